What follows belongs to an exercise in optimizing a design on an open flow for small area, a short achievable clock period and few clock cycles per item; a production flow would make more cautious choices.
RTL that was checked went through simulation tests only; none was proved equivalent to the original.
Order is by start time. A run may have started before the one above it ended, and the first run may already hold edits.
Some runs may be left out. An edit can pass the tests and still lose a function that they never use.
For runs 5 and 9, only the layout was checked, not whether the RTL still works.
Power and IR drop assume default switching activity.

**design/flow/config.mk**
```make
export PLATFORM = sky130hd
export DESIGN_NAME = preemptive_priority_task_scheduler_unit
export DESIGN_NICKNAME = preemptive_priority_task_scheduler_unit
export VERILOG_FILES = /design/flow/design.v
export SDC_FILE = /design/flow/constraint.sdc
export NUM_CORES = 4
export LEC_CHECK = 0
export CAP_MARGIN = 20
export CORE_MARGIN = 2
export CORE_UTILIZATION = 40
export SLEW_MARGIN = 20
```
**design/flow/constraint.sdc**
```tcl
create_clock -name core_clock -period 6.0 [get_ports {clk}]
set_input_delay 1.2000 -clock core_clock [delete_from_list [all_inputs] [get_ports {clk}]]
set_output_delay 1.2000 -clock core_clock [all_outputs]
set_load 0.01 [all_outputs]
```
**design/flow/design.v**
```verilog
package ppts_pkg;
	localparam int MAX_TASKS_DEF = 16;
	localparam int TIME_BITS_DEF = 22;
	localparam int ARRIVAL_W = 16;
	localparam int BURST_W   = 16;
	localparam int PRIO_W    = 8;
	localparam int FIELD_W   = 22;
	localparam int TASK_NR_W = 5;
	localparam int STATUS_W  = 2;
	localparam int IN_DATA_W  = 40;
	localparam int OUT_DATA_W = 120;
	localparam logic [STATUS_W-1:0] STAT_OK         = 2'd0;
	localparam logic [STATUS_W-1:0] STAT_FULL       = 2'd1;
	localparam logic [STATUS_W-1:0] STAT_ZERO_BURST = 2'd2;
	localparam logic ACT_LOAD = 1'b0;
	localparam logic ACT_TICK = 1'b1;
	typedef enum logic [1:0] {
		S_IDLE,
		S_SCAN,
		S_FINISH
	} state_t;
	typedef struct packed {
		logic [PRIO_W-1:0]    prio;
		logic [BURST_W-1:0]   burst;
		logic [ARRIVAL_W-1:0] arrival;
	} in_t;
	typedef struct packed {
		logic                  pad;
		logic                  all_done;
		logic [FIELD_W-1:0]    response_time;
		logic [FIELD_W-1:0]    waiting_time;
		logic [FIELD_W-1:0]    turnaround_time;
		logic [FIELD_W-1:0]    completion_time;
		logic                  task_finished;
		logic [FIELD_W-1:0]    tick_time;
		logic [TASK_NR_W-1:0]  running_task;
		logic [STATUS_W-1:0]   status;
	} out_t;
	typedef struct packed {
		logic [ARRIVAL_W-1:0] arrival;
		logic [BURST_W-1:0]   burst;
		logic [PRIO_W-1:0]    prio;
		logic [BURST_W-1:0]   remaining;
		logic                 started;
	} task_t;
	typedef struct packed {
		logic scan_start;
		logic wr_en;
	} tbl_ctrl_t;
	typedef struct packed {
		logic scan_done;
		logic found;
	} tbl_stat_t;
	function automatic logic [31:0] sub_floor(input logic [31:0] a, input logic [31:0] b);
		sub_floor = (a >= b) ? (a - b) : 32'd0;
	endfunction
	function automatic logic [FIELD_W-1:0] to_field(input logic [31:0] v);
		to_field = v[FIELD_W-1:0];
	endfunction
endpackage
module ppts_table #(
	parameter int MAX_TASKS = ppts_pkg::MAX_TASKS_DEF,
	parameter int TIME_BITS = ppts_pkg::TIME_BITS_DEF
) (
	input  logic                                    clk,
	input  logic                                    arst_n,
	input  ppts_pkg::tbl_ctrl_t                     ctrl,
	input  logic [$clog2(MAX_TASKS+1)-1:0]          loaded_count,
	input  logic [TIME_BITS-1:0]                    cur_time,
	input  logic [((MAX_TASKS > 1) ? $clog2(MAX_TASKS) : 1)-1:0] wr_addr,
	input  ppts_pkg::task_t                         wr_task,
	input  logic [TIME_BITS-1:0]                    wr_fr,
	output ppts_pkg::tbl_stat_t                     stat,
	output logic [((MAX_TASKS > 1) ? $clog2(MAX_TASKS) : 1)-1:0] best_idx,
	output ppts_pkg::task_t                         best_task,
	output logic [TIME_BITS-1:0]                    best_fr
);
	localparam int CNT_W  = $clog2(MAX_TASKS + 1);
	localparam int IDX_W  = (MAX_TASKS > 1) ? $clog2(MAX_TASKS) : 1;
	localparam int TASK_W = ppts_pkg::ARRIVAL_W + 2 * ppts_pkg::BURST_W + ppts_pkg::PRIO_W + 1;
	localparam int ENT_W  = TASK_W + TIME_BITS;
	logic [ENT_W-1:0] mem [MAX_TASKS];
	logic             scanning_q;
	logic [CNT_W-1:0] cnt_q;
	logic             rd_en;
	logic [IDX_W-1:0] rd_addr;
	logic             rd_vld_s1;
	logic [IDX_W-1:0] rd_idx_s1;
	logic [ENT_W-1:0] rd_data_s1;
	ppts_pkg::task_t  rd_task;
	logic [TIME_BITS-1:0] rd_fr;
	logic             found_q;
	logic [IDX_W-1:0] best_idx_q;
	ppts_pkg::task_t  best_task_q;
	logic [TIME_BITS-1:0] best_fr_q;
	logic             ready_w;
	logic             win;
	logic             scan_done;
	assign rd_en   = scanning_q && (cnt_q != loaded_count);
	assign rd_addr = cnt_q[IDX_W-1:0];
	assign rd_task = rd_data_s1[ENT_W-1:TIME_BITS];
	assign rd_fr   = rd_data_s1[TIME_BITS-1:0];
	assign ready_w = (32'(rd_task.arrival) <= 32'(cur_time)) && (rd_task.remaining != '0);
	assign win     = rd_vld_s1 && ready_w && (!found_q || (rd_task.prio > best_task_q.prio));
	assign scan_done = scanning_q && (cnt_q == loaded_count) && !rd_vld_s1;
	always_ff @(posedge clk) begin
		if (ctrl.wr_en) begin
			mem[wr_addr] <= {wr_task, wr_fr};
		end
		if (rd_en) begin
			rd_data_s1 <= mem[rd_addr];
		end
		rd_idx_s1 <= rd_addr;
		if (win) begin
			best_idx_q  <= rd_idx_s1;
			best_task_q <= rd_task;
			best_fr_q   <= rd_fr;
		end
	end
	always_ff @(posedge clk or negedge arst_n) begin
		if (!arst_n) begin
			scanning_q <= 1'b0;
			cnt_q      <= '0;
			rd_vld_s1  <= 1'b0;
			found_q    <= 1'b0;
		end else begin
			rd_vld_s1 <= rd_en;
			if (ctrl.scan_start) begin
				scanning_q <= 1'b1;
				cnt_q      <= '0;
				found_q    <= 1'b0;
			end else begin
				if (rd_en) begin
					cnt_q <= cnt_q + 1'b1;
				end
				if (win) begin
					found_q <= 1'b1;
				end
				if (scan_done) begin
					scanning_q <= 1'b0;
				end
			end
		end
	end
	assign stat.scan_done = scan_done;
	assign stat.found     = found_q;
	assign best_idx       = best_idx_q;
	assign best_task      = best_task_q;
	assign best_fr        = best_fr_q;
endmodule
module preemptive_priority_task_scheduler_unit #(
	parameter int MAX_TASKS = ppts_pkg::MAX_TASKS_DEF,
	parameter int TIME_BITS = ppts_pkg::TIME_BITS_DEF
) (
	input  logic                              clk,
	input  logic                              arst_n,
	input  logic                              s_tvalid,
	output logic                              s_tready,
	input  logic [ppts_pkg::IN_DATA_W-1:0]    s_tdata,
	input  logic                              s_tuser,
	output logic                              m_tvalid,
	input  logic                              m_tready,
	output logic [ppts_pkg::OUT_DATA_W-1:0]   m_tdata
);
	localparam int CNT_W = $clog2(MAX_TASKS + 1);
	localparam int IDX_W = (MAX_TASKS > 1) ? $clog2(MAX_TASKS) : 1;
	localparam logic [CNT_W-1:0]     MAX_CNT  = CNT_W'(MAX_TASKS);
	localparam logic [TIME_BITS-1:0] TIME_MAX = '1;
	ppts_pkg::state_t state_q, state_d;
	logic                 act_q;
	ppts_pkg::in_t        in_q;
	ppts_pkg::in_t        in_w;
	logic [TIME_BITS-1:0] cur_time_q;
	logic [CNT_W-1:0]     loaded_q;
	logic [CNT_W-1:0]     completed_q;
	logic                 found_q;
	logic [TIME_BITS-1:0] nxt_time_q;
	logic [ppts_pkg::BURST_W-1:0] rem_q;
	logic [TIME_BITS-1:0] fr_q;
	logic [ppts_pkg::BURST_W:0]   sum_q;
	logic                 m_tvalid_q;
	ppts_pkg::out_t       out_q;
	ppts_pkg::out_t       out_d;
	ppts_pkg::tbl_ctrl_t  tbl_ctrl;
	ppts_pkg::tbl_stat_t  tbl_stat;
	logic                 scan_start;
	logic                 tbl_wr_en;
	logic [IDX_W-1:0]     wr_addr;
	ppts_pkg::task_t      wr_task;
	logic [TIME_BITS-1:0] wr_fr;
	logic [IDX_W-1:0]     best_idx;
	ppts_pkg::task_t      best_task;
	logic [TIME_BITS-1:0] best_fr;
	logic                 in_xfer;
	logic                 out_free;
	logic                 finish_go;
	logic                 load_ok;
	logic                 fin_w;
	logic [CNT_W-1:0]     loaded_nxt;
	logic [CNT_W-1:0]     completed_nxt;
	logic [31:0]          tat_w;
	logic [31:0]          wt_w;
	logic [31:0]          run_w;
	logic [31:0]          fr_w;
	logic [ppts_pkg::STATUS_W-1:0] status_w;
	assign in_w     = s_tdata;
	assign in_xfer  = s_tvalid && s_tready;
	assign out_free = !m_tvalid_q || m_tready;
	assign tbl_ctrl = {scan_start, tbl_wr_en};
	ppts_table #(
		.MAX_TASKS (MAX_TASKS),
		.TIME_BITS (TIME_BITS)
	) u_table (
		.clk          (clk),
		.arst_n       (arst_n),
		.ctrl         (tbl_ctrl),
		.loaded_count (loaded_q),
		.cur_time     (cur_time_q),
		.wr_addr      (wr_addr),
		.wr_task      (wr_task),
		.wr_fr        (wr_fr),
		.stat         (tbl_stat),
		.best_idx     (best_idx),
		.best_task    (best_task),
		.best_fr      (best_fr)
	);
	always_ff @(posedge clk or negedge arst_n) begin
		if (!arst_n) begin
			state_q <= ppts_pkg::S_IDLE;
		end else begin
			state_q <= state_d;
		end
	end
	always_comb begin
		state_d    = state_q;
		s_tready   = 1'b0;
		scan_start = 1'b0;
		finish_go  = 1'b0;
		case (state_q)
			ppts_pkg::S_IDLE: begin
				s_tready = 1'b1;
				if (s_tvalid) begin
					if (s_tuser == ppts_pkg::ACT_TICK) begin
						scan_start = 1'b1;
						state_d    = ppts_pkg::S_SCAN;
					end else begin
						state_d = ppts_pkg::S_FINISH;
					end
				end
			end
			ppts_pkg::S_SCAN: begin
				if (tbl_stat.scan_done) begin
					state_d = ppts_pkg::S_FINISH;
				end
			end
			ppts_pkg::S_FINISH: begin
				if (out_free) begin
					finish_go = 1'b1;
					state_d   = ppts_pkg::S_IDLE;
				end
			end
			default: begin
				state_d = ppts_pkg::S_IDLE;
			end
		endcase
	end
	always_comb begin
		if (loaded_q == MAX_CNT) begin
			status_w = ppts_pkg::STAT_FULL;
		end else if (in_q.burst == '0) begin
			status_w = ppts_pkg::STAT_ZERO_BURST;
		end else begin
			status_w = ppts_pkg::STAT_OK;
		end
	end
	assign load_ok = (act_q == ppts_pkg::ACT_LOAD) && (status_w == ppts_pkg::STAT_OK);
	assign fin_w   = (act_q == ppts_pkg::ACT_TICK) && found_q && (rem_q == '0);
	assign tat_w = ppts_pkg::sub_floor(32'(nxt_time_q), 32'(best_task.arrival));
	assign wt_w  = ppts_pkg::sub_floor(32'(nxt_time_q), 32'(sum_q));
	assign run_w = 32'(best_idx) + 32'd1;
	assign fr_w  = ppts_pkg::sub_floor(32'(cur_time_q), 32'(best_task.arrival));
	assign loaded_nxt    = load_ok ? (loaded_q + 1'b1) : loaded_q;
	assign completed_nxt = fin_w ? (completed_q + 1'b1) : completed_q;
	always_comb begin
		tbl_wr_en = 1'b0;
		wr_addr   = best_idx;
		wr_task   = best_task;
		wr_fr     = fr_q;
		if (act_q == ppts_pkg::ACT_LOAD) begin
			tbl_wr_en         = finish_go && load_ok;
			wr_addr           = loaded_q[IDX_W-1:0];
			wr_task.arrival   = in_q.arrival;
			wr_task.burst     = in_q.burst;
			wr_task.prio      = in_q.prio;
			wr_task.remaining = in_q.burst;
			wr_task.started   = 1'b0;
			wr_fr             = '0;
		end else begin
			tbl_wr_en         = finish_go && found_q;
			wr_task.remaining = rem_q;
			wr_task.started   = 1'b1;
		end
	end
	always_comb begin
		out_d                 = '0;
		out_d.tick_time       = ppts_pkg::to_field(32'(cur_time_q));
		out_d.all_done        = (completed_nxt == loaded_nxt);
		if (act_q == ppts_pkg::ACT_LOAD) begin
			out_d.status = status_w;
		end else begin
			if (found_q) begin
				out_d.running_task = run_w[ppts_pkg::TASK_NR_W-1:0];
			end
			if (fin_w) begin
				out_d.task_finished   = 1'b1;
				out_d.completion_time = ppts_pkg::to_field(32'(nxt_time_q));
				out_d.turnaround_time = ppts_pkg::to_field(tat_w);
				out_d.waiting_time    = ppts_pkg::to_field(wt_w);
				out_d.response_time   = ppts_pkg::to_field(32'(fr_q));
			end
		end
	end
	always_ff @(posedge clk) begin
		if (in_xfer) begin
			act_q <= s_tuser;
			in_q  <= in_w;
		end
		if ((state_q == ppts_pkg::S_SCAN) && tbl_stat.scan_done) begin
			found_q    <= tbl_stat.found;
			nxt_time_q <= (cur_time_q == TIME_MAX) ? cur_time_q : (cur_time_q + 1'b1);
			rem_q      <= best_task.remaining - 1'b1;
			fr_q       <= best_task.started ? best_fr : fr_w[TIME_BITS-1:0];
			sum_q      <= {1'b0, best_task.arrival} + {1'b0, best_task.burst};
		end
		if (finish_go) begin
			out_q <= out_d;
		end
	end
	always_ff @(posedge clk or negedge arst_n) begin
		if (!arst_n) begin
			cur_time_q  <= '0;
			loaded_q    <= '0;
			completed_q <= '0;
			m_tvalid_q  <= 1'b0;
		end else begin
			if (finish_go) begin
				loaded_q    <= loaded_nxt;
				completed_q <= completed_nxt;
				m_tvalid_q  <= 1'b1;
				if (act_q == ppts_pkg::ACT_TICK) begin
					cur_time_q <= nxt_time_q;
				end
			end else if (m_tready) begin
				m_tvalid_q <= 1'b0;
			end
		end
	end
	assign m_tvalid = m_tvalid_q;
	assign m_tdata  = out_q;
endmodule
```
**design/flow/run.sh**
```bash
#!/bin/bash
# synth_recipe.tcl (not shown) runs the flow's synth.tcl, then flattens the netlist and writes it again
# the make line also repeats each setting of config.mk as NAME=value (left out here)
make -C /OpenROAD-flow-scripts/flow DESIGN_CONFIG=/design/flow/config.mk WORK_HOME=/design/flow/orfs CLKGATE_MAP_FILE= SYNTH_SCRIPT=/design/flow/synth_recipe.tcl finish
```
==> impl_results.md, run 1 <==
- Outcome: finished clean
- Actual slew at the worst max-slew pin: 1195 ps
- Critical path required time: 6410 ps
- Hold buffer count at cts: 0
- Crit path buf inv count: 1
- Min-delay src: u_table.rd_idx_s1[3]
- Synth Register Bits: 1711
- Reg2reg path depth: 7
- Worst setup EP type: flop
- Crit path DAT: 4210 ps
- Cell Area, Placed: 73060 sq um
- Tcrit/Tclk final: 0.6330
- Synthesized instance count: 3427
- End of the worst register-to-register path: u_table.mem[13][62]
- R2r setup slk: 2200 ps
- RSZ-0062 raised after global routing: no
- Clock slew at reported path FFs: 60 ps
- Clk latency of the worst-skew pair: 820 ps
- Hold Worst Slack: 398.7 ps
- MaxCap Viol Count: 0
- DR vias: 33660
- Tmin final: 3798 ps
- Compound-Gate Fraction of Synth Area: 0.02624
- Seq/Total Area, Yosys: 0.7471
- Core Util, Final: 0.4631
- Fin Setup TNS: 0 ps
- Post-CTS Repair Setup Buffers: 0
- Pins Over Slew Limit: 0
- Combinational family with the most area after synthesis: multiplexers
- Peak VDD IR: 0.3863 mV
- Post-synth cell types: 78
- CTS H-tree depth: 4
- Pre-Repair DR Iteration Count: 6
- Max stage delay on crit path: 940 ps
- Post-Place Cells: 5725
- # DRC: 0
- Post-Syn Area per Cell: 19.97 sq um
- Initial antenna violation count: 6
- CP Launch Type: flop
- Drt total wl: 165500 microns
- Share of post-route cells with drive strength above 1: 0.2075
- Synthesis-to-finish area growth: 14.81%
- Hold depth: 0
- Xor and xnor fraction of the mapped netlist area: 0.01459
- Pleak: 0.02552 uW
- Cell Rows: 151
- Top cell type's share of synthesized area: 0.7302
- # setup viols final: 0
- Crit path kind: flop to flop
- Die Width: 417.6 microns
- Synth warnings: 2
- Core area: 169700 sq um
- Yosys top cell by area: edfxtp_1
- DP Wirelength: 100100 microns
- Simple-gate share of the synthesized area: 0.04134
- Ports: 167
- Resize count post-CTS: 0
- Number of synthesized flops with an enable pin: 1664
- Die Y-Extent: 417.6 microns
- Via/cell ratio: 5.575
- CTS Sinks: 1711
- CP cell instances: nand2_1 > nor2_1 > a21oi_1 > nor2_1 > nand2_1 > nor2_4 > buf_4
- Fin nets: 3826
- Max stage delay cell, worst path: edfxtp_1
- DR WL/cell: 27.42 microns
- Clock Path Buffers: 3
- Area contributors post-synth: edfxtp_1 (73%), mux4_2 (13%), ha_1 (1.8%), dfrtp_1 (1.6%), xnor2_1 (0.99%)
- DRT iter0 DRCs: 3801
- CTS buffer count: 171
- Vias in the first global route: 34030
- First-pass GRT wire length: 240300 microns
- Total track usage: 0.1900
- Clk root buf: clkbuf_16
- Final Skew: 44.29 ps
- Gr ovfl total: 0
- Syn_nets: 3572
- Fin. Hold Viols: 0
- Die area: 174400 sq um
- Synth async-reset ratio: 0.02513
- Port bufs: 165
- Synthesized cell area: 68430 sq um
- CP top delay family: simple AND/OR/NAND/NOR gates
- Number of fill cells: 14130
- Largest net degree at the start of global routing: 100
- Slew headroom: 0.2034
- PwrDens: 468.5 nW/um^2
- CP max FO: 42
- Initial core utilization: 0.4034
- Finished layout cell area: 78570 sq um
- Mux cell area share after synthesis: 0.1382
- Final cell count without fillers: 6037
- Fmax: 263.3 MHz
- RePlAce Congestion: 0.8300
- Final ANT Viol Nets: 0
- Main flop type after synthesis: edfxtp_1
- FF-to-FF Start: act_q
- CTS tree: built
- Hold Crit Endpoint: u_table.best_idx_q[3]
- Hold WC Path Type: flop to flop
- Adder-cell share of the synthesized area: 0.01872
==> worst max path at each step <==
stage	from	endpoint	slack, ps	depth (start not counted)
after floorplan	cur_time_q[1]	u_table.best_fr_q[0]	250	9
after global placement	m_tready	u_table.mem[1][76]	1450	7
after detailed placement	m_tready	u_table.mem[13][12]	1510	7
after CTS	act_q	u_table.mem[13][49]	2210	7
after global routing	act_q	u_table.mem[13][11]	1960	7
final	act_q	u_table.mem[13][62]	2200	7
==> power by group <==
part | total (uW) | internal (uW) | switching [uW]
clock | 10400 | 5840 | 4570
sequential | 16600 | 15300 | 1310
combinational | 9770 | 4410 | 5360
==> cell usage in the layout (no fill, tap or decap), types with 21 or more instances in the layout <==
cell type,n
nor2_1,103
edfxtp_1,1664
o21a_1,22
a21oi_1,57
mux4_2,395
clkbuf_1,28
xor2_1,37
ha_1,96
buf_4,44
xnor2_1,77
nand2b_1,34
clkdlybuf4s50_1,164
a21o_1,23
nand2_1,150
dfrtp_1,39
mux2_2,46
clkinv_1,37
nand4_1,21
clkbuf_16,172
nor3_1,37
inv_1,83
clkinv_2,32
and2_1,71
nand3_1,25
nor4_1,21
o21ai_0,62
==> routing by layer <==
layer / part of all wire / track usage
met4: 0.026 / 0.05611
met5: 0.00013 / 0
met2: 0.48 / 0.3061
met1: 0.43 / 0.2692
met3: 0.060 / 0.02859
==> cell usage after synthesis (15+ instances only) <==
cell type  instances
inv_1             84
ha_1              96
nor2b_1           20
a21oi_1           57
nand4_1           21
edfxtp_1        1664
nand2_1          150
o21a_1            22
and3_1            15
nand3_1           25
nor2_1           119
dfrtp_1           43
a21o_1            23
mux2_2            46
nor4_1            21
nand2b_1          34
buf_2             40
o21ai_0           63
and2_1            73
clkbuf_1          90
xor2_1            37
mux4_2           395
xnor2_1           77
nor3_1            38
==> registers in the layout, indices dropped and copies added (netlist names), 2 cells and up <==
signal	count
fr_q	22
loaded_q	5
u_table.best_task_q	57
u_table.mem	1264
nxt_time_q	22
out_q	119
u_table.rd_data_s1	79
u_table.best_fr_q	22
u_table.best_idx_q	4
u_table.cnt_q	5
u_table.rd_idx_s1	4
completed_q	5
in_q	40
rem_q	16
sum_q	17
cur_time_q	22
state_q	2
==> final cells by class <==
| class | count | area [sq um] | area share |
|---|---|---|---|
| Clock buffer | 202 | 4437 | 0.05647 |
| Tap cell | 2218 | 2775 | 0.03532 |
| Clock inverter | 107 | 1039 | 0.01322 |
| Inverter | 85 | 329.1 | 0.004188 |
| Sequential cell | 1711 | 51140 | 0.6509 |
| Timing Repair Buffer | 226 | 2325 | 0.02959 |
| Antenna cell | 2 | 5.005 | 0.00006370 |
| Multi-Input combinational cell | 1486 | 16520 | 0.2103 |
==> cell families (layout without fill, tap and decap cells) <==
logic type / after synthesis / count (layout)
buffers and inverters: 230 / 620
other: 1 / 3
DFF: 1711 / 1711
muxes: 445 / 445
and+or+nand+nor: 560 / 560
xor gates and xnor gates: 114 / 114
AOI/OAI and AO/OA: 266 / 266
adders and majority gates: 100 / 100
==> per-stage QoR <==
step	setup WS, ps	total power (uW)
after floorplan	253.2	23220
after global placement	1447	26640
after detailed placement	1505	26740
after CTS	2214	37190
after global routing	1963	38410
final	2202	36810
Testbench counts, summed over its fixed seeds: cycles 86,455, items 5,600.
==> inputs of run 2 (changes only) <==
==> design/flow/design.v (replaced) <==
package ppts_pkg;
	localparam int MAX_TASKS_DEF = 16;
	localparam int TIME_BITS_DEF = 22;
	localparam int ARRIVAL_W = 16;
	localparam int BURST_W   = 16;
	localparam int PRIO_W    = 8;
	localparam int FIELD_W   = 22;
	localparam int TASK_NR_W = 5;
	localparam int STATUS_W  = 2;
	localparam int IN_DATA_W  = 40;
	localparam int OUT_DATA_W = 120;
	localparam logic [STATUS_W-1:0] STAT_OK         = 2'd0;
	localparam logic [STATUS_W-1:0] STAT_FULL       = 2'd1;
	localparam logic [STATUS_W-1:0] STAT_ZERO_BURST = 2'd2;
endpackage
module preemptive_priority_task_scheduler_unit #(
	parameter int MAX_TASKS = ppts_pkg::MAX_TASKS_DEF,
	parameter int TIME_BITS = ppts_pkg::TIME_BITS_DEF
) (
	input  logic                              clk,
	input  logic                              arst_n,
	input  logic                              s_tvalid,
	output logic                              s_tready,
	input  logic [ppts_pkg::IN_DATA_W-1:0]    s_tdata,
	input  logic                              s_tuser,
	output logic                              m_tvalid,
	input  logic                              m_tready,
	output logic [ppts_pkg::OUT_DATA_W-1:0]   m_tdata
);
	localparam int N   = MAX_TASKS;
	localparam int TW  = TIME_BITS;
	localparam int AW  = ppts_pkg::ARRIVAL_W;
	localparam int BW  = ppts_pkg::BURST_W;
	localparam int PW  = ppts_pkg::PRIO_W;
	localparam int CW  = $clog2(N + 1);
	localparam int IW  = (N > 1) ? $clog2(N) : 1;
	logic [TW-1:0]          t_q;
	logic [CW-1:0]          loaded_q;
	logic [N-1:0]           live_q;
	logic [N-1:0]           arrived_q;
	logic [N-1:0]           started_q;
	logic [N-1:0][AW-1:0]   arr_q;
	logic [N-1:0][AW:0]     due_q;      
	logic [N-1:0][BW-1:0]   rem_q;
	logic [N-1:0][PW-1:0]   prio_q;
	logic [N-1:0][TW-1:0]   st_q;       
	logic [N-1:0][N-1:0]    beat_q;
	logic                   p1v_q;
	logic [N-1:0]           p1win_q;
	logic                   p1fin_q;
	logic [1:0]             p1stat_q;
	logic                   p1done_q;
	logic [TW-1:0]          p1t_q;
	logic                   p2v_q;
	logic [ppts_pkg::OUT_DATA_W-1:0] p2_q;
	logic adv, go, go_tick, go_load;
	assign adv      = !p2v_q || m_tready;
	assign s_tready = adv;
	assign go       = s_tvalid && adv;
	assign go_tick  = go && s_tuser;
	assign go_load  = go && !s_tuser;
	logic [AW-1:0] in_arr;
	logic [BW-1:0] in_bur;
	logic [PW-1:0] in_pri;
	assign in_arr = s_tdata[15:0];
	assign in_bur = s_tdata[31:16];
	assign in_pri = s_tdata[39:32];
	logic full, zb, load_ok;
	assign full    = (loaded_q == CW'(N));
	assign zb      = (in_bur == '0);
	assign load_ok = !full && !zb;
	logic [TW-1:0] t_nxt;
	assign t_nxt = (&t_q) ? t_q : (t_q + 1'b1);
	logic [N-1:0] elig;
	logic [N-1:0] win;
	logic [N-1:0] last;
	logic [N-1:0] fin_v;
	logic [N-1:0] ld;
	logic [N-1:0] ge;
	assign elig = live_q & arrived_q;
	genvar gi, gj;
	generate
		for (gi = 0; gi < N; gi++) begin : g_pick
			logic [N-1:0] blk;
			for (gj = 0; gj < N; gj++) begin : g_blk
				if (gj < gi) begin : g_lo
					assign blk[gj] = elig[gj] & beat_q[gi][gj];
				end else if (gj > gi) begin : g_hi
					assign blk[gj] = elig[gj] & ~beat_q[gj][gi];
				end else begin : g_eq
					assign blk[gj] = 1'b0;
				end
			end
			assign win[gi]  = elig[gi] & ~(|blk);
			assign last[gi] = (rem_q[gi] == BW'(1));
			assign ld[gi]   = go_load && load_ok && (loaded_q[IW-1:0] == IW'(gi));
			assign ge[gi]   = (prio_q[gi] >= in_pri);
		end
	endgenerate
	assign fin_v = win & last;
	generate
		for (gi = 0; gi < N; gi++) begin : g_ent
			always_ff @(posedge clk) begin
				if (ld[gi]) begin
					arr_q[gi]     <= in_arr;
					due_q[gi]     <= {1'b0, in_arr} + {1'b0, in_bur};
					prio_q[gi]    <= in_pri;
					beat_q[gi]    <= ge;
				end
				if (ld[gi]) begin
					rem_q[gi]     <= in_bur;
					started_q[gi] <= 1'b0;
					arrived_q[gi] <= ({{(TW-AW){1'b0}}, in_arr} <= t_q);
				end else if (go_tick) begin
					if (win[gi]) begin
						rem_q[gi]     <= rem_q[gi] - 1'b1;
						started_q[gi] <= 1'b1;
					end
					if ({{(TW-AW){1'b0}}, arr_q[gi]} == t_nxt) begin
						arrived_q[gi] <= 1'b1;
					end
				end
				if (go_tick && win[gi] && !started_q[gi]) begin
					st_q[gi] <= t_q;
				end
			end
			always_ff @(posedge clk or negedge arst_n) begin
				if (!arst_n) begin
					live_q[gi] <= 1'b0;
				end else if (ld[gi]) begin
					live_q[gi] <= 1'b1;
				end else if (go_tick && fin_v[gi]) begin
					live_q[gi] <= 1'b0;
				end
			end
		end
	endgenerate
	logic [N-1:0] live_after;
	assign live_after = s_tuser ? (live_q & ~fin_v)
	                            : (live_q | (load_ok ? (N'(1) << loaded_q[IW-1:0]) : '0));
	always_ff @(posedge clk or negedge arst_n) begin
		if (!arst_n) begin
			t_q      <= '0;
			loaded_q <= '0;
			p1v_q    <= 1'b0;
			p2v_q    <= 1'b0;
		end else begin
			if (go_tick) begin
				t_q <= t_nxt;
			end
			if (go_load && load_ok) begin
				loaded_q <= loaded_q + 1'b1;
			end
			if (adv) begin
				p1v_q <= s_tvalid;
				p2v_q <= p1v_q;
			end
		end
	end
	always_ff @(posedge clk) begin
		if (go) begin
			p1win_q  <= s_tuser ? win : '0;
			p1fin_q  <= s_tuser && (|fin_v);
			p1stat_q <= s_tuser ? ppts_pkg::STAT_OK
			          : full    ? ppts_pkg::STAT_FULL
			          : zb      ? ppts_pkg::STAT_ZERO_BURST
			          :           ppts_pkg::STAT_OK;
			p1done_q <= ~(|live_after);
			p1t_q    <= t_q;
		end
	end
	logic [AW-1:0]  w_arr;
	logic [AW:0]    w_due;
	logic [TW-1:0]  w_st;
	logic [4:0]     w_run;
	always_comb begin
		w_arr = '0;
		w_due = '0;
		w_st  = '0;
		w_run = '0;
		for (int i = 0; i < N; i++) begin
			w_arr = w_arr | (arr_q[i] & {AW{p1win_q[i]}});
			w_due = w_due | (due_q[i] & {(AW+1){p1win_q[i]}});
			w_st  = w_st  | (st_q[i]  & {TW{p1win_q[i]}});
			w_run = w_run | (5'(i + 1) & {5{p1win_q[i]}});
		end
	end
	logic [TW-1:0] comp;
	logic [TW-1:0] tat;
	logic [TW:0]   wtd;
	logic [TW-1:0] wt;
	logic [TW-1:0] resp;
	assign comp = (&p1t_q) ? p1t_q : (p1t_q + 1'b1);
	assign tat  = comp - {{(TW-AW){1'b0}}, w_arr};
	assign wtd  = {1'b0, comp} - {{(TW-AW){1'b0}}, w_due};
	assign wt   = wtd[TW] ? '0 : wtd[TW-1:0];
	assign resp = w_st - {{(TW-AW){1'b0}}, w_arr};
	always_ff @(posedge clk) begin
		if (adv && p1v_q) begin
			p2_q <= {1'b0, p1done_q,
			         p1fin_q ? resp : TW'(0),
			         p1fin_q ? wt   : TW'(0),
			         p1fin_q ? tat  : TW'(0),
			         p1fin_q ? comp : TW'(0),
			         p1fin_q,
			         p1t_q,
			         w_run,
			         p1stat_q};
		end
	end
	assign m_tvalid = p2v_q;
	assign m_tdata  = p2_q;
endmodule
==> run 2 against run 1 <==
Net effect:
- sequential power decreased by 18%
- critical path depth is 13 higher
- worst setup slack worse by 1700 ps
- critical endpoint is now m_tdata[76]
- largest cell class unchanged
- highest routed layer unchanged
==> impl_results.md, run 2 <==
- Outcome: finished clean
- Critical path required time: 6510 ps (+100 ps)
- First-pass GRT wire length: 337100 microns (+40%)
- Most frequent cells after synthesis: edfxtp_1 (1553), nor2_1 (516), a21oi_1 (353), xnor2_1 (338), nand2_1 (255)
- Adder-cell share of the synthesized area: 0.04134 (+0.02261)
- Clk root buf: clkbuf_16
- Fin nets: 6102 (+59%)
- Setup ws final: 520.7 ps (-1681 ps)
- Slew headroom: 0.1687 (-0.03466)
- # setup viols final: 0 (unchanged)
- Crit path kind: flop to flop
- Reg2reg path depth: 20 (+13)
- Share of post-route cells with drive strength above 1: 0.08955 (-0.1179)
- Synth warnings: 1 (-1)
- Initial core utilization: 0.4018 (-0.001573)
- Clock slew at reported path FFs: 60 ps (about the same)
- DP Wirelength: 149900 microns (+50%)
- Multi-input logic area: 23860 sq um (+44%)
- Final cell count without fillers: 8354 (+38%)
- Synthesized instance count: 5547 (+62%)
- MaxCap Viol Count: 0 (unchanged)
- Compound-Gate Fraction of Synth Area: 0.1095 (+0.08327)
- Die area: 186900 sq um (+7.2%)
- Clock Path Buffers: 3 (unchanged)
- Synthesis-to-finish area growth: 15.30%
- Core area: 182700 sq um (+7.7%)
- Cell Rows: 157 (+4.0%)
- Hold depth: 2 (+2)
- Most common cell in the netlist: edfxtp_1
- Resize count post-CTS: 0 (unchanged)
- Initial antenna violation count: 15 (+9)
- Most flops, register: st_q
- Die Width: 432.4 microns (+3.5%)
- # DRC: 0 (unchanged)
- Most frequent cells in the layout: edfxtp_1 (1553), nor2_1 (497), a21oi_1 (352), xnor2_1 (336), nand2_1 (255)
- Peak VDD IR: 0.2211 mV (-43%)
- Syn_nets: 5828 (+63%)
- RSZ-0062 raised after global routing: no
- Xor and xnor fraction of the mapped netlist area: 0.06815 (+0.05356)
- Clk latency of the worst-skew pair: 830 ps (about the same)
- Post-Syn Area per Cell: 13.23 sq um (-34%)
- Number of synthesized flops with an enable pin: 1553 (-6.7%)
- Seq/Total Area, Yosys: 0.6551 (-0.09201)
- Combinational family with the most area after synthesis: compound AO/OA/AOI/OAI gates
- RePlAce Congestion: 0.9340 (+13%)
- PwrDens: 333.6 nW/um^2 (-29%)
- Post-synth cell types: 93 (+19%)
- Actual slew at the worst max-slew pin: 1242 ps (+47.40 ps)
- FF-to-FF Start: p1t_q[0]
- Total track usage: 0.2480 (+0.05800)
- Total Power: 28230 uW (-23%)
- Worst setup EP type: flop
- Drt total wl: 235700 microns (+42%)
- Final Skew: 55.30 ps (+11.01 ps)
- Yosys top cell by area: edfxtp_1
- Top cell type's share of synthesized area: 0.6353 (-0.09482)
- Main flop type after synthesis: edfxtp_1
- Post-CTS Repair Setup Buffers: 0 (unchanged)
- Fmax: 182.5 MHz (-31%)
- Pre-Repair DR Iteration Count: 6 (unchanged)
- Post-Place Cells: 8033 (+40%)
- Port bufs: 165 (unchanged)
- Hold WC Path Type: flop to flop
- CP max FO: 18 (-57%)
- CP Launch Type: flop
- Vias in the first global route: 47790 (+40%)
- DR vias: 49800 (+48%)
- CTS Sinks: 1614 (-5.7%)
- Mux cell area share after synthesis: 0.001261 (-0.1369)
- Final ANT Viol Nets: 0 (unchanged)
- Crit path DAT: 5990 ps (+1780 ps)
- Area contributors post-synth: edfxtp_1 (64%), xnor2_1 (4.0%), ha_1 (4.0%), nor2_1 (2.6%), xor2_1 (2.5%)
- Synth Register Bits: 1614 (-5.7%)
- Tmin final: 5479 ps (+1681 ps)
- Reg area: 48080 sq um (-6.0%)
- Synth async-reset ratio: 0.02788 (+0.002750)
- DRT iter0 DRCs: 6237 (+64%)
- R2r setup slk: 520 ps (-1680 ps)
- Largest net degree at the start of global routing: 96 (-4.0%)
- Fin Setup TNS: 0 ps (unchanged)
- Dpl ws: 402.9 ps (-1102 ps)
- Most common cell after layout, fill and taps aside: edfxtp_1
- Tcrit/Tclk final: 0.9132 (+0.2802)
- Die Y-Extent: 432.4 microns (+3.5%)
- Ports: 167 (unchanged)
- Synthesized cell area: 73400 sq um (+7.3%)
- Top Registers: st_q x352, due_q x272
- End of the worst register-to-register path: m_tdata[76]
- Via/cell ratio: 5.961 (+6.9%)
- Hold Crit Endpoint: started_q[15]
- CTS H-tree depth: 4 (unchanged)
- CTS buffer count: 170 (-0.58%)
- Simple-gate share of the synthesized area: 0.1022 (+0.06089)
- Min-delay src: started_q[15]
- Pleak: 0.02831 uW (+11%)
- DR WL/cell: 28.22 microns (+2.9%)
- Core Util, Final: 0.4632 (about the same)
- Fin. Hold Viols: 0 (unchanged)
- Max reg flops: 352 (-72%)
- Pins Over Slew Limit: 0 (unchanged)
- Hold buffer count at cts: 0 (unchanged)
- Gr ovfl total: 0 (unchanged)
- CTS tree: built
- Number of fill cells: 16110 (+14%)
[run 2: critical path: stages (launching register included)]
cell	delay [ps]
edfxtp_1	450
ha_1	300
and4_1	270
and4_1	260
nand2_1	220
xnor2_1	370
ha_1	230
inv_1	60
fa_1	450
a21o_1	190
a21oi_1	230
o21ai_0	160
a2111oi_0	560
o31ai_1	240
o211ai_1	280
a21oi_1	140
nor3_1	140
buf_4	160
nand2_1	80
nand2_2	280
nor2_1	120
[run 2: metrics by stage]
| step | hold slack (ps) | instance area (sq um) |
|---|---|---|
| 2_1_floorplan | 400.3 | 73400 |
| 3_3_place_gp | 426.0 | 78860 |
| 3_5_place_dp | 427.1 | 78900 |
| 4_1_cts | 451.3 | 84580 |
| 5_1_grt | 440.1 | 84620 |
| 6_report | 456.8 | 84630 |
[run 2: routing by layer]
metal,part of all wire,GRT usage
met3,0.093,0.04187
met5,0.00014,0
met4,0.035,0.08575
met2,0.46,0.3943
met1,0.41,0.3440
[run 2: how the worst max path moves through the flow]
stage                startpoint     endpoint  cells past startpoint  slack, ps
finish                 p1t_q[0]  m_tdata[76]                     20        520
global route           p1t_q[0]  m_tdata[76]                     20        140
CTS                    p1t_q[0]  m_tdata[76]                     20        540
detailed placement   s_tdata[0]   due_q[235]                     15        400
global placement    s_tdata[18]   due_q[115]                     11        500
floorplan              m_tready   arr_q[224]                      7        860
[run 2: layout make-up]
type                    instances  share of cell area
multi-input cells            3520              0.2820
repair buffers                360             0.04039
inverters                     155            0.006964
flip-flops and latches       1614              0.5682
clock buffers                 226             0.05479
clock inverters                88             0.01227
diodes                          6           0.0001774
well taps                    2385             0.03526
[run 2: report_power, final]
| part | switching (uW) | internal [uW] |
|---|---|---|
| logic | 2610 | 1350 |
| clock network | 4650 | 6030 |
| registers | 442 | 13200 |
[run 2: cells by family after synthesis]
| group | count (synthesis) |
|---|---|
| AOI/OAI and AO/OA | 1179 |
| xor gates and xnor gates | 557 |
| adders and majority gates | 241 |
| buffers and inverters | 413 |
| DFF | 1614 |
| muxes | 9 |
| other | 1 |
| and+or+nand+nor | 1533 |
Testbench counts for the RTL of run 2, summed over its fixed seeds: cycles 5,616, items 5,600.
==> inputs of run 3 (changes only) <==
==> design/flow/design.v (replaced) <==
package ppts_pkg;
	localparam int MAX_TASKS_DEF = 16;
	localparam int TIME_BITS_DEF = 22;
	localparam int ARRIVAL_W = 16;
	localparam int BURST_W   = 16;
	localparam int PRIO_W    = 8;
	localparam int FIELD_W   = 22;
	localparam int TASK_NR_W = 5;
	localparam int STATUS_W  = 2;
	localparam int IN_DATA_W  = 40;
	localparam int OUT_DATA_W = 120;
	localparam logic [STATUS_W-1:0] STAT_OK         = 2'd0;
	localparam logic [STATUS_W-1:0] STAT_FULL       = 2'd1;
	localparam logic [STATUS_W-1:0] STAT_ZERO_BURST = 2'd2;
endpackage
module ppts_ks_add #(
	parameter int W = 8
) (
	input  logic [W-1:0] a,
	input  logic [W-1:0] b,
	input  logic         ci,
	output logic [W-1:0] s,
	output logic         co
);
	logic [W-1:0] p0;
	logic [W-1:0] gg;
	logic [W-1:0] pp;
	logic [W-1:0] ng;
	logic [W-1:0] np;
	always_comb begin
		p0 = a ^ b;
		gg = a & b;
		pp = p0;
		gg[0] = gg[0] | (p0[0] & ci);
		for (int d = 1; d < W; d = d * 2) begin
			ng = gg;
			np = pp;
			for (int i = d; i < W; i++) begin
				ng[i] = gg[i] | (pp[i] & gg[i-d]);
				np[i] = pp[i] & pp[i-d];
			end
			gg = ng;
			pp = np;
		end
	end
	generate
		if (W > 1) begin : g_s
			assign s = p0 ^ {gg[W-2:0], ci};
		end else begin : g_s1
			assign s = p0 ^ ci;
		end
	endgenerate
	assign co = gg[W-1];
endmodule
module preemptive_priority_task_scheduler_unit #(
	parameter int MAX_TASKS = ppts_pkg::MAX_TASKS_DEF,
	parameter int TIME_BITS = ppts_pkg::TIME_BITS_DEF
) (
	input  logic                              clk,
	input  logic                              arst_n,
	input  logic                              s_tvalid,
	output logic                              s_tready,
	input  logic [ppts_pkg::IN_DATA_W-1:0]    s_tdata,
	input  logic                              s_tuser,
	output logic                              m_tvalid,
	input  logic                              m_tready,
	output logic [ppts_pkg::OUT_DATA_W-1:0]   m_tdata
);
	localparam int N   = MAX_TASKS;
	localparam int TW  = TIME_BITS;
	localparam int AW  = ppts_pkg::ARRIVAL_W;
	localparam int BW  = ppts_pkg::BURST_W;
	localparam int PW  = ppts_pkg::PRIO_W;
	localparam int CW  = $clog2(N + 1);
	localparam int IW  = (N > 1) ? $clog2(N) : 1;
	localparam int RW  = ppts_pkg::TASK_NR_W;
	logic [TW-1:0]          t_q;        
	logic [TW-1:0]          tn_q;       
	logic [CW-1:0]          loaded_q;
	logic [N-1:0]           live_q;
	logic [N-1:0]           arrived_q;
	logic [N-1:0]           started_q;
	logic [N-1:0][AW-1:0]   arr_q;
	logic [N-1:0][AW:0]     due_q;      
	logic [N-1:0][BW-1:0]   rem_q;
	logic [N-1:0][PW-1:0]   prio_q;
	logic [N-1:0][TW-1:0]   st_q;       
	logic [N-1:0][N-1:0]    beat_q;
	localparam int QW = N + 1 + 2 + 1 + 1 + TW;
	logic                   rdy_q;
	logic [1:0]             p1c_q;
	logic [QW-1:0]          s0_q;
	logic [QW-1:0]          s1_q;
	logic [QW-1:0]          q_new;
	logic                   s2v_q;
	logic [AW-1:0]          s2arr_q;
	logic [AW:0]            s2due_q;
	logic [TW-1:0]          s2st_q;
	logic [RW-1:0]          s2run_q;
	logic                   s2fin_q;
	logic [1:0]             s2stat_q;
	logic                   s2done_q;
	logic                   s2dec_q;
	logic [TW-1:0]          s2x_q;
	logic                   p2v_q;
	logic [ppts_pkg::OUT_DATA_W-1:0] p2_q;
	logic go, go_tick, go_load, pop1, pop2, s2_free;
	logic [1:0] p1c_nxt;
	assign s_tready = rdy_q;
	assign go       = s_tvalid && rdy_q;
	assign go_tick  = go && s_tuser;
	assign go_load  = go && !s_tuser;
	assign pop2     = s2v_q && (!p2v_q || m_tready);
	assign s2_free  = !s2v_q || pop2;
	assign pop1     = (p1c_q != 2'd0) && s2_free;
	assign p1c_nxt  = p1c_q + {1'b0, go} - {1'b0, pop1};
	logic [AW-1:0] in_arr;
	logic [BW-1:0] in_bur;
	logic [PW-1:0] in_pri;
	assign in_arr = s_tdata[15:0];
	assign in_bur = s_tdata[31:16];
	assign in_pri = s_tdata[39:32];
	logic full, zb, load_ok;
	assign full    = (loaded_q == CW'(N));
	assign zb      = (in_bur == '0);
	assign load_ok = !full && !zb;
	logic [TW-1:0] tn_inc;
	logic          t_sat;
	logic          tn_sat;
	ppts_ks_add #(.W(TW)) u_tinc (.a(tn_q), .b('0), .ci(1'b1), .s(tn_inc), .co());
	assign t_sat  = &t_q;
	assign tn_sat = &tn_q;
	logic [AW:0] in_due;
	logic        in_arrived;
	ppts_ks_add #(.W(AW+1)) u_due (.a({1'b0, in_arr}), .b({1'b0, in_bur}), .ci(1'b0),
		.s(in_due), .co());
	ppts_ks_add #(.W(TW)) u_inarr (.a(t_q), .b(~{{(TW-AW){1'b0}}, in_arr}), .ci(1'b1),
		.s(), .co(in_arrived));
	logic [N-1:0] elig;
	logic [N-1:0] win;
	logic [N-1:0] last;
	logic [N-1:0] fin_v;
	logic [N-1:0] ld;
	logic [N-1:0] ge;
	logic [N-1:0] arr_now;
	logic [N-1:0][BW-1:0] rem_dec;
	assign elig = live_q & arrived_q;
	genvar gi, gj;
	generate
		for (gi = 0; gi < N; gi++) begin : g_pick
			logic [N-1:0] blk;
			for (gj = 0; gj < N; gj++) begin : g_blk
				if (gj < gi) begin : g_lo
					assign blk[gj] = elig[gj] & beat_q[gi][gj];
				end else if (gj > gi) begin : g_hi
					assign blk[gj] = elig[gj] & ~beat_q[gj][gi];
				end else begin : g_eq
					assign blk[gj] = 1'b0;
				end
			end
			assign win[gi]     = elig[gi] & ~(|blk);
			assign last[gi]    = (rem_q[gi] == BW'(1));
			assign ld[gi]      = go_load && load_ok && (loaded_q[IW-1:0] == IW'(gi));
			assign arr_now[gi] = ({{(TW-AW){1'b0}}, arr_q[gi]} == tn_q);
			ppts_ks_add #(.W(PW)) u_ge (.a(prio_q[gi]), .b(~in_pri), .ci(1'b1),
				.s(), .co(ge[gi]));
			ppts_ks_add #(.W(BW)) u_dec (.a(rem_q[gi]), .b('1), .ci(1'b0),
				.s(rem_dec[gi]), .co());
		end
	endgenerate
	assign fin_v = win & last;
	generate
		for (gi = 0; gi < N; gi++) begin : g_ent
			always_ff @(posedge clk) begin
				if (ld[gi]) begin
					arr_q[gi]     <= in_arr;
					due_q[gi]     <= in_due;
					prio_q[gi]    <= in_pri;
					beat_q[gi]    <= ge;
				end
				if (ld[gi]) begin
					rem_q[gi]     <= in_bur;
					started_q[gi] <= 1'b0;
					arrived_q[gi] <= in_arrived;
				end else if (go_tick) begin
					if (win[gi]) begin
						rem_q[gi]     <= rem_dec[gi];
						started_q[gi] <= 1'b1;
					end
					if (arr_now[gi]) begin
						arrived_q[gi] <= 1'b1;
					end
				end
				if (go_tick && win[gi] && !started_q[gi]) begin
					st_q[gi] <= t_q;
				end
			end
			always_ff @(posedge clk or negedge arst_n) begin
				if (!arst_n) begin
					live_q[gi] <= 1'b0;
				end else if (ld[gi]) begin
					live_q[gi] <= 1'b1;
				end else if (go_tick && fin_v[gi]) begin
					live_q[gi] <= 1'b0;
				end
			end
		end
	endgenerate
	logic [N-1:0] live_after;
	assign live_after = s_tuser ? (live_q & ~fin_v)
	                            : (live_q | (load_ok ? (N'(1) << loaded_q[IW-1:0]) : '0));
	always_ff @(posedge clk or negedge arst_n) begin
		if (!arst_n) begin
			t_q      <= '0;
			tn_q     <= TW'(1);
			loaded_q <= '0;
			rdy_q    <= 1'b0;
			p1c_q    <= '0;
			s2v_q    <= 1'b0;
			p2v_q    <= 1'b0;
		end else begin
			if (go_tick) begin
				t_q  <= tn_q;
				tn_q <= tn_sat ? tn_q : tn_inc;
			end
			if (go_load && load_ok) begin
				loaded_q <= loaded_q + 1'b1;
			end
			rdy_q <= (p1c_nxt <= 2'd1);
			p1c_q <= p1c_nxt;
			if (s2_free) begin
				s2v_q <= pop1;
			end
			if (!p2v_q || m_tready) begin
				p2v_q <= pop2;
			end
		end
	end
	assign q_new = {s_tuser ? win : N'(0),
	                s_tuser && (|fin_v),
	                s_tuser ? ppts_pkg::STAT_OK
	                : full  ? ppts_pkg::STAT_FULL
	                : zb    ? ppts_pkg::STAT_ZERO_BURST
	                :         ppts_pkg::STAT_OK,
	                ~(|live_after),
	                s_tuser && !t_sat,
	                s_tuser ? tn_q : t_q};
	always_ff @(posedge clk) begin
		if (go && ((p1c_q == 2'd0) || ((p1c_q == 2'd1) && pop1))) begin
			s0_q <= q_new;
		end else if (pop1 && (p1c_q == 2'd2)) begin
			s0_q <= s1_q;
		end
		if (go && (p1c_q == 2'd1) && !pop1) begin
			s1_q <= q_new;
		end
	end
	logic [N-1:0]  q_win;
	logic          q_fin;
	logic [1:0]    q_stat;
	logic          q_done;
	logic          q_dec;
	logic [TW-1:0] q_x;
	assign {q_win, q_fin, q_stat, q_done, q_dec, q_x} = s0_q;
	logic [AW-1:0]  w_arr;
	logic [AW:0]    w_due;
	logic [TW-1:0]  w_st;
	logic [RW-1:0]  w_run;
	always_comb begin
		w_arr = '0;
		w_due = '0;
		w_st  = '0;
		w_run = '0;
		for (int i = 0; i < N; i++) begin
			w_arr = w_arr | (arr_q[i] & {AW{q_win[i]}});
			w_due = w_due | (due_q[i] & {(AW+1){q_win[i]}});
			w_st  = w_st  | (st_q[i]  & {TW{q_win[i]}});
			w_run = w_run | (RW'(i + 1) & {RW{q_win[i]}});
		end
	end
	always_ff @(posedge clk) begin
		if (pop1) begin
			s2arr_q  <= w_arr;
			s2due_q  <= w_due;
			s2st_q   <= w_st;
			s2run_q  <= w_run;
			s2fin_q  <= q_fin;
			s2stat_q <= q_stat;
			s2done_q <= q_done;
			s2dec_q  <= q_dec;
			s2x_q    <= q_x;
		end
	end
	logic [TW-1:0] tick;
	logic [TW-1:0] x_dec;
	logic [TW-1:0] tat;
	logic [TW:0]   wtd;
	logic          wt_pos;
	logic [TW-1:0] wt;
	logic [TW-1:0] resp;
	ppts_ks_add #(.W(TW)) u_xdec (.a(s2x_q), .b('1), .ci(1'b0), .s(x_dec), .co());
	ppts_ks_add #(.W(TW)) u_tat (.a(s2x_q), .b(~{{(TW-AW){1'b0}}, s2arr_q}), .ci(1'b1),
		.s(tat), .co());
	ppts_ks_add #(.W(TW+1)) u_wt (.a({1'b0, s2x_q}), .b(~{{(TW-AW){1'b0}}, s2due_q}),
		.ci(1'b1), .s(wtd), .co(wt_pos));
	ppts_ks_add #(.W(TW)) u_resp (.a(s2st_q), .b(~{{(TW-AW){1'b0}}, s2arr_q}), .ci(1'b1),
		.s(resp), .co());
	assign tick = s2dec_q ? x_dec : s2x_q;
	assign wt   = wt_pos ? wtd[TW-1:0] : '0;
	always_ff @(posedge clk) begin
		if (pop2) begin
			p2_q <= {1'b0, s2done_q,
			         s2fin_q ? resp  : TW'(0),
			         s2fin_q ? wt    : TW'(0),
			         s2fin_q ? tat   : TW'(0),
			         s2fin_q ? s2x_q : TW'(0),
			         s2fin_q,
			         tick,
			         s2run_q,
			         s2stat_q};
		end
	end
	assign m_tvalid = p2v_q;
	assign m_tdata  = p2_q;
endmodule
==> run 3 against run 2 <==
Net effect:
- still clean
- sequential share of layout area grew 1.5 points
- clock power is 4% higher
- synthesized cell count increased by 4.1%
- worst setup slack improved by 800 ps
- register-to-register slack better by 800 ps
- die area rose by 7.2%
- non-clock buffer count down 7
- cell area grew 6.6%
- clock-buffer cell count grew 20
- combinational power grew 82%
- via count is 5.0% higher
- critical path type unchanged
- largest cell class unchanged
- largest power group unchanged
==> impl_results.md, run 3 <==
- Outcome: finished clean
- Pins Over Slew Limit: 0 (unchanged)
- Reg area: 52640 sq um (+9.5%)
- DR vias: 52280 (+5.0%)
- Sw frac: 0.3089 (+0.03618)
- Synth Register Bits: 1770 (+9.7%)
- Synth warnings: 6 (+5)
- Core Util, Final: 0.4623 (-0.0009770)
- Gr ovfl total: 0 (unchanged)
- Seq/Total Area, Yosys: 0.6686 (+0.01354)
- Yosys top cell by area: edfxtp_1
- Max stage delay cell, worst path: edfxtp_1
- Finished layout cell area: 90230 sq um (+6.6%)
- Max reg flops: 352 (unchanged)
- Max stage delay on crit path: 820 ps (+260 ps)
- Synthesis-to-finish area growth: 14.60%
- Via/cell ratio: 5.935 (-0.43%)
- Top cell type's share of synthesized area: 0.6423 (+0.006911)
- Fin. Hold Viols: 0 (unchanged)
- Area contributors post-synth: edfxtp_1 (64%), xnor2_1 (3.8%), ha_1 (3.6%), nand2_1 (2.6%), a22o_1 (2.5%)
- Clk latency of the worst-skew pair: 840 ps (about the same)
- CTS buffer count: 183 (+7.6%)
- Synth async-reset ratio: 0.03955 (+0.01167)
- Number of synthesized flops with an enable pin: 1684 (+8.4%)
- Hold WC Path Type: input port to asynchronous set/reset pin
- Die Y-Extent: 447.7 microns (+3.5%)
- CTS Sinks: 1770 (+9.7%)
- CP max FO: 9 (-9)
- Cell Area, Placed: 84420 sq um (+7.0%)
- # DRC: 0 (unchanged)
- Port bufs: 165 (unchanged)
- # setup viols final: 0 (unchanged)
- CTS tree: built
- Reg power frac: 0.468 (-0.014)
- Fin Setup TNS: 0 ps (unchanged)
- Final ANT Viol Nets: 0 (unchanged)
- Die area: 200400 sq um (+7.2%)
- Total track usage: 0.2553 (+0.007312)
- Crit path kind: flop to flop
- Combinational share of power: 0.210 (+0.070)
- Number of fill cells: 17160 (+6.5%)
- CP dominant cell by count: nand4_1
- Fmax: 213.8 MHz (+17%)
- Most frequent cells in the layout: edfxtp_1 (1684), nand2_1 (537), xnor2_1 (332), o21ai_0 (266), ha_1 (227)
- First-pass GRT wire length: 368600 microns (+9.3%)
- Post-CTS Repair Setup Buffers: 0 (unchanged)
- Slew headroom: 0.2168 (+0.04810)
- Ports: 167 (unchanged)
- Core area: 195200 sq um (+6.8%)
- Clk root buf: clkbuf_16
- Clock Path Buffers: 3 (unchanged)
- Share of post-route cells with drive strength above 1: 0.09047 (+0.0009155)
- Peak VDD IR: 0.2676 mV (+21%)
- Most common cell after layout, fill and taps aside: edfxtp_1
- CP Launch Type: flop
- Tmin final: 4677 ps (-801.9 ps)
- Most flops, register: st_q
- Clock slew at reported path FFs: 60 ps (about the same)
- Drt total wl: 259600 microns (+10%)
- Hold Worst Slack: 289.3 ps (-167.5 ps)
- Post-Syn Area per Cell: 13.64 sq um (+3.1%)
- Most frequent cells after synthesis: edfxtp_1 (1684), nand2_1 (540), xnor2_1 (339), o21ai_0 (267), nor2_1 (241)
- Crit path buf inv count: 0 (-2)
- CTS H-tree depth: 4 (unchanged)
- RSZ-0062 raised after global routing: no
- Initial antenna violation count: 7 (-8)
- RePlAce Congestion: 0.9535 (+2.1%)
- Hold buffer count at cts: 0 (unchanged)
- MaxCap Viol Count: 0 (unchanged)
- Fin nets: 6299 (+3.2%)
- DR WL/cell: 29.47 microns (+4.4%)
- Critical path required time: 6560 ps (+50 ps)
- Main flop type after synthesis: edfxtp_1
- Pleak: 0.03108 uW (+9.8%)
- Worst setup EP type: flop
- Pre-Repair DR Iteration Count: 7 (+1)
- Vias in the first global route: 50330 (+5.3%)
- Cell Rows: 162 (+3.2%)
- Multi-input logic area: 24600 sq um (+3.1%)
- CP cell instances: nand2_1 > nand4b_1 > nor4_2 > nand4_1 > a22o_1 > nor2_1 > nand4_1 > o31ai_1
- Syn_nets: 6050 (+3.8%)
- Synthesized cell area: 78740 sq um (+7.3%)
- Initial core utilization: 0.4034 (+0.001588)
- CP top delay family: simple AND/OR/NAND/NOR gates
- Top Registers: st_q x352, due_q x272
- Final Skew: 40.74 ps (-14.56 ps)
- Resize count post-CTS: 0 (unchanged)
- Synthesized instance count: 5774 (+4.1%)
- Clk network pwr share: 0.322 (-0.056)
- Die Width: 447.7 microns (+3.5%)
- Post-synth cell types: 76 (-18%)
- PwrDens: 380.2 nW/um^2 (+14%)
- DRT iter0 DRCs: 6851 (+9.8%)
- Largest net degree at the start of global routing: 115 (+20%)
- Tcrit/Tclk final: 0.7796 (-0.1337)
- DP Wirelength: 166300 microns (+11%)
- Crit path DAT: 5240 ps (-750 ps)
- Psw: 10590 uW (+38%)
- P_int: 23710 uW (+15%)
- Actual slew at the worst max-slew pin: 1164 ps (-78.29 ps)
- Most common cell in the netlist: edfxtp_1
## run 3: worst reg2reg max path, delay by kind of cell (launching register included)
kind	cells	cell delay, ps
AND/OR/NAND/NOR	6	2760
AO/OA/AOI/OAI	2	850
flip-flops	1	820
## run 3: cells by family (layout without fill, tap and decap cells)
| group | after synthesis | after routing | synth area share |
|---|---|---|---|
| adders and majority gates | 231 | 231 | 0.03709 |
| xor gates and xnor gates | 545 | 545 | 0.06062 |
| AOI/OAI and AO/OA | 1099 | 1099 | 0.1014 |
| buffers and inverters | 443 | 848 | 0.02126 |
| muxes | 55 | 55 | 0.007755 |
| DFF | 1770 | 1770 | 0.6686 |
| and+or+nand+nor | 1630 | 1630 | 0.1032 |
| other | 1 | 6 | 0.00004763 |
## run 3: metrics by stage
stage | cells | total power (uW) | setup WS, ps
floorplan | 5774 | 19840 | 865.1
global route | 8803 | 35360 | 1381
CTS | 8802 | 34300 | 1420
detailed placement | 8461 | 23340 | 791.6
global placement | 8461 | 23280 | 845.7
finish | 8808 | 34300 | 1323
## run 3: worst paths after layout
path / startpoint / end / slack (ps) / cells past startpoint
max: arrived_q[15] / s0_q[23] / 1320 / 8
min: arst_n / live_q[14] / 290 / 1
max reg2reg: arrived_q[15] / s0_q[23] / 1320 / 8
min reg2reg: s0_q[7] / s2x_q[7] / 410 / 0
max in group asynchronous: arst_n / t_q[2] / 4520 / 2
min in group core_clock: s0_q[7] / s2x_q[7] / 410 / 0
## run 3: routing by layer
metal  share of wire  routed length [microns]  vias up  GRT usage
met5         0.00017                       43        -          0
met1            0.41                   105400    26400     0.3475
li1                -                        -    22620          -
met4           0.050                    13050        6     0.1119
met3           0.080                    20750      542    0.03920
met2            0.46                   120300     2712     0.4054
## run 3: area by class of cell
class | count | share of cell area
clock buffer | 246 | 0.05394
timing repair buffer | 353 | 0.03730
clock inverter | 95 | 0.009540
inverter | 154 | 0.006684
tap | 2624 | 0.03639
sequential | 1770 | 0.5834
multi-input combinational | 3561 | 0.2726
antenna | 5 | 0.0001387
## run 3: power groups by stage
stage / sequential [uW] / combinational [uW] / clock (uW)
global route: 16100 / 7580 / 11600
global placement: 16300 / 7010 / 0
floorplan: 16000 / 3880 / 0
detailed placement: 16300 / 7050 / 0
CTS: 16000 / 7090 / 11200
finish: 16000 / 7200 / 11100
Testbench counts for the RTL of run 3, summed over its fixed seeds: cycles 5,624, items 5,600.
==> inputs of run 4 (changes only) <==
--- a/design/flow/config.mk
+++ b/design/flow/config.mk
@@ -8,4 +8,5 @@
 export CAP_MARGIN = 20
 export CORE_MARGIN = 2
 export CORE_UTILIZATION = 40
+export SETUP_SLACK_MARGIN = 3.3
 export SLEW_MARGIN = 20
==> run 4 against run 3 <==
Net effect:
- routed wire length is 15% higher
- combinational power is 22% higher
- synthesized cell count stayed put
- highest routed layer unchanged
==> impl_results.md, run 4 <==
- Outcome: finished clean
- DR WL/cell: 31.82 microns (+8.0%)
- Gr ovfl total: 0 (unchanged)
- # DRC: 0 (unchanged)
- Fmax: 316.4 MHz (+48%)
- RSZ-0062 raised after global routing: yes
- Total Power: 36240 uW (+5.6%)
- Critical path required time: 6590 ps (+30 ps)
- Synthesized cell area: 78740 sq um (unchanged)
- Most common cell after layout, fill and taps aside: edfxtp_1
- Core Util, Final: 0.5169 (+0.05463)
- Initial core utilization: 0.4034 (unchanged)
- CP max FO: 5 (-4)
- Most frequent cells after synthesis: edfxtp_1 (1684), nand2_1 (540), xnor2_1 (339), o21ai_0 (267), nor2_1 (241)
- Final Skew: 69.44 ps (+28.70 ps)
- PwrDens: 359.2 nW/um^2 (-5.5%)
- Pre-Repair DR Iteration Count: 6 (-1)
- Synth Register Bits: 1770 (unchanged)
- CTS H-tree depth: 4 (unchanged)
- Slew headroom: 0.3064 (+0.08958)
- Yosys top cell by area: edfxtp_1
- Clk latency of the worst-skew pair: 860 ps (+20 ps)
- First-pass GRT wire length: 396400 microns (+7.5%)
- Hold WC Path Type: input port to asynchronous set/reset pin
- Synthesized instance count: 5774 (unchanged)
- Post-synth cell types: 76 (unchanged)
- Synth async-reset ratio: 0.03955 (unchanged)
- RePlAce Congestion: 0.9725 (+2.0%)
- Actual slew at the worst max-slew pin: 1031 ps (-133.1 ps)
- Initial antenna violation count: 11 (+4)
- Cell Rows: 162 (unchanged)
- End of the worst register-to-register path: m_tdata[28]
- Top Registers: st_q x352, due_q x272
- Fin. Hold Viols: 0 (unchanged)
- Max reg flops: 352 (unchanged)
- MaxCap Viol Count: 0 (unchanged)
- DP Wirelength: 171700 microns (+3.2%)
- Tcrit/Tclk final: 0.5267 (-0.2528)
- Largest net degree at the start of global routing: 85 (-26%)
- Die area: 200400 sq um (unchanged)
- CTS buffer count: 182 (-0.55%)
- Port bufs: 165 (unchanged)
- Post-Syn Area per Cell: 13.64 sq um (unchanged)
- Drt total wl: 297400 microns (+15%)
- Most common cell in the netlist: edfxtp_1
- Top cell type's share of synthesized area: 0.6423 (unchanged)
- Pleak: 0.03572 uW (+15%)
- # setup viols final: 0 (unchanged)
- Vias in the first global route: 53240 (+5.8%)
- Clk root buf: clkbuf_16
- CP Launch Type: flop
- Pins Over Slew Limit: 0 (unchanged)
- Via/cell ratio: 6.075 (+2.4%)
- Number of fill cells: 16120 (-6.1%)
- Reg2reg path depth: 7 (-1)
- Die Width: 447.7 microns (unchanged)
- R2r setup slk: 2840 ps (+1520 ps)
- Clock slew at reported path FFs: 70 ps (about the same)
- Worst setup EP type: flop
- Final ANT Viol Nets: 0 (unchanged)
- Core area: 195200 sq um (unchanged)
- Cell Area, Placed: 84810 sq um (+0.47%)
- Crit path DAT: 3750 ps (-1490 ps)
- Finished layout cell area: 100900 sq um (+12%)
- Seq/Total Area, Yosys: 0.6686 (unchanged)
- Synthesis-to-finish area growth: 28.14%
- Tmin final: 3160 ps (-1517 ps)
- Worst Setup SP: s2x_q[3]
- Multi-input logic area: 27420 sq um (+11%)
- FF-to-FF Start: s2x_q[3]
- Main flop type after synthesis: edfxtp_1
- Reg area: 52690 sq um (about the same)
- Post-Place Cells: 8477 (+0.19%)
- DRT iter0 DRCs: 8092 (+18%)
- Ports: 167 (unchanged)
- Number of synthesized flops with an enable pin: 1684 (unchanged)
- Most frequent cells in the layout: edfxtp_1 (1684), nand2_1 (462), buf_4 (373), xnor2_1 (333), clkbuf_16 (231)
- Syn_nets: 6050 (unchanged)
- Clock Path Buffers: 3 (unchanged)
- Peak VDD IR: 0.2648 mV (-1.0%)
- Share of post-route cells with drive strength above 1: 0.2376 (+0.1471)
- CTS tree: built
- DR vias: 56780 (+8.6%)
- Total track usage: 0.2781 (+0.02281)
- Fin Setup TNS: 0 ps (unchanged)
- Die Y-Extent: 447.7 microns (unchanged)
- CTS Sinks: 1770 (unchanged)
- Fin nets: 6836 (+8.5%)
- Most flops, register: st_q
- Synth warnings: 6 (unchanged)
- CP Capture Point: m_tdata[28]
- Area contributors post-synth: edfxtp_1 (64%), xnor2_1 (3.8%), ha_1 (3.6%), nand2_1 (2.6%), a22o_1 (2.5%)
- Final cell count without fillers: 9347 (+6.1%)
- Crit path kind: flop to flop
## run 4: cell counts after synthesis
No cell type changed its count.
## run 4: cell type report
class                           count  share of cell area
Sequential cell                  1770              0.5222
Antenna cell                        6           0.0001488
Inverter                          154            0.008433
Timing Repair Buffer              870              0.1042
Clock buffer                      239             0.04856
Clock inverter                    102             0.01100
Multi-Input combinational cell   3571              0.2718
Tap cell                         2624             0.03254
Timing Repair inverter             11            0.001054
## run 4: cells by family after synthesis
logic type      share of synthesized area
mux                              0.007755
other cells                    0.00004763
fa+ha+maj                         0.03709
buf+inv                           0.02126
compound gates                     0.1014
xor+xnor                          0.06062
simple gates                       0.1032
flops                              0.6686
## run 4: critical path, cell delays in order (launching register included)
cell and delay, ps:
edfxtp_1 530, or3_4 390, or4b_4 530, or3_4 360
or4_4 460, or3b_4 450, nor2_4 120, xor2_1 60
## run 4: repair_timing
| item | CTS | global route |
|---|---|---|
| setup buffers | 243 | 161 |
| hold buffers | 0 | 0 |
| pin swaps | 135 | 197 |
| resized for setup | 1101 | 395 |
| gates cloned | 57 | 61 |
| setup endpoints to repair | 2389 | 1511 |
## run 4: per-stage QoR
stage                     worst slack [ps]  hold slack [ps]
after floorplan                       2245            400.3
final                                 2840            269.8
after global placement                1025            402.6
after global routing                  2767            271.2
after CTS                             2845            234.1
after detailed placement             943.1            404.5
## run 4: worst min path at each step
stage	slack, ps	from	end	cells after the start
after floorplan	400	s2stat_q[0]	m_tdata[0]	0
after global placement	400	s2run_q[1]	m_tdata[3]	0
after detailed placement	400	s2run_q[3]	m_tdata[5]	0
after CTS	230	arst_n	live_q[8]	1
after global routing	270	arst_n	live_q[8]	1
final	270	arst_n	live_q[8]	1
## run 4: metal layers
| layer | global-route usage | routed length (microns) | up-vias | share of wire |
|---|---|---|---|---|
| met1 | 0.3630 | 111100 | 28420 | 0.37 |
| met3 | 0.05434 | 31390 | 897 | 0.11 |
| met2 | 0.4319 | 133100 | 3665 | 0.45 |
| li1 | - | - | 23790 | - |
| met4 | 0.1625 | 21750 | 4 | 0.073 |
| met5 | 0 | 26 | - | 0.000087 |
## run 4: power breakdown
part / switching (uW) / internal, uW
Sequential: 850 / 15000
Clock: 5080 / 6460
Combinational: 5610 / 3210
Total: 11500 / 24700
==> inputs of run 5 (changes only) <==
--- a/design/flow/design.v
+++ b/design/flow/design.v
@@ -83,6 +83,8 @@
 	logic [N-1:0][AW-1:0]   arr_q;
 	logic [N-1:0][AW:0]     due_q;      
 	logic [N-1:0][BW-1:0]   rem_q;
+	logic [N-1:0]           c_oh_q;     
+	logic [BW-1:0]          c_raw_q;    
 	logic [N-1:0][PW-1:0]   prio_q;
 	logic [N-1:0][TW-1:0]   st_q;       
 	logic [N-1:0][N-1:0]    beat_q;
@@ -100,7 +102,7 @@
 	logic                   s2fin_q;
 	logic [1:0]             s2stat_q;
 	logic                   s2done_q;
-	logic                   s2dec_q;
+	logic [TW-1:0]          s2tick_q;
 	logic [TW-1:0]          s2x_q;
 	logic                   p2v_q;
 	logic [ppts_pkg::OUT_DATA_W-1:0] p2_q;
@@ -143,7 +145,15 @@
 	logic [N-1:0] ld;
 	logic [N-1:0] ge;
 	logic [N-1:0] arr_now;
-	logic [N-1:0][BW-1:0] rem_dec;
+	logic [BW-1:0] c_dec;
+	logic          c_last;
+	logic          c_hit;
+	logic          found;
+	logic [BW-1:0] w_rem;
+	logic [BW-1:0] rem_wd;
+	logic [N-1:0]  rem_we;
+	ppts_ks_add #(.W(BW)) u_cdec (.a(c_raw_q), .b('1), .ci(1'b0), .s(c_dec), .co());
+	assign c_last = (c_raw_q == BW'(2));
 	assign elig = live_q & arrived_q;
 	genvar gi, gj;
 	generate
@@ -159,16 +169,29 @@
 				end
 			end
 			assign win[gi]     = elig[gi] & ~(|blk);
-			assign last[gi]    = (rem_q[gi] == BW'(1));
+			assign last[gi]    = c_oh_q[gi] ? c_last : (rem_q[gi] == BW'(1));
 			assign ld[gi]      = go_load && load_ok && (loaded_q[IW-1:0] == IW'(gi));
 			assign arr_now[gi] = ({{(TW-AW){1'b0}}, arr_q[gi]} == tn_q);
 			ppts_ks_add #(.W(PW)) u_ge (.a(prio_q[gi]), .b(~in_pri), .ci(1'b1),
 				.s(), .co(ge[gi]));
-			ppts_ks_add #(.W(BW)) u_dec (.a(rem_q[gi]), .b('1), .ci(1'b0),
-				.s(rem_dec[gi]), .co());
+			assign rem_we[gi]  = ld[gi] || (go_tick && found && !c_hit && c_oh_q[gi]);
 		end
 	endgenerate
 	assign fin_v = win & last;
+	assign found = |win;
+	assign c_hit = |(win & c_oh_q);
+	assign rem_wd = go_load ? in_bur : c_dec;
+	always_comb begin
+		w_rem = '0;
+		for (int i = 0; i < N; i++) begin
+			w_rem = w_rem | (rem_q[i] & {BW{win[i]}});
+		end
+	end
+	always_ff @(posedge clk) begin
+		if (go_tick && found) begin
+			c_raw_q <= c_hit ? c_dec : w_rem;
+		end
+	end
 	generate
 		for (gi = 0; gi < N; gi++) begin : g_ent
 			always_ff @(posedge clk) begin
@@ -178,13 +201,14 @@
 					prio_q[gi]    <= in_pri;
 					beat_q[gi]    <= ge;
 				end
+				if (rem_we[gi]) begin
+					rem_q[gi]     <= rem_wd;
+				end
 				if (ld[gi]) begin
-					rem_q[gi]     <= in_bur;
 					started_q[gi] <= 1'b0;
 					arrived_q[gi] <= in_arrived;
 				end else if (go_tick) begin
 					if (win[gi]) begin
-						rem_q[gi]     <= rem_dec[gi];
 						started_q[gi] <= 1'b1;
 					end
 					if (arr_now[gi]) begin
@@ -214,6 +238,7 @@
 			t_q      <= '0;
 			tn_q     <= TW'(1);
 			loaded_q <= '0;
+			c_oh_q   <= '0;
 			rdy_q    <= 1'b0;
 			p1c_q    <= '0;
 			s2v_q    <= 1'b0;
@@ -226,6 +251,9 @@
 			if (go_load && load_ok) begin
 				loaded_q <= loaded_q + 1'b1;
 			end
+			if (go_tick && found) begin
+				c_oh_q <= win;
+			end
 			rdy_q <= (p1c_nxt <= 2'd1);
 			p1c_q <= p1c_nxt;
 			if (s2_free) begin
@@ -278,6 +306,8 @@
 			w_run = w_run | (RW'(i + 1) & {RW{q_win[i]}});
 		end
 	end
+	logic [TW-1:0] x_dec;
+	ppts_ks_add #(.W(TW)) u_xdec (.a(q_x), .b('1), .ci(1'b0), .s(x_dec), .co());
 	always_ff @(posedge clk) begin
 		if (pop1) begin
 			s2arr_q  <= w_arr;
@@ -287,25 +317,21 @@
 			s2fin_q  <= q_fin;
 			s2stat_q <= q_stat;
 			s2done_q <= q_done;
-			s2dec_q  <= q_dec;
+			s2tick_q <= q_dec ? x_dec : q_x;
 			s2x_q    <= q_x;
 		end
 	end
-	logic [TW-1:0] tick;
-	logic [TW-1:0] x_dec;
 	logic [TW-1:0] tat;
 	logic [TW:0]   wtd;
 	logic          wt_pos;
 	logic [TW-1:0] wt;
 	logic [TW-1:0] resp;
-	ppts_ks_add #(.W(TW)) u_xdec (.a(s2x_q), .b('1), .ci(1'b0), .s(x_dec), .co());
 	ppts_ks_add #(.W(TW)) u_tat (.a(s2x_q), .b(~{{(TW-AW){1'b0}}, s2arr_q}), .ci(1'b1),
 		.s(tat), .co());
 	ppts_ks_add #(.W(TW+1)) u_wt (.a({1'b0, s2x_q}), .b(~{{(TW-AW){1'b0}}, s2due_q}),
 		.ci(1'b1), .s(wtd), .co(wt_pos));
 	ppts_ks_add #(.W(TW)) u_resp (.a(s2st_q), .b(~{{(TW-AW){1'b0}}, s2arr_q}), .ci(1'b1),
 		.s(resp), .co());
-	assign tick = s2dec_q ? x_dec : s2x_q;
 	assign wt   = wt_pos ? wtd[TW-1:0] : '0;
 	always_ff @(posedge clk) begin
 		if (pop2) begin
@@ -315,7 +341,7 @@
 			         s2fin_q ? tat   : TW'(0),
 			         s2fin_q ? s2x_q : TW'(0),
 			         s2fin_q,
-			         tick,
+			         s2tick_q,
 			         s2run_q,
 			         s2stat_q};
 		end
==> run 5 against run 4 <==
Net effect:
- still clean on timing, DRC and antenna
- via count shrank 5.4%
- clock skew fell by 27 ps
- cell area is 2.8% lower
- worst hold slack better by 84 ps
- register-to-register slack worse by 40 ps
- critical endpoint is now rem_q[232]
- largest cell class unchanged
==> impl_results.md, run 5 <==
- Outcome: finished clean
- Synthesized cell area: 76780 sq um (-2.5%)
- Adder-cell share of the synthesized area: 0.03314 (-0.003946)
- Simple-gate share of the synthesized area: 0.08977 (-0.01344)
- Initial core utilization: 0.4033 (about the same)
- Worst setup EP type: flop
- Vias in the first global route: 51280 (-3.7%)
- Core area: 190400 sq um (-2.5%)
- Clock slew at reported path FFs: 60 ps (about the same)
- Fin Setup TNS: 0 ps (unchanged)
- Actual slew at the worst max-slew pin: 1153 ps (+121.7 ps)
- Max reg flops: 352 (unchanged)
- Peak VDD IR: 0.3235 mV (+22%)
- CP Launch Type: flop
- DR WL/cell: 33.90 microns (+6.5%)
- DRT iter0 DRCs: 8356 (+3.3%)
- Synthesized instance count: 5115 (-11%)
- Die Y-Extent: 442.1 microns (-1.2%)
- Mux cell area share after synthesis: 0.008148 (+0.0003927)
- Crit path kind: flop to flop
- Fin nets: 6116 (-11%)
- Most flops, register: st_q
- Slew headroom: 0.2316 (-0.07478)
- Final Skew: 42.74 ps (-26.70 ps)
- Crit path DAT: 3790 ps (+40 ps)
- Synth async-reset ratio: 0.04717 (+0.007627)
- Main flop type after synthesis: edfxtp_1
- Total Power: 38340 uW (+5.8%)
- First-pass GRT wire length: 393000 microns (-0.85%)
- Critical path required time: 6590 ps (about the same)
- PwrDens: 390.9 nW/um^2 (+8.8%)
- MaxCap Viol Count: 0 (unchanged)
- Fmax: 312.0 MHz (-1.4%)
- Clk latency of the worst-skew pair: 850 ps (about the same)
- RSZ-0062 raised after global routing: yes
- Hold WC Path Type: input port to asynchronous set/reset pin
- Most common cell in the netlist: edfxtp_1
- Top Registers: st_q x352, due_q x272
- Combinational family with the most area after synthesis: compound AO/OA/AOI/OAI gates
- Fin. Hold Viols: 0 (unchanged)
- Via/cell ratio: 6.285 (+3.5%)
- CTS H-tree depth: 4 (unchanged)
- Die area: 195500 sq um (-2.5%)
- Most common cell after layout, fill and taps aside: edfxtp_1
- Cell Area, Placed: 82560 sq um (-2.7%)
- CTS tree: built
- Pins Over Slew Limit: 0 (unchanged)
- Synthesis-to-finish area growth: 27.72%
- Total track usage: 0.2819 (+0.003772)
- DP Wirelength: 170800 microns (-0.50%)
- Synth warnings: 6 (unchanged)
- Initial antenna violation count: 12 (+1)
- Post-synth cell types: 87 (+14%)
- Yosys top cell by area: edfxtp_1
- Pleak: 0.03471 uW (-2.8%)
- Post-Syn Area per Cell: 15.01 sq um (+10%)
- Ports: 167 (unchanged)
- RePlAce Congestion: 0.9636 (-0.92%)
- Number of synthesized flops with an enable pin: 1721 (+2.2%)
- # setup viols final: 0 (unchanged)
- Syn_nets: 5361 (-11%)
- CTS Sinks: 1823 (+3.0%)
- Tmin final: 3205 ps (+44.55 ps)
- Pre-Repair DR Iteration Count: 8 (+2)
- Drt total wl: 289800 microns (-2.6%)
- DR vias: 53720 (-5.4%)
- Synth Register Bits: 1823 (+3.0%)
- Tcrit/Tclk final: 0.5341 (+0.007425)
- Compound-Gate Fraction of Synth Area: 0.1041 (+0.002676)
- Area contributors post-synth: edfxtp_1 (67%), ha_1 (3.2%), a221oi_1 (2.8%), a22o_1 (2.8%), dfrtp_1 (2.8%)
- Most frequent cells after synthesis: edfxtp_1 (1721), nand2_1 (314), a221oi_1 (244), a22o_1 (244), ha_1 (197)
- Largest net degree at the start of global routing: 109 (+28%)
- Gr ovfl total: 0 (unchanged)
- Top cell type's share of synthesized area: 0.6731 (+0.03080)
- Finished layout cell area: 98070 sq um (-2.8%)
- Port bufs: 165 (unchanged)
- Clk root buf: clkbuf_16
- Most frequent cells in the layout: edfxtp_1 (1721), buf_4 (374), nand2_1 (281), a22o_1 (241), a221oi_1 (222)
- Share of post-route cells with drive strength above 1: 0.2685 (+0.03088)
- Cell Rows: 160 (-1.2%)
- Die Width: 442.1 microns (-1.2%)
- Final ANT Viol Nets: 0 (unchanged)
- Xor and xnor fraction of the mapped netlist area: 0.04049 (-0.02013)
- CTS buffer count: 187 (+2.7%)
- CP max FO: 9 (+4)
- Clock Path Buffers: 3 (unchanged)
- Seq/Total Area, Yosys: 0.7053 (+0.03668)
- # DRC: 0 (unchanged)
==> run 5: cell types whose count changed after synthesis, moves of 48 or more <==
cell and delta:
xnor2_1 -160, nor2_1 -68, nand3_1 +50, o21ai_0 -225, nand2_1 -226, a22oi_1 +79
clkbuf_1 -89, inv_1 -48, buf_2 +57, nor3_1 -75
==> run 5: final timing paths <==
kind	slack, ps	end	cells past startpoint	from
max	2800	rem_q[232]	14	arrived_q[8]
min	350	live_q[3]	1	arst_n
max reg2reg	2800	rem_q[232]	14	arrived_q[8]
min reg2reg	410	m_tdata[25]	0	s2tick_q[18]
max in group asynchronous	4410	t_q[18]	2	arst_n
min in group core_clock	410	m_tdata[25]	0	s2tick_q[18]
==> run 5: where the power goes <==
part	total, uW	switching [uW]	internal (uW)
clock	12000	5170	6810
combinational	9530	6090	3450
sequential	16800	1030	15800
==> run 5: area by class of cell <==
class                   count  area [sq um]
well taps                2511          3142
inverters                 105         483.0
flip-flops and latches   1823         54200
fillers                 15520         92310
repair buffers            798          8818
clock buffers             223          4845
diodes                      7         17.52
multi-input cells        2951         25120
repair inverters            4         32.53
clock inverters           126          1415
==> run 5: repair_timing <==
item | 4_1_cts | 5_1_grt
hold buffers | 0 | 0
setup endpoints to repair | 2258 | 1199
gates cloned | 50 | 30
gates resized for setup | 1038 | 381
pin swaps | 146 | 142
setup buffers | 311 | 89
==> run 5: routing by layer <==
layer / vias up / GRT usage / part of all wire
met5: - / 0 / 0
met4: 0 / 0.1436 / 0.060
met3: 889 / 0.06680 / 0.12
met2: 4049 / 0.4340 / 0.45
met1: 26860 / 0.3729 / 0.37
li1: 21930 / - / -
==> run 5: stage by stage <==
| stage | worst slack [ps] | hold WS, ps | cells | utilization |
|---|---|---|---|---|
| floorplan | 1919 | 400.3 | 5115 | - |
| finish | 2795 | 353.6 | 8548 | 0.5151 |
| CTS | 2988 | 341.0 | 8422 | 0.5006 |
| global placement | 1074 | 407.3 | 7712 | 0.4335 |
| detailed placement | 970.7 | 404.5 | 7712 | 0.4337 |
| global route | 2792 | 359.9 | 8546 | 0.5151 |
==> run 5: worst max-delay path, cell delays in order, from the launching register on <==
cell,delay [ps]
edfxtp_1,520
buf_6,180
buf_12,130
and2_4,150
o2111ai_4,100
nor4_4,70
buf_4,160
buf_6,130
nor4_2,330
nand4_1,280
nand2_4,190
inv_12,40
and2_4,190
buf_8,160
a21o_4,280
==> run 5: cell families after synthesis <==
group,after synthesis
adder cells (fa/ha/maj),201
multiplexers,58
XOR/XNOR,355
buffers and inverters,365
flip-flops,1823
AND/OR/NAND/NOR,1310
other,1
AO/OA/AOI/OAI,1002
==> inputs of run 6 (changes only) <==
--- a/design/flow/design.v
+++ b/design/flow/design.v
@@ -90,9 +90,10 @@
 	logic [N-1:0][N-1:0]    beat_q;
 	localparam int QW = N + 1 + 2 + 1 + 1 + TW;
 	logic                   rdy_q;
-	logic [1:0]             p1c_q;
-	logic [QW-1:0]          s0_q;
-	logic [QW-1:0]          s1_q;
+	logic                   va_q;
+	logic                   vb_q;
+	logic [QW-1:0]          qa_q;
+	logic [QW-1:0]          qb_q;
 	logic [QW-1:0]          q_new;
 	logic                   s2v_q;
 	logic [AW-1:0]          s2arr_q;
@@ -107,15 +108,16 @@
 	logic                   p2v_q;
 	logic [ppts_pkg::OUT_DATA_W-1:0] p2_q;
 	logic go, go_tick, go_load, pop1, pop2, s2_free;
-	logic [1:0] p1c_nxt;
+	logic va_nxt, vb_nxt;
 	assign s_tready = rdy_q;
 	assign go       = s_tvalid && rdy_q;
 	assign go_tick  = go && s_tuser;
 	assign go_load  = go && !s_tuser;
 	assign pop2     = s2v_q && (!p2v_q || m_tready);
 	assign s2_free  = !s2v_q || pop2;
-	assign pop1     = (p1c_q != 2'd0) && s2_free;
-	assign p1c_nxt  = p1c_q + {1'b0, go} - {1'b0, pop1};
+	assign pop1     = va_q && s2_free;
+	assign va_nxt   = go || (va_q && !(pop1 && !vb_q));
+	assign vb_nxt   = (go && !pop1 && va_q) || (vb_q && !pop1);
 	logic [AW-1:0] in_arr;
 	logic [BW-1:0] in_bur;
 	logic [PW-1:0] in_pri;
@@ -174,7 +176,7 @@
 			assign arr_now[gi] = ({{(TW-AW){1'b0}}, arr_q[gi]} == tn_q);
 			ppts_ks_add #(.W(PW)) u_ge (.a(prio_q[gi]), .b(~in_pri), .ci(1'b1),
 				.s(), .co(ge[gi]));
-			assign rem_we[gi]  = ld[gi] || (go_tick && found && !c_hit && c_oh_q[gi]);
+			assign rem_we[gi]  = ld[gi] || (go_tick && c_oh_q[gi]);
 		end
 	endgenerate
 	assign fin_v = win & last;
@@ -230,9 +232,16 @@
 			end
 		end
 	endgenerate
-	logic [N-1:0] live_after;
-	assign live_after = s_tuser ? (live_q & ~fin_v)
-	                            : (live_q | (load_ok ? (N'(1) << loaded_q[IW-1:0]) : '0));
+	logic none_live, one_live, done_tick, done_load;
+	assign none_live = ~(|live_q);
+	always_comb begin
+		one_live = 1'b0;
+		for (int i = 0; i < N; i++) begin
+			if (live_q == (N'(1) << i)) one_live = 1'b1;
+		end
+	end
+	assign done_tick = none_live || (one_live && (|(live_q & arrived_q & last)));
+	assign done_load = none_live && !load_ok;
 	always_ff @(posedge clk or negedge arst_n) begin
 		if (!arst_n) begin
 			t_q      <= '0;
@@ -240,7 +249,8 @@
 			loaded_q <= '0;
 			c_oh_q   <= '0;
 			rdy_q    <= 1'b0;
-			p1c_q    <= '0;
+			va_q     <= 1'b0;
+			vb_q     <= 1'b0;
 			s2v_q    <= 1'b0;
 			p2v_q    <= 1'b0;
 		end else begin
@@ -254,8 +264,9 @@
 			if (go_tick && found) begin
 				c_oh_q <= win;
 			end
-			rdy_q <= (p1c_nxt <= 2'd1);
-			p1c_q <= p1c_nxt;
+			rdy_q <= !(va_nxt && vb_nxt);
+			va_q  <= va_nxt;
+			vb_q  <= vb_nxt;
 			if (s2_free) begin
 				s2v_q <= pop1;
 			end
@@ -270,17 +281,15 @@
 	                : full  ? ppts_pkg::STAT_FULL
 	                : zb    ? ppts_pkg::STAT_ZERO_BURST
 	                :         ppts_pkg::STAT_OK,
-	                ~(|live_after),
+	                s_tuser ? done_tick : done_load,
 	                s_tuser && !t_sat,
 	                s_tuser ? tn_q : t_q};
 	always_ff @(posedge clk) begin
-		if (go && ((p1c_q == 2'd0) || ((p1c_q == 2'd1) && pop1))) begin
-			s0_q <= q_new;
-		end else if (pop1 && (p1c_q == 2'd2)) begin
-			s0_q <= s1_q;
+		if (go) begin
+			qa_q <= q_new;
 		end
-		if (go && (p1c_q == 2'd1) && !pop1) begin
-			s1_q <= q_new;
+		if (go && !pop1 && va_q) begin
+			qb_q <= qa_q;
 		end
 	end
 	logic [N-1:0]  q_win;
@@ -289,7 +298,7 @@
 	logic          q_done;
 	logic          q_dec;
 	logic [TW-1:0] q_x;
-	assign {q_win, q_fin, q_stat, q_done, q_dec, q_x} = s0_q;
+	assign {q_win, q_fin, q_stat, q_done, q_dec, q_x} = vb_q ? qb_q : qa_q;
 	logic [AW-1:0]  w_arr;
 	logic [AW:0]    w_due;
 	logic [TW-1:0]  w_st;
--- a/design/flow/config.mk
+++ b/design/flow/config.mk
@@ -8,5 +8,5 @@
 export CAP_MARGIN = 20
 export CORE_MARGIN = 2
 export CORE_UTILIZATION = 40
-export SETUP_SLACK_MARGIN = 3.3
+export SETUP_SLACK_MARGIN = 3.4
 export SLEW_MARGIN = 20
==> run 6 against run 5 <==
Net effect:
- global-route usage grew 2.1 points
- sequential power grew 3%
- worst hold slack gained 17 ps
- maximum frequency grew 5.0%
- core utilization grew 2.7 points
- synthesized cell count grew 0.76%
- die area grew 0.14%
- largest power group unchanged
- clock skew shrank 14 ps
- worst setup slack gained 150 ps
==> impl_results.md, run 6 <==
- Top cell type's share of synthesized area: 0.6721 (-0.0009419)
- Adder-cell share of the synthesized area: 0.03245 (-0.0006973)
- Max reg flops: 352 (unchanged)
- Port bufs: 165 (unchanged)
- Clk root buf: clkbuf_16
- First-pass GRT wire length: 417700 microns (+6.3%)
- Mux cell area share after synthesis: 0.01279 (+0.004642)
- Share of post-route cells with drive strength above 1: 0.3340 (+0.06548)
- Die Width: 442.4 microns (about the same)
- Gr ovfl total: 0 (unchanged)
- Yosys top cell by area: edfxtp_1
- Most flops, register: st_q
- Slew headroom: 0.08244 (-0.1492)
- RSZ-0062 raised after global routing: yes
- Total track usage: 0.3030 (+0.02112)
- Largest net degree at the start of global routing: 120 (+10%)
- DRT iter0 DRCs: 8974 (+7.4%)
- Cell Rows: 160 (unchanged)
- Synth async-reset ratio: 0.04717 (unchanged)
- FF-to-FF Start: vb_q
- Core area: 190600 sq um (+0.11%)
- Compound-Gate Fraction of Synth Area: 0.1010 (-0.003107)
- Worst setup EP type: flop
- Reg2reg path depth: 10 (-4)
- CTS tree: built
- Via/cell ratio: 6.408 (+2.0%)
- CTS Sinks: 1823 (unchanged)
- Tcrit/Tclk final: 0.5087 (-0.02541)
- RePlAce Congestion: 0.9575 (-0.63%)
- Xor and xnor fraction of the mapped netlist area: 0.04180 (+0.001310)
- Reg area: 54220 sq um (about the same)
- Final cell count without fillers: 8785 (+2.8%)
- Fin Setup TNS: 0 ps (unchanged)
- Synthesized cell area: 76890 sq um (+0.14%)
- Area contributors post-synth: edfxtp_1 (67%), ha_1 (3.1%), a22o_1 (2.8%), a221oi_1 (2.8%), dfrtp_1 (2.8%)
- # setup viols final: 0 (unchanged)
- Cell Area, Placed: 83490 sq um (+1.1%)
- Synthesis-to-finish area growth: 34.40%
- # DRC: 0 (unchanged)
- Initial core utilization: 0.4035 (about the same)
- Clock Path Buffers: 3 (unchanged)
- Number of synthesized flops with an enable pin: 1721 (unchanged)
- Most common cell in the netlist: edfxtp_1
- CTS H-tree depth: 4 (unchanged)
- Die area: 195800 sq um (+0.14%)
- Most common cell after layout, fill and taps aside: edfxtp_1
- Finished layout cell area: 103300 sq um (+5.4%)
- CP max FO: 7 (-2)
- Outcome: finished clean
- Crit path DAT: 3460 ps (-330 ps)
- Main flop type after synthesis: edfxtp_1
- End of the worst register-to-register path: s2due_q[16]
- Top Registers: st_q x352, due_q x272
- Combinational family with the most area after synthesis: compound AO/OA/AOI/OAI gates
- DR vias: 56290 (+4.8%)
- Most frequent cells in the layout: edfxtp_1 (1721), buf_4 (380), a22o_1 (242), nand2_1 (218), clkbuf_16 (212)
- Syn_nets: 5396 (+0.65%)
- Max stage delay cell, worst path: dfrtp_4
- DR WL/cell: 35.69 microns (+5.3%)
- Post-Syn Area per Cell: 14.92 sq um (-0.62%)
- Post-synth cell types: 82 (-5.7%)
- Drt total wl: 313600 microns (+8.2%)
- Peak VDD IR: 0.3522 mV (+8.9%)
- Pins Over Slew Limit: 0 (unchanged)
- Final Skew: 28.62 ps (-14.13 ps)
- CP cell instances: buf_16 > buf_6 > buf_6 > buf_12 > mux2_4 > buf_12 > buf_16 > a22o_1 > a221oi_2 > nand4_1
- Vias in the first global route: 53090 (+3.5%)
- Fin. Hold Viols: 0 (unchanged)
- Ports: 167 (unchanged)
- Synth warnings: 6 (unchanged)
- Synthesized instance count: 5154 (+0.76%)
- Seq/Total Area, Yosys: 0.7043 (-0.0009870)
- Clock slew at reported path FFs: 70 ps (about the same)
- Multi-input logic area: 27220 sq um (+8.3%)
- R2r setup slk: 2950 ps (+150 ps)
- Tmin final: 3052 ps (-152.5 ps)
- Pre-Repair DR Iteration Count: 8 (unchanged)
- Most frequent cells after synthesis: edfxtp_1 (1721), nand2_1 (285), a22o_1 (247), a221oi_1 (243), nor2_1 (238)
- Actual slew at the worst max-slew pin: 1370 ps (+217.0 ps)
- CP Launch Type: flop
- Number of fill cells: 14880 (-4.1%)
- PwrDens: 422.8 nW/um^2 (+8.2%)
- Max stage delay on crit path: 510 ps (about the same)
- Fmax: 327.6 MHz (+5.0%)
- Hold WC Path Type: input port to asynchronous set/reset pin
- Critical path required time: 6400 ps (-190 ps)
- Synth Register Bits: 1823 (unchanged)
- Crit path kind: flop to flop
- CTS buffer count: 181 (-3.2%)
- Simple-gate share of the synthesized area: 0.08811 (-0.001655)
- MaxCap Viol Count: 0 (unchanged)
- Fin nets: 6357 (+3.9%)
- Final ANT Viol Nets: 0 (unchanged)
- Pleak: 0.03660 uW (+5.5%)
- Post-Place Cells: 7727 (+0.19%)
- DP Wirelength: 167500 microns (-2.0%)
- Initial antenna violation count: 19 (+7)
- Die Y-Extent: 442.4 microns (about the same)
- Core Util, Final: 0.5422 (+0.02710)
- Clk latency of the worst-skew pair: 850 ps (about the same)
run 6: worst max-delay path by stage:
stage | from | to | slack [ps]
floorplan | s_tdata[0] | due_q[116] | 2630
global placement | s_tdata[1] | due_q[151] | 1130
detailed placement | s_tdata[1] | due_q[49] | 1090
CTS | s2arr_q[0] | m_tdata[114] | 3010
global route | s2arr_q[1] | m_tdata[114] | 2950
finish | vb_q | s2due_q[16] | 2950
run 6: worst max-delay path: cells and delay by family (launching register included):
kind | cells | cell delay, ps
AO/OA/AOI/OAI | 2 | 370
buffers and inverters | 6 | 850
flip-flops | 1 | 510
multiplexers | 1 | 390
AND/OR/NAND/NOR | 1 | 460
run 6: repair_timing:
action	in CTS	in global routing
cloned	82	30
gates resized for setup	1503	436
pin swaps	246	253
hold buffers	0	0
setup buffers	466	137
setup endpoints to repair	2452	1134
run 6: power by group:
| group | switching, uW | leakage [uW] | internal [uW] |
|---|---|---|---|
| registers | 1080 | 0.0170 | 16200 |
| logic | 9100 | 0.0169 | 6200 |
| clock network | 4970 | 0.00276 | 6170 |
run 6: layout make-up:
type | count | area share
sequential | 1823 | 0.5247
multi-input combinational | 2978 | 0.2634
timing repair buffer | 1009 | 0.1204
clock buffer | 235 | 0.04721
tap | 2511 | 0.03040
clock inverter | 94 | 0.007628
inverter | 114 | 0.005424
timing repair inverter | 8 | 0.0005812
antenna | 13 | 0.0003148
run 6: kinds of logic after synthesis:
| group | count (synthesis) |
|---|---|
| compound gates | 996 |
| xor+xnor | 367 |
| buf+inv | 366 |
| other cells | 1 |
| flops | 1823 |
| mux | 91 |
| fa+ha+maj | 197 |
| simple gates | 1313 |
run 6: per-layer routing:
layer,track usage,share of wire,wire (microns)
met2,0.4545,0.43,133900
met1,0.3784,0.35,108800
met3,0.09542,0.14,42700
met5,0.0007326,0.00038,120
met4,0.1968,0.090,28070
run 6: metrics by stage:
step | setup WS [ps] | hold slack (ps) | total power (uW)
finish | 2948 | 370.2 | 43690
global route | 2948 | 387.5 | 44630
CTS | 3009 | 359.8 | 41760
detailed placement | 1091 | 404.5 | 26960
global placement | 1131 | 402.8 | 26880
floorplan | 2627 | 400.3 | 22560
Testbench counts for the RTL of run 6, summed over its fixed seeds: cycles 5,624, items 5,600.
==> inputs of run 7 (changes only) <==
--- a/design/flow/config.mk
+++ b/design/flow/config.mk
@@ -8,5 +8,8 @@
 export CAP_MARGIN = 20
 export CORE_MARGIN = 2
 export CORE_UTILIZATION = 40
+export CTS_BUF_LIST = sky130_fd_sc_hd__clkbuf_16
+export CTS_CLUSTER_DIAMETER = 60
+export CTS_CLUSTER_SIZE = 24
 export SETUP_SLACK_MARGIN = 3.4
 export SLEW_MARGIN = 20
==> run 7 against run 6 <==
Net effect:
- now fails the layout checks on max-capacitance violations, max-slew violations
- highest routed layer unchanged
- clock-buffer cell count down 94
- critical path depth decreased by 3
- synthesized cell count stayed put
==> impl_results.md, run 7 <==
- CTS buffer count: 132 (-27%)
- Largest net degree at the start of global routing: 120 (unchanged)
- Share of post-route cells with drive strength above 1: 0.3456 (+0.01167)
- Total Power: 43030 uW (-1.5%)
- Violated checks: max-capacitance violations, max-slew violations
- Most common cell in the netlist: edfxtp_1
- Most common cell after layout, fill and taps aside: edfxtp_1
- # DRC: 0 (unchanged)
- DP Wirelength: 167500 microns (unchanged)
- Pleak: 0.03654 uW (-0.16%)
- Gr ovfl total: 0 (unchanged)
- CTS Sinks: 1823 (unchanged)
- Hold WC Path Type: input port to asynchronous set/reset pin
- DRT iter0 DRCs: 9912 (+10%)
- Fmax: 325.5 MHz (-0.64%)
- Max reg flops: 352 (unchanged)
- Die area: 195800 sq um (unchanged)
- Yosys top cell by area: edfxtp_1
- Critical path required time: 6580 ps (+180 ps)
- Most frequent cells after synthesis: edfxtp_1 (1721), nand2_1 (285), a22o_1 (247), a221oi_1 (243), nor2_1 (238)
- Post-Syn Area per Cell: 14.92 sq um (unchanged)
- Core area: 190600 sq um (unchanged)
- CP cell instances: nor4_2 > nand4_1 > nor4b_2 > a21oi_1 > nor2b_1 > nor2_1 > a41oi_2
- CP max FO: 6 (-1)
- Actual slew at the worst max-slew pin: 1552 ps (+182.8 ps)
- Pre-Repair DR Iteration Count: 10 (+2)
- Hold buffer count at cts: 0 (unchanged)
- Clock slew at reported path FFs: 100 ps (+30 ps)
- # setup viols final: 0 (unchanged)
- Crit path kind: flop to flop
- Synth warnings: 6 (unchanged)
- Total track usage: 0.3067 (+0.003638)
- Main flop type after synthesis: edfxtp_1
- Fin nets: 6366 (+0.14%)
- Max stage delay on crit path: 550 ps (+40 ps)
- Area contributors post-synth: edfxtp_1 (67%), ha_1 (3.1%), a22o_1 (2.8%), a221oi_1 (2.8%), dfrtp_1 (2.8%)
- Drt total wl: 320500 microns (+2.2%)
- Final Skew: 59.18 ps (+30.56 ps)
- Combinational share of power: 0.368 (+0.018)
- DR vias: 56660 (+0.65%)
- Sw frac: 0.3594 (+0.01254)
- MaxCap Viol Count: 1 (+1)
- Via/cell ratio: 6.471 (+1.0%)
- Worst setup EP type: flop
- Fin. Hold Viols: 0 (unchanged)
- Synthesis-to-finish area growth: 34.49% (about the same)
- Routed met3 length: 45110 microns (+5.6%)
- Initial core utilization: 0.4035 (unchanged)
- RSZ-0062 raised after global routing: yes
- Number of synthesized flops with an enable pin: 1721 (unchanged)
- Most frequent cells in the layout: edfxtp_1 (1721), buf_4 (404), a22o_1 (246), nand2_1 (209), xnor2_1 (188)
- CP Launch Type: flop
- Top Registers: st_q x352, due_q x272
- Die Width: 442.4 microns (unchanged)
- Max stage delay cell, worst path: nor4_2
- Clock Path Buffers: 3 (unchanged)
- Crit path buf inv count: 0 (-6)
- Synthesized cell area: 76890 sq um (unchanged)
- Vias in the first global route: 52630 (-0.87%)
- Top sig layer: met5
- P_int: 27570 uW (-3.4%)
- Synth Register Bits: 1823 (unchanged)
- Peak VDD IR: 0.2723 mV (-23%)
- RePlAce Congestion: 0.9575 (unchanged)
- Seq/Total Area, Yosys: 0.7043 (unchanged)
- Initial antenna violation count: 28 (+9)
- Post-synth cell types: 82 (unchanged)
- Cell Rows: 160 (unchanged)
- Syn_nets: 5396 (unchanged)
- Clk network pwr share: 0.232 (-0.023)
- Fin Setup TNS: 0 ps (unchanged)
- Psw: 15460 uW (+2.0%)
- First-pass GRT wire length: 421100 microns (+0.82%)
- Ports: 167 (unchanged)
- Synth async-reset ratio: 0.04717 (unchanged)
- Slew headroom: -0.04002 (-0.1225)
- CTS H-tree depth: 4 (unchanged)
- Port bufs: 165 (unchanged)
- Outcome: finished with violations
- CTS tree: built
- DRT met1 WL: 108500 microns (-0.24%)
- Routed wl met2: 136400 microns (+1.9%)
- Top cell type's share of synthesized area: 0.6721 (unchanged)
- Die Y-Extent: 442.4 microns (unchanged)
- Crit path DAT: 3660 ps (+200 ps)
- Pins Over Slew Limit: 17 (+17)
- Number of fill cells: 14850 (-0.19%)
- Most flops, register: st_q
- CP top delay family: simple AND/OR/NAND/NOR gates
- Clk root buf: clkbuf_16
- Synthesized instance count: 5154 (unchanged)
- Clk latency of the worst-skew pair: 840 ps (about the same)
- Final ANT Viol Nets: 0 (unchanged)
- Tmin final: 3072 ps (+19.78 ps)
- DR WL/cell: 36.60 microns (+2.5%)
- Reg power frac: 0.400 (+0.005)
- PwrDens: 416.1 nW/um^2 (-1.6%)
- Tcrit/Tclk final: 0.5120 (+0.003297)
## run 7: changes by cell type in the layout (fill, tap and decap cells not counted), sizes merged
cell           change
clkbuf            -89
buf               +55
clkinv            -35
inv               +33
clkinvlp           +4
bufbuf             -3
clkdlybuf4s15      +3
bufinv             +2
diode              +2
xnor2              -2
dlygate4sd2        +1
mux2               -1
## run 7: power by group through the flow
stage / registers, uW / clock network [uW] / logic, uW
global placement: 17600 / 0 / 9330
CTS: 17200 / 9980 / 13600
floorplan: 17100 / 0 / 5420
finish: 17200 / 9980 / 15800
global route: 17300 / 10500 / 16100
detailed placement: 17600 / 0 / 9390
## run 7: area by class of cell
class	count	area, sq um	share of cell area
timing repair inverter	8	60.06	0.0005808
multi-input combinational	2975	27270	0.2637
clock buffer	141	3528	0.03412
sequential	1823	54230	0.5244
clock inverter	98	1197	0.01158
antenna	15	37.54	0.0003630
timing repair buffer	1070	13380	0.1294
tap	2511	3142	0.03038
inverter	114	564.3	0.005457
## run 7: logic make-up after synthesis
family                     Yosys count  share of synthesized area
AOI/OAI and AO/OA                  996                     0.1010
xor gates and xnor gates           367                    0.04180
DFF                               1823                     0.7043
and+or+nand+nor                   1313                    0.08811
adders and majority gates          197                    0.03245
other                                1                 0.00004877
muxes                               91                    0.01279
buffers and inverters              366                    0.01953
## run 7: path summary, 6_finish.rpt
path,start,endpoint,slack [ps],cells after the start
worst max register to register,c_oh_q[7],qa_q[26],2930,7
min in group core_clock,s2stat_q[0],m_tdata[0],420,0
worst max-delay path,c_oh_q[7],qa_q[26],2930,7
worst min register to register,s2stat_q[0],m_tdata[0],420,0
max in group asynchronous,arst_n,vb_q,4310,2
worst min-delay path,arst_n,live_q[2],400,1
## run 7: stage by stage
step                      hold WS [ps]  cells  setup slack [ps]  area, sq um    util
after floorplan                  400.3   5154              2627        78520       -
after global placement           402.8   7725              1131        83460  0.4379
after detailed placement         404.5   7727              1091        83490  0.4381
after CTS                        370.2   8523              3002        98840  0.5186
after global routing             395.1   8746              2935       103400  0.5425
final                            398.0   8755              2928       103400  0.5426
## run 7: metal layers
metal  vias up  track usage
met4        22       0.2008
met5         -            0
met2      4842       0.4611
li1      22430            -
met3      1361      0.09640
met1     28000       0.3814
## run 7: timing repair
| action | CTS | global route |
|---|---|---|
| resized for setup | 1547 | 454 |
| setup buffers | 463 | 181 |
| pin swaps | 252 | 283 |
| gates cloned | 94 | 35 |
| setup endpoints to repair | 2452 | 1140 |
==> inputs of run 8 (changes only) <==
--- a/design/flow/config.mk
+++ b/design/flow/config.mk
@@ -7,9 +7,7 @@
 export LEC_CHECK = 0
 export CAP_MARGIN = 20
 export CORE_MARGIN = 2
-export CORE_UTILIZATION = 40
-export CTS_BUF_LIST = sky130_fd_sc_hd__clkbuf_16
-export CTS_CLUSTER_DIAMETER = 60
-export CTS_CLUSTER_SIZE = 24
-export SETUP_SLACK_MARGIN = 3.4
+export CORE_UTILIZATION = 55
+export PLACE_DENSITY = 0.65
+export SETUP_SLACK_MARGIN = 3.2
 export SLEW_MARGIN = 20
==> run 8 against run 7 <==
Net effect:
- the run now finishes clean
- via count is 5.8% lower
- critical path depth is 1 higher
- clock-buffer cell count is 91 higher
- clock skew is 23 ps lower
- sequential power hardly changed
- worst setup slack better by 4.2 ps
- register-to-register slack hardly changed
- critical path type unchanged
- largest cell class unchanged
==> impl_results.md, run 8 <==
- Crit path DAT: 3700 ps (+40 ps)
- Seq/Total Area, Yosys: 0.7043 (unchanged)
- Pleak: 0.03340 uW (-8.6%)
- Core area: 139200 sq um (-27%)
- R2r setup slk: 2930 ps (about the same)
- RePlAce Congestion: 0.9811 (+2.5%)
- CTS Sinks: 1823 (unchanged)
- Share of post-route cells with drive strength above 1: 0.2242 (-0.1215)
- Reg power frac: 0.428 (+0.028)
- Die area: 142800 sq um (-27%)
- PwrDens: 427.7 nW/um^2 (+2.8%)
- Slew headroom: 0.2993 (+0.3393)
- Clk latency of the worst-skew pair: 830 ps (about the same)
- Yosys top cell by area: edfxtp_1
- Clock Path Buffers: 3 (unchanged)
- CP Launch Type: flop
- Ports: 167 (unchanged)
- Critical path required time: 6630 ps (+50 ps)
- Worst Setup SP: c_oh_q[13]
- Syn_nets: 5396 (unchanged)
- Fmax: 326.0 MHz (+0.14%)
- Max reg flops: 352 (unchanged)
- DR vias: 53400 (-5.8%)
- Final cell count without fillers: 7788 (-11%)
- MaxCap Viol Count: 0 (-1)
- CTS tree: built
- DP Wirelength: 164700 microns (-1.6%)
- Clk network pwr share: 0.284 (+0.052)
- CP max FO: 6 (unchanged)
- Tmin final: 3068 ps (-4.200 ps)
- Outcome: finished clean
- Worst setup EP type: flop
- Post-synth cell types: 82 (unchanged)
- Clk root buf: clkbuf_16
- Cell Area, Placed: 82430 sq um (-1.3%)
- DRT iter0 DRCs: 8548 (-14%)
- Die Width: 377.9 microns (-15%)
- Pre-Repair DR Iteration Count: 7 (-3)
- Number of synthesized flops with an enable pin: 1721 (unchanged)
- Synthesized instance count: 5154 (unchanged)
- Fin. Hold Viols: 0 (unchanged)
- Top Registers: st_q x352, due_q x272
- Post-Syn Area per Cell: 14.92 sq um (unchanged)
- RSZ-0062 raised after global routing: yes
- Tcrit/Tclk final: 0.5113 (-0.0007000)
- Total track usage: 0.3783 (+0.07165)
- Crit path kind: flop to flop
- Top cell type's share of synthesized area: 0.6721 (unchanged)
- Initial antenna violation count: 15 (-46%)
- Core Util, Final: 0.6809 (+0.1383)
- Synthesis-to-finish area growth: 23.25%
- Most common cell after layout, fill and taps aside: edfxtp_1
- Vias in the first global route: 50590 (-3.9%)
- Main flop type after synthesis: edfxtp_1
- Fin Setup TNS: 0 ps (unchanged)
- Hold buffer count at cts: 0 (unchanged)
- CTS H-tree depth: 4 (unchanged)
- Combinational share of power: 0.288 (-0.080)
- DR WL/cell: 35.74 microns (-2.4%)
- Psw: 13590 uW (-12%)
- Finished layout cell area: 94770 sq um (-8.4%)
- Synth async-reset ratio: 0.04717 (unchanged)
- CTS buffer count: 185 (+40%)
- Synthesized cell area: 76890 sq um (unchanged)
- Final ANT Viol Nets: 0 (unchanged)
- Sw frac: 0.3353 (-0.02412)
- Fin nets: 5988 (-5.9%)
- Drt total wl: 278300 microns (-13%)
- Port bufs: 165 (unchanged)
- Initial core utilization: 0.5524 (+0.1490)
- Pins Over Slew Limit: 0 (-17)
- Die Y-Extent: 377.9 microns (-15%)
- Most frequent cells after synthesis: edfxtp_1 (1721), nand2_1 (285), a22o_1 (247), a221oi_1 (243), nor2_1 (238)
- Synth Register Bits: 1823 (unchanged)
- Actual slew at the worst max-slew pin: 1051 ps (-501.3 ps)
- Most common cell in the netlist: edfxtp_1
- Cell Rows: 137 (-14%)
- First-pass GRT wire length: 378800 microns (-10%)
- Number of fill cells: 9569 (-36%)
- Largest net degree at the start of global routing: 64 (-47%)
- Clock slew at reported path FFs: 60 ps (-40 ps)
- FF-to-FF Start: c_oh_q[13]
- Synth warnings: 6 (unchanged)
- Gr ovfl total: 0 (unchanged)
- Hold WC Path Type: input port to asynchronous set/reset pin
- Most flops, register: st_q
- # setup viols final: 0 (unchanged)
- Peak VDD IR: 0.3036 mV (+12%)
- Via/cell ratio: 6.856 (+6.0%)
- Area contributors post-synth: edfxtp_1 (67%), ha_1 (3.1%), a22o_1 (2.8%), a221oi_1 (2.8%), dfrtp_1 (2.8%)
- Final Skew: 35.89 ps (-23.29 ps)
- Post-Place Cells: 7097 (-8.2%)
- # DRC: 0 (unchanged)
- P_int: 26940 uW (-2.3%)
- Most frequent cells in the layout: edfxtp_1 (1721), buf_4 (309), a22o_1 (247), nand2_1 (244), nor2_1 (210)
run 8: repair_timing:
item	4_1_cts	5_1_grt
hold endpoints to repair	0	0
pin swaps	95	93
cloned	31	14
setup buffers	206	87
setup endpoints to repair	2128	1108
resized for setup	607	253
run 8: path summary, 6_finish.rpt:
kind,to,cells past startpoint
max in group asynchronous,t_q[7],2
min,s2v_q,1
max,qa_q[23],8
max reg2reg,qa_q[23],8
min reg2reg,m_tdata[1],0
min in group core_clock,m_tdata[1],0
run 8: final cells by class:
cell class | count | area (sq um) | area share
timing repair inverter | 8 | 60.06 | 0.0006337
inverter | 114 | 541.8 | 0.005717
clock buffer | 232 | 5015 | 0.05292
antenna | 6 | 15.01 | 0.0001584
multi-input combinational | 2976 | 24830 | 0.2620
clock inverter | 115 | 1020 | 0.01076
timing repair buffer | 638 | 6756 | 0.07130
sequential | 1823 | 54190 | 0.5718
tap | 1876 | 2347 | 0.02477
run 8: cells by family (layout without fill, tap and decap cells):
logic type,count (synthesis),count (layout),share of synthesized area
other,1,7,0.00004877
flip-flops,1823,1823,0.7043
multiplexers,91,96,0.01279
adder cells (fa/ha/maj),197,197,0.03245
AND/OR/NAND/NOR,1313,1317,0.08811
AO/OA/AOI/OAI,996,998,0.1010
XOR/XNOR,367,367,0.04180
buffers and inverters,366,1107,0.01953
run 8: power by group through the flow:
stage          Combinational [uW]  Sequential, uW  Clock [uW]
2_1_floorplan                5370           17100           0
3_3_place_gp                 9100           17500           0
3_5_place_dp                 9170           17500           0
4_1_cts                     10500           17300       11600
5_1_grt                     12100           17400       12100
6_report                    11700           17300       11500
run 8: critical path, stage by stage (launching register included):
cell      delay (ps)
dfrtp_1          580
nor4_2           520
nand4_1          280
nor4b_2          580
a32o_1           210
a211oi_1          50
nand4_1          240
a41oi_2          190
o21ai_4          240
run 8: metrics by stage:
step                power, uW  setup slack, ps  hold slack (ps)
finish                  40530             2932            416.3
global route            41560             2986            420.7
CTS                     39310             3035            374.7
detailed placement      26720            961.0            404.5
global placement        26610             1092            402.7
floorplan               22500             2627            400.3
run 8: routing by layer:
layer,GRT usage,share of wire
met1,0.4922,0.35
met2,0.5811,0.44
met4,0.2092,0.074
met5,0,0.00049
met3,0.1006,0.13
==> inputs of run 9 (changes only) <==
--- a/design/flow/design.v
+++ b/design/flow/design.v
@@ -85,6 +85,8 @@
 	logic [N-1:0][BW-1:0]   rem_q;
 	logic [N-1:0]           c_oh_q;     
 	logic [BW-1:0]          c_raw_q;    
+	logic                   c_last_q;   
+	logic [N-1:0]           tl_q;       
 	logic [N-1:0][PW-1:0]   prio_q;
 	logic [N-1:0][TW-1:0]   st_q;       
 	logic [N-1:0][N-1:0]    beat_q;
@@ -155,7 +157,8 @@
 	logic [BW-1:0] rem_wd;
 	logic [N-1:0]  rem_we;
 	ppts_ks_add #(.W(BW)) u_cdec (.a(c_raw_q), .b('1), .ci(1'b0), .s(c_dec), .co());
-	assign c_last = (c_raw_q == BW'(2));
+	assign c_last = c_last_q;
+	logic [N-1:0] r2;
 	assign elig = live_q & arrived_q;
 	genvar gi, gj;
 	generate
@@ -171,7 +174,8 @@
 				end
 			end
 			assign win[gi]     = elig[gi] & ~(|blk);
-			assign last[gi]    = c_oh_q[gi] ? c_last : (rem_q[gi] == BW'(1));
+			assign last[gi]    = c_oh_q[gi] ? c_last : tl_q[gi];
+			assign r2[gi]      = (rem_q[gi] == BW'(2));
 			assign ld[gi]      = go_load && load_ok && (loaded_q[IW-1:0] == IW'(gi));
 			assign arr_now[gi] = ({{(TW-AW){1'b0}}, arr_q[gi]} == tn_q);
 			ppts_ks_add #(.W(PW)) u_ge (.a(prio_q[gi]), .b(~in_pri), .ci(1'b1),
@@ -191,7 +195,8 @@
 	end
 	always_ff @(posedge clk) begin
 		if (go_tick && found) begin
-			c_raw_q <= c_hit ? c_dec : w_rem;
+			c_raw_q  <= c_hit ? c_dec : w_rem;
+			c_last_q <= c_hit ? (c_raw_q == BW'(3)) : (|(win & r2));
 		end
 	end
 	generate
@@ -205,6 +210,7 @@
 				end
 				if (rem_we[gi]) begin
 					rem_q[gi]     <= rem_wd;
+					tl_q[gi]      <= go_load ? (in_bur == BW'(1)) : c_last_q;
 				end
 				if (ld[gi]) begin
 					started_q[gi] <= 1'b0;
==> run 9 against run 8 <==
Net effect:
- global-route usage grew 2.7 points
- first-iteration DRC count grew 7.1%
- worst hold slack lost 61 ps
- synthesized area grew 0.44%
- core utilization grew 1.3 points
- cell count grew 1.2%
- combinational power grew 12%
- cell area grew 2.0%
- power grew 5.2%
- die area grew 0.44%
- sequential share of layout area shrank 0.57 points
- largest cell class unchanged
- largest power group unchanged
- highest routed layer unchanged
==> impl_results.md, run 9 <==
- Synthesis-to-finish area growth: 25.15%
- Largest net degree at the start of global routing: 98 (+53%)
- Clock Path Buffers: 3 (unchanged)
- FF-to-FF Start: vb_q
- Tcrit/Tclk final: 0.5124 (+0.001118)
- Most common cell after layout, fill and taps aside: edfxtp_1
- Share of post-route cells with drive strength above 1: 0.2398 (+0.01566)
- Core area: 139400 sq um (+0.12%)
- Main flop type after synthesis: edfxtp_1
- Max stage delay on crit path: 740 ps (+160 ps)
- Total track usage: 0.4049 (+0.02661)
- Initial core utilization: 0.5542 (+0.001763)
- CP max FO: 8 (+2)
- Top cell type's share of synthesized area: 0.6758 (+0.003648)
- Die Y-Extent: 378.7 microns (+0.22%)
- Multi-input logic area: 24970 sq um (+0.57%)
- Syn_nets: 5388 (-0.15%)
- Final ANT Viol Nets: 0 (unchanged)
- Most flops, register: st_q
- Cell Rows: 137 (unchanged)
- Die area: 143400 sq um (+0.44%)
- PwrDens: 441.1 nW/um^2 (+3.1%)
- Synthesized cell area: 77230 sq um (+0.44%)
- Critical path required time: 6310 ps (-320 ps)
- Top Registers: st_q x352, due_q x272
- R2r setup slk: 2930 ps (about the same)
- Reg area: 54720 sq um (+0.97%)
- Total Power: 42640 uW (+5.2%)
- Clock slew at reported path FFs: 60 ps (about the same)
- MaxCap Viol Count: 0 (unchanged)
- DRT met1 WL: 101100 microns (+3.9%)
- Outcome: finished clean
- CTS tree: built
- # DRC: 0 (unchanged)
- DP Wirelength: 170700 microns (+3.6%)
- Vias in the first global route: 51890 (+2.6%)
- CTS Sinks: 1840 (+0.93%)
- Clk latency of the worst-skew pair: 860 ps (+30 ps)
- CP cell instances: buf_12 > buf_12 > mux2_8 > a22o_4 > a221oi_2 > nand4_1
- Area contributors post-synth: edfxtp_1 (68%), ha_1 (3.1%), dfrtp_1 (2.8%), a221oi_1 (2.7%), a22o_1 (2.7%)
- Ports: 167 (unchanged)
- Core Util, Final: 0.6936 (+0.01271)
- Slew headroom: 0.2671 (-0.03218)
- DRT iter0 DRCs: 9154 (+7.1%)
- Tmin final: 3075 ps (+6.710 ps)
- Routed wl met2: 128000 microns (+3.3%)
- Final Skew: 33.51 ps (-2.373 ps)
- Most common cell in the netlist: edfxtp_1
- Actual slew at the worst max-slew pin: 1089 ps (+38.23 ps)
- RePlAce Congestion: 0.9920 (+1.1%)
- Peak VDD IR: 0.3142 mV (+3.5%)
- RSZ-0062 raised after global routing: yes
- DR WL/cell: 37.60 microns (+5.2%)
- First-pass GRT wire length: 400200 microns (+5.6%)
- Fin Setup TNS: 0 ps (unchanged)
- Post-synth cell types: 72 (-12%)
- Most frequent cells in the layout: edfxtp_1 (1738), buf_4 (335), a22o_1 (237), nand2_1 (225), clkbuf_16 (196)
- Number of fill cells: 9333 (-2.5%)
- Reg2reg path depth: 6 (-2)
- Yosys top cell by area: edfxtp_1
- Worst setup EP type: flop
- Fin. Hold Viols: 0 (unchanged)
- Seq/Total Area, Yosys: 0.7078 (+0.003506)
- # setup viols final: 0 (unchanged)
- Via/cell ratio: 6.947 (+1.3%)
- Max stage delay cell, worst path: nand4_1
- Synth Register Bits: 1840 (+0.93%)
- DR vias: 54740 (+2.5%)
- Pins Over Slew Limit: 0 (unchanged)
- Initial antenna violation count: 31 (+16)
- Post-Syn Area per Cell: 15.01 sq um (+0.60%)
- Synth async-reset ratio: 0.04674 (-0.0004359)
- Port bufs: 165 (unchanged)
- Max reg flops: 352 (unchanged)
- Routed met3 length: 42240 microns (+16%)
- Top sig layer: met5
- End of the worst register-to-register path: s2arr_q[6]
- Synthesized instance count: 5146 (-0.16%)
- CTS H-tree depth: 4 (unchanged)
- CP dominant cell by count: buf_12
- Fin nets: 6067 (+1.3%)
- Crit path DAT: 3390 ps (-310 ps)
- Fmax: 325.2 MHz (-0.22%)
- Hold WC Path Type: input port to asynchronous set/reset pin
- CP Launch Type: flop
- Pleak: 0.03444 uW (+3.1%)
- Drt total wl: 296300 microns (+6.4%)
- CTS buffer count: 186 (+0.54%)
- Synth warnings: 6 (unchanged)
- Die Width: 378.7 microns (+0.22%)
- Most frequent cells after synthesis: edfxtp_1 (1738), nand2_1 (279), a221oi_1 (242), a22o_1 (242), nor2_1 (209)
- Crit path kind: flop to flop
- Clk root buf: clkbuf_16
- Gr ovfl total: 0 (unchanged)
- Number of synthesized flops with an enable pin: 1738 (+0.99%)
- Pre-Repair DR Iteration Count: 7 (unchanged)
[run 9: changes by cell type after synthesis, moves of 17 or more]
cell	previous run	this run
a21oi_1	128	110
clkbuf_1	112	148
buf_2	81	51
edfxtp_1	1721	1738
nor2_1	238	209
nand3_1	207	176
[run 9: final cells by class]
class,count,area share
Clock inverter,119,0.01311
Inverter,120,0.005463
Timing Repair Buffer,714,0.08150
Sequential cell,1840,0.5661
Antenna cell,24,0.0006214
Multi-Input combinational cell,2961,0.2583
Clock buffer,223,0.05046
Tap cell,1876,0.02428
Timing Repair inverter,2,0.0001553
[run 9: what timing repair did]
action                                   CTS  global route
endpoints found under the setup margin  2355          1272
hold endpoints to repair                   0             0
hold buffers                               0             0
cloned                                    54            10
gates resized for setup                  658           235
pin swaps                                139           125
setup buffers                            260           105
[run 9: worst max-delay path by stage]
stage	startpoint	endpoint	slack, ps	cells past startpoint
6_report	vb_q	s2arr_q[6]	2930	6
5_1_grt	s_tdata[0]	due_q[169]	2880	17
4_1_cts	live_q[11]	qa_q[23]	2910	7
3_5_place_dp	s_tdata[8]	arrived_q[1]	1320	10
3_3_place_gp	s_tdata[8]	arrived_q[0]	1360	10
2_1_floorplan	s_tdata[28]	arr_q[224]	2580	7
[run 9: worst max-delay path: cells and delay by family (launching register included)]
kind	cells	cell delay, ps
compound gates	2	480
buf+inv	2	360
flops	1	440
mux	1	470
simple gates	1	740
[run 9: power by group]
group          leakage, uW  switching, uW  internal [uW]  total [uW]
clock network      0.00298           5150           6620       11800
registers           0.0173           1400          16400       17800
logic               0.0142           8150           4930       13100
[run 9: metal layers]
layer,vias to the layer above,global-route usage
met5,-,0
li1,21820,-
met4,32,0.2657
met1,27040,0.5170
met3,1163,0.1357
met2,4680,0.5917
[run 9: cell families after synthesis]
family | Yosys count | synth area share
AND/OR/NAND/NOR | 1277 | 0.08598
other | 1 | 0.00004856
XOR/XNOR | 356 | 0.04037
flip-flops | 1840 | 0.7078
buffers and inverters | 376 | 0.01925
AO/OA/AOI/OAI | 990 | 0.09913
adder cells (fa/ha/maj) | 197 | 0.03230
multiplexers | 109 | 0.01513
[run 9: through the flow]
stage / area (sq um) / setup WS, ps / hold WS (ps) / std cells
finish: 96660 / 2925 / 355.4 / 7879
global route: 96610 / 2881 / 377.9 / 7860
CTS: 94390 / 2910 / 341.7 / 7740
detailed placement: 82610 / 1322 / 404.5 / 7084
global placement: 82610 / 1359 / 400.5 / 7084
floorplan: 78180 / 2582 / 400.3 / 5146
==> inputs of run 10 (changes only) <==
--- a/design/flow/design.v
+++ b/design/flow/design.v
@@ -85,8 +85,6 @@
 	logic [N-1:0][BW-1:0]   rem_q;
 	logic [N-1:0]           c_oh_q;     
 	logic [BW-1:0]          c_raw_q;    
-	logic                   c_last_q;   
-	logic [N-1:0]           tl_q;       
 	logic [N-1:0][PW-1:0]   prio_q;
 	logic [N-1:0][TW-1:0]   st_q;       
 	logic [N-1:0][N-1:0]    beat_q;
@@ -157,8 +155,7 @@
 	logic [BW-1:0] rem_wd;
 	logic [N-1:0]  rem_we;
 	ppts_ks_add #(.W(BW)) u_cdec (.a(c_raw_q), .b('1), .ci(1'b0), .s(c_dec), .co());
-	assign c_last = c_last_q;
-	logic [N-1:0] r2;
+	assign c_last = (c_raw_q == BW'(2));
 	assign elig = live_q & arrived_q;
 	genvar gi, gj;
 	generate
@@ -174,8 +171,7 @@
 				end
 			end
 			assign win[gi]     = elig[gi] & ~(|blk);
-			assign last[gi]    = c_oh_q[gi] ? c_last : tl_q[gi];
-			assign r2[gi]      = (rem_q[gi] == BW'(2));
+			assign last[gi]    = c_oh_q[gi] ? c_last : (rem_q[gi] == BW'(1));
 			assign ld[gi]      = go_load && load_ok && (loaded_q[IW-1:0] == IW'(gi));
 			assign arr_now[gi] = ({{(TW-AW){1'b0}}, arr_q[gi]} == tn_q);
 			ppts_ks_add #(.W(PW)) u_ge (.a(prio_q[gi]), .b(~in_pri), .ci(1'b1),
@@ -195,8 +191,7 @@
 	end
 	always_ff @(posedge clk) begin
 		if (go_tick && found) begin
-			c_raw_q  <= c_hit ? c_dec : w_rem;
-			c_last_q <= c_hit ? (c_raw_q == BW'(3)) : (|(win & r2));
+			c_raw_q <= c_hit ? c_dec : w_rem;
 		end
 	end
 	generate
@@ -210,7 +205,6 @@
 				end
 				if (rem_we[gi]) begin
 					rem_q[gi]     <= rem_wd;
-					tl_q[gi]      <= go_load ? (in_bur == BW'(1)) : c_last_q;
 				end
 				if (ld[gi]) begin
 					started_q[gi] <= 1'b0;
--- a/design/flow/config.mk
+++ b/design/flow/config.mk
@@ -9,5 +9,6 @@
 export CORE_MARGIN = 2
 export CORE_UTILIZATION = 55
 export PLACE_DENSITY = 0.65
-export SETUP_SLACK_MARGIN = 3.2
+export SETUP_SLACK_MARGIN = 3.4
 export SLEW_MARGIN = 20
+export TNS_END_PERCENT = 10
==> run 10 against run 9 <==
Net effect:
- first-iteration DRC count fell by 6.2%
- still clean
- routed wire length is 3.5% lower
- global-route usage is 3.1 points lower
- critical path type unchanged
- clock-buffer cell count rose by 11
- synthesized cell count is 0.16% higher
- cell count is 0.13% higher
- worst setup slack got worse by 8.2 ps
- power fell by 3.3%
- critical path depth grew 4
- register-to-register slack is essentially flat
- die area down 0.44%
- cell area shrank 1.0%
==> impl_results.md, run 10 <==
- Synth warnings: 6 (unchanged)
- Clk latency of the worst-skew pair: 840 ps (-20 ps)
- Slew headroom: 0.3663 (+0.09923)
- Top sig layer: met5
- Reg2reg path depth: 10 (+4)
- Share of post-route cells with drive strength above 1: 0.2284 (-0.01144)
- Post-Syn Area per Cell: 14.92 sq um (-0.60%)
- First-pass GRT wire length: 375300 microns (-6.2%)
- End of the worst register-to-register path: c_raw_q[1]
- Routed wl met2: 126600 microns (-1.1%)
- CTS Sinks: 1823 (-0.92%)
- Hold buffer count at cts: 0 (unchanged)
- Area contributors post-synth: edfxtp_1 (67%), ha_1 (3.1%), a22o_1 (2.8%), a221oi_1 (2.8%), dfrtp_1 (2.8%)
- RSZ-0062 raised after global routing: yes
- Main flop type after synthesis: edfxtp_1
- Total track usage: 0.3739 (-0.03105)
- Synth async-reset ratio: 0.04717 (+0.0004359)
- DR vias: 54410 (-0.60%)
- CTS H-tree depth: 4 (unchanged)
- Critical path required time: 6570 ps (+260 ps)
- CTS buffer count: 184 (-1.1%)
- Yosys top cell by area: edfxtp_1
- Syn_nets: 5396 (+0.15%)
- Top Registers: st_q x352, due_q x272
- # DRC: 0 (unchanged)
- Tmin final: 3083 ps (+8.230 ps)
- DRT met1 WL: 100200 microns (-0.89%)
- Hold WC Path Type: input port to asynchronous set/reset pin
- Seq/Total Area, Yosys: 0.7043 (-0.003506)
- Initial core utilization: 0.5524 (-0.001763)
- CP max FO: 13 (+5)
- Port bufs: 165 (unchanged)
- Most frequent cells in the layout: edfxtp_1 (1721), buf_4 (372), nand2_1 (246), a22o_1 (245), a221oi_1 (229)
- Ports: 167 (unchanged)
- Setup ws final: 2917 ps (-8.230 ps)
- CP Launch Type: flop
- Peak VDD IR: 0.2980 mV (-5.1%)
- Gr ovfl total: 0 (unchanged)
- Die Width: 377.9 microns (-0.22%)
- Fin Setup TNS: 0 ps (unchanged)
- Fmax: 324.4 MHz (-0.27%)
- Outcome: finished clean
- MaxCap Viol Count: 0 (unchanged)
- Initial antenna violation count: 13 (-58%)
- Fin nets: 6091 (+0.40%)
- Most common cell in the netlist: edfxtp_1
- Largest net degree at the start of global routing: 120 (+22%)
- Synthesized cell area: 76890 sq um (-0.44%)
- Final Skew: 40.42 ps (+6.909 ps)
- Pleak: 0.03394 uW (-1.4%)
- Synth Register Bits: 1823 (-0.92%)
- RePlAce Congestion: 0.9789 (-1.3%)
- Hold Worst Slack: 396.7 ps (+41.31 ps)
- Die area: 142800 sq um (-0.44%)
- PwrDens: 431.0 nW/um^2 (-2.3%)
- Drt total wl: 285900 microns (-3.5%)
- Actual slew at the worst max-slew pin: 941.8 ps (-147.5 ps)
- Pins Over Slew Limit: 0 (unchanged)
- Most frequent cells after synthesis: edfxtp_1 (1721), nand2_1 (285), a22o_1 (247), a221oi_1 (243), nor2_1 (238)
- Fin. Hold Viols: 0 (unchanged)
- R2r setup slk: 2920 ps (about the same)
- Dpl ws: 793.8 ps (-528.2 ps)
- Crit path DAT: 3650 ps (+260 ps)
- Final ANT Viol Nets: 0 (unchanged)
- Post-synth cell types: 82 (+14%)
- Number of synthesized flops with an enable pin: 1721 (-0.98%)
- FF-to-FF Start: arrived_q[14]
- Most flops, register: st_q
- DP Wirelength: 169600 microns (-0.65%)
- DR WL/cell: 36.23 microns (-3.6%)
- Most common cell after layout, fill and taps aside: edfxtp_1
- Clk root buf: clkbuf_16
- Routed met3 length: 37110 microns (-12%)
- Core Util, Final: 0.6874 (-0.006148)
- Clock slew at reported path FFs: 70 ps (about the same)
- Tcrit/Tclk final: 0.5138 (+0.001372)
- Synthesized instance count: 5154 (+0.16%)
- Vias in the first global route: 50420 (-2.8%)
- Pre-Repair DR Iteration Count: 7 (unchanged)
- CTS tree: built
- Via/cell ratio: 6.897 (-0.72%)
- Core area: 139200 sq um (-0.12%)
- Crit path kind: flop to flop
- Worst setup EP type: flop
- Synthesis-to-finish area growth: 24.44%
- Die Y-Extent: 377.9 microns (-0.22%)
- Cell Rows: 137 (unchanged)
- Clock Path Buffers: 3 (unchanged)
- Max reg flops: 352 (unchanged)
- Top cell type's share of synthesized area: 0.6721 (-0.003648)
- # setup viols final: 0 (unchanged)
- DRT iter0 DRCs: 8585 (-6.2%)
-- run 10: per-stage QoR --
step	cell area [sq um]	total power [uW]	std cells
after global placement	81500	26410	7092
after global routing	95670	42250	7883
after floorplan	77200	22310	5154
after detailed placement	81500	26520	7092
after CTS	91880	39190	7690
final	95680	41240	7889
-- run 10: kinds of logic after synthesis --
group           after synthesis  synth area share
other cells                   1        0.00004877
buf+inv                     366           0.01953
simple gates               1313           0.08811
mux                          91           0.01279
compound gates              996            0.1010
xor+xnor                    367           0.04180
flops                      1823            0.7043
fa+ha+maj                   197           0.03245
-- run 10: final cells by class --
cell class	instances	area, sq um
flip-flops and latches	1823	54220
well taps	1876	2347
multi-input cells	2976	24200
inverters	114	533.0
diodes	6	15.01
repair buffers	741	8008
clock inverters	110	1260
clock buffers	234	5031
fillers	9429	43510
repair inverters	9	67.56
-- run 10: critical path, stage by stage (launching register included) --
cell	delay [ps]
edfxtp_1	500
nand2_4	250
o2111ai_1	390
nor4_4	70
buf_4	170
buf_12	160
a22o_1	230
a221oi_1	400
nand3_1	140
nor2_1	350
mux2i_1	140
-- run 10: how the worst max path moves through the flow --
stage,from,endpoint,slack [ps],cells after the start
CTS,m_tdata[63],m_tdata[63],3070,1
finish,arrived_q[14],c_raw_q[1],2920,10
global route,s2arr_q[1],m_tdata[117],2950,10
global placement,s_tdata[1],due_q[80],960,9
detailed placement,s_tdata[1],due_q[97],790,9
floorplan,s_tdata[0],due_q[116],2630,11
-- run 10: metal layers --
layer | vias to the layer above | track usage
met5 | - | 0
met4 | 16 | 0.2037
met3 | 1099 | 0.09910
met2 | 4450 | 0.5723
met1 | 27010 | 0.4897
li1 | 21840 | -
-- run 10: power breakdown --
group | switching (uW) | leakage (uW) | internal [uW] | total [uW]
sequential | 1210 | 0.0170 | 16200 | 17400
combinational | 7380 | 0.0139 | 4450 | 11800
clock | 5070 | 0.00306 | 6960 | 12000
total | 13700 | 0.0339 | 27600 | 41200
-- run 10: what timing repair did --
action                                  CTS  global route
setup endpoints to repair              2430          2054
setup buffers                           231           157
endpoints found under the hold margin     0             0
cloned                                   23            36
pin swaps                                82            88
gates resized for setup                 536           361
Testbench counts for the RTL of run 10, summed over its fixed seeds: cycles 5,624, items 5,600.
==> inputs of run 11 (changes only) <==
--- a/design/flow/config.mk
+++ b/design/flow/config.mk
@@ -9,6 +9,5 @@
 export CORE_MARGIN = 2
 export CORE_UTILIZATION = 55
 export PLACE_DENSITY = 0.65
-export SETUP_SLACK_MARGIN = 3.4
+export SETUP_SLACK_MARGIN = 3.0
 export SLEW_MARGIN = 20
-export TNS_END_PERCENT = 10
==> run 11 against run 10 <==
Net effect:
- flip-flop and latch count is the same
- maximum frequency is 0.21% lower
- sequential power hardly changed
- largest power group unchanged
- combinational power shrank 16%
- routed wire length decreased by 8.6%
- core utilization fell by 3.4 points
- largest cell class unchanged
- die area is the same
- worst setup slack got worse by 6.4 ps
- critical path type is now input port to flop
- synthesized area unchanged
- clock skew fell by 15 ps
==> impl_results.md, run 11 <==
- Synthesized instance count: 5154 (unchanged)
- Max reg flops: 352 (unchanged)
- Total track usage: 0.3623 (-0.01153)
- Most common cell after layout, fill and taps aside: edfxtp_1
- End of the worst register-to-register path: st_q[244]
- Syn_nets: 5396 (unchanged)
- Fmax: 323.7 MHz (-0.21%)
- Final ANT Viol Nets: 0 (unchanged)
- MaxCap Viol Count: 0 (unchanged)
- Pre-Repair DR Iteration Count: 7 (unchanged)
- Port bufs: 165 (unchanged)
- Pleak: 0.03167 uW (-6.7%)
- Most flops, register: st_q
- CP top delay family: simple AND/OR/NAND/NOR gates
- Via/cell ratio: 6.767 (-1.9%)
- PwrDens: 427.1 nW/um^2 (-0.91%)
- DR WL/cell: 34.24 microns (-5.5%)
- Post-Syn Area per Cell: 14.92 sq um (unchanged)
- Die area: 142800 sq um (unchanged)
- DRT iter0 DRCs: 7200 (-16%)
- Most frequent cells in the layout: edfxtp_1 (1721), nand2_1 (256), a22o_1 (247), a221oi_1 (241), buf_4 (241)
- Number of synthesized flops with an enable pin: 1721 (unchanged)
- Yosys top cell by area: edfxtp_1
- Fin nets: 5834 (-4.2%)
- Clock slew at reported path FFs: 60 ps (about the same)
- RePlAce Congestion: 0.9716 (-0.75%)
- First-pass GRT wire length: 364500 microns (-2.9%)
- Peak VDD IR: 0.3093 mV (+3.8%)
- Crit path kind: input port to flop
- Synth async-reset ratio: 0.04717 (unchanged)
- Gr ovfl total: 0 (unchanged)
- Synthesized cell area: 76890 sq um (unchanged)
- Hold buffer count at cts: 0 (unchanged)
- Vias in the first global route: 49880 (-1.1%)
- Synth Register Bits: 1823 (unchanged)
- Drt total wl: 261400 microns (-8.6%)
- Largest net degree at the start of global routing: 82 (-32%)
- Top cell type's share of synthesized area: 0.6721 (unchanged)
- Ports: 167 (unchanged)
- CP Launch Type: input port
- Area contributors post-synth: edfxtp_1 (67%), ha_1 (3.1%), a22o_1 (2.8%), a221oi_1 (2.8%), dfrtp_1 (2.8%)
- Pins Over Slew Limit: 0 (unchanged)
- Crit. path cell count: 9 (-1)
- Hold Worst Slack: 344.3 ps (-52.40 ps)
- Tmin final: 3089 ps (+6.430 ps)
- Share of post-route cells with drive strength above 1: 0.1646 (-0.06376)
- Synthesis-to-finish area growth: 18.37%
- Top Registers: st_q x352, due_q x272
- CP dominant cell by count: nand3_1
- Main flop type after synthesis: edfxtp_1
- CTS buffer count: 185 (+0.54%)
- Crit path buf inv count: 3 (+1)
- FF-to-FF Start: live_q[13]
- Fin Setup TNS: 0 ps (unchanged)
- CP max FO: 37 (+24)
- CP cell instances: clkdlybuf4s50_1 > nand2_4 > nor2_4 > buf_12 > nand3_1 > buf_4 > nor3_1 > nand3_1 > nand2_1
- Clk latency of the worst-skew pair: 820 ps (-20 ps)
- Die Y-Extent: 377.9 microns (unchanged)
- Initial core utilization: 0.5524 (unchanged)
- Cell Rows: 137 (unchanged)
- DR vias: 51650 (-5.1%)
- Most frequent cells after synthesis: edfxtp_1 (1721), nand2_1 (285), a22o_1 (247), a221oi_1 (243), nor2_1 (238)
- Reg2reg path depth: 8 (-2)
- CTS tree: built
- Outcome: finished clean
- Actual slew at the worst max-slew pin: 1206 ps (+264.4 ps)
- Tcrit/Tclk final: 0.5149 (+0.001072)
- Final Skew: 25.42 ps (-15.00 ps)
- Critical path required time: 6530 ps (-40 ps)
- Clk root buf: clkbuf_16
- Core area: 139200 sq um (unchanged)
- CTS H-tree depth: 4 (unchanged)
- Max stage delay cell, worst path: clkdlybuf4s50_1
- Synth warnings: 6 (unchanged)
- Post-synth cell types: 82 (unchanged)
- CTS Sinks: 1823 (unchanged)
- Number of fill cells: 10020 (+6.2%)
- Most common cell in the netlist: edfxtp_1
- Max stage delay on crit path: 550 ps (+50 ps)
- Fin. Hold Viols: 0 (unchanged)
- DP Wirelength: 163600 microns (-3.5%)
- # DRC: 0 (unchanged)
- Crit path DAT: 3620 ps (-30 ps)
- Worst setup EP type: flop
- Clock Path Buffers: 3 (unchanged)
- Seq/Total Area, Yosys: 0.7043 (unchanged)
- RSZ-0062 raised after global routing: yes
- Initial antenna violation count: 13 (unchanged)
- # setup viols final: 0 (unchanged)
- Hold WC Path Type: input port to asynchronous set/reset pin
- Die Width: 377.9 microns (unchanged)
- R2r setup slk: 2920 ps (about the same)
- Slew headroom: 0.1959 (-0.1705)
## run 11: cell counts after synthesis
No cell type changed its count.
## run 11: how the worst max path moves through the flow
| stage | from | to |
|---|---|---|
| final | s_tvalid | arrived_q[3] |
| after global routing | s2arr_q[6] | m_tdata[117] |
| after CTS | s_tdata[30] | arr_q[132] |
| after detailed placement | s_tdata[1] | due_q[216] |
| after global placement | s_tdata[1] | due_q[99] |
| after floorplan | s_tdata[0] | due_q[116] |
## run 11: metrics by stage
stage | area [sq um] | worst slack, ps | cells | utilization | power [uW]
after floorplan | 77670 | 2626 | 5154 | - | 22430
after global placement | 81860 | 1263 | 7082 | 0.5882 | 26500
after detailed placement | 81860 | 1074 | 7082 | 0.5882 | 26600
after CTS | 90180 | 2988 | 7580 | 0.6479 | 38500
after global routing | 90990 | 2946 | 7623 | 0.6538 | 39990
final | 91020 | 2911 | 7632 | 0.6539 | 38870
## run 11: worst reg2reg max path, cell delays in order (launching register included)
cell and delay, ps:
dfrtp_4 590, nand2_2 300, o2111ai_1 220, nor4_2 300
buf_4 460, nand2_1 330, nor2_4 190, buf_12 160
buf_4 220
## run 11: timing repair
item                                   in CTS  in global routing
setup buffers                             142                 38
endpoints found under the hold margin       0                  0
setup endpoints to repair                1867                906
pin swaps                                  37                 24
cloned                                     15                  4
resized for setup                         245                118
## run 11: logic make-up (layout without fill, tap and decap cells)
group,after synthesis,in the layout,share of synthesized area
AOI/OAI and AO/OA,996,998,0.1010
muxes,91,92,0.01279
and+or+nand+nor,1313,1315,0.08811
xor gates and xnor gates,367,367,0.04180
DFF,1823,1823,0.7043
adders and majority gates,197,197,0.03245
buffers and inverters,366,953,0.01953
other,1,11,0.00004877
## run 11: final cells by class
type,instances,area [sq um],area share
antenna,10,25.02,0.0002749
clock buffer,241,4982,0.05474
clock inverter,100,1077,0.01184
inverter,114,521.8,0.005732
multi-input combinational,2970,22920,0.2519
sequential,1823,54210,0.5956
tap,1876,2347,0.02579
timing repair buffer,488,4860,0.05339
timing repair inverter,10,75.07,0.0008248
## run 11: power by group
group | total, uW | switching [uW] | internal [uW]
registers | 17400 | 1230 | 16200
clock network | 11600 | 4940 | 6640
logic | 9900 | 6430 | 3460
## run 11: metal layers
| layer | wire length [microns] | vias up | part of all wire | global-route usage |
|---|---|---|---|---|
| met5 | 73 | - | 0.00028 | 0 |
| met1 | 94510 | 25890 | 0.36 | 0.4713 |
| met4 | 16460 | 12 | 0.063 | 0.1909 |
| li1 | - | 21290 | - | - |
| met2 | 119900 | 3632 | 0.46 | 0.5713 |
| met3 | 30440 | 826 | 0.12 | 0.08302 |

==> port drivers added, routing unchanged <==
Ports are ideal in the flow. The routed layouts listed here were re-timed in OpenROAD. Step 1 (the two cells are an assumption about what drives the block):
set clk [get_ports {clk}]
set_driving_cell -lib_cell sky130_fd_sc_hd__clkbuf_16 $clk
set_driving_cell -lib_cell sky130_fd_sc_hd__buf_2 [delete_from_list [all_inputs] $clk]
Step 2, shift: input delay + t, output delay - t, t = (earliest + latest rising clock arrival at the registers) / 2. This alone moves slack from input paths to output paths. a / b / c = ideal ports / drivers / drivers and shift; a / b = the first two.
run	t, ns	slack for setup (ns)	worst hold slack (ns)	worst data-port slew with drivers (ns)	cell pins on the clock port's net
run 1	0.875	2.202 / 2.202 / 1.517	0.399 / 0.399 / 0.399	0.06	1
run 2	0.889	0.521 / 0.521 / 0.196	0.457 / 0.457 / 0.457	0.22	1
run 3	0.905	1.323 / 1.323 / 0.816	0.289 / 0.226 / 0.406	0.09	1
run 4	0.909	2.840 / 2.840 / 2.106	0.270 / 0.208 / 0.414	0.10	1
run 5	0.918	2.795 / 2.795 / 2.264	0.354 / 0.292 / 0.408	0.19	1
run 6	0.923	2.948 / 2.948 / 2.231	0.370 / 0.418 / 0.418	0.20	1
run 7	0.893	2.928 / 2.928 / 2.167	0.398 / 0.417 / 0.417	0.22	1
run 8	0.899	2.932 / 2.932 / 2.216	0.416 / 0.351 / 0.418	0.16	1
run 9	0.921	2.925 / 2.925 / 2.082	0.355 / 0.300 / 0.417	0.24	1
run 10	0.909	2.917 / 2.917 / 2.189	0.397 / 0.337 / 0.412	0.14	1
run 11	0.889	2.911 / 2.924 / 2.071	0.344 / 0.291 / 0.417	0.16	1
For run 9, which loses most, drivers alone change the setup slack by 0.000 ns; drivers and shift together by -0.843 ns.
